This design comes from an exercise in tuning for a short achievable clock period and few clock cycles on the open sky130 flow, not from production work. In this exercise RTL edits were held to simulation tests only and were not proved equivalent to the original. The runs stand in the order in which they began. Some may have run side by side, so a run need not build on the results above it, and the first need not be the original design. The series may have gaps, and a smaller design here may also do less where the tests do not look. Power and IR drop assume default switching activity.

==> flow/design.v <==
`timescale 1ns/100ps
`default_nettype none
package cache_geom_pkg;
    parameter int WORD_W = 32;
    parameter int PROC_ADDR_W = 30;
    parameter int WORDS_PER_LINE = 4;
    parameter int OFFSET_W = 2;
    parameter int LINE_W = WORD_W * WORDS_PER_LINE;
    parameter int MEM_ADDR_W = PROC_ADDR_W - OFFSET_W;
    typedef logic [WORD_W-1:0] word_t;
    typedef logic [LINE_W-1:0] line_t;
    typedef logic [PROC_ADDR_W-1:0] proc_addr_t;
    typedef logic [MEM_ADDR_W-1:0] mem_addr_t;
endpackage
`default_nettype wire
`timescale 1ns/100ps
`default_nettype none
package cache_ctrl_pkg;
    typedef enum logic [1:0] {
        ST_IDLE       = 2'd0,
        ST_WRITE_BACK = 2'd1,
        ST_ALLOCATE   = 2'd2,
        ST_OUTPUT     = 2'd3
    } cache_state_t;
    typedef logic way_t;
endpackage
`default_nettype wire
`timescale 1ns/100ps
`default_nettype none
module cache_tag_array #(
    parameter int SETS = 4
) (
    input logic clk,
    input logic proc_reset,
    input cache_geom_pkg::proc_addr_t proc_addr,
    output logic lookup_hit,
    output cache_ctrl_pkg::way_t lookup_hit_way,
    output cache_ctrl_pkg::way_t lookup_victim_way,
    output logic lookup_victim_dirty,
    output logic [cache_geom_pkg::MEM_ADDR_W-$clog2(SETS)-1:0] lookup_line_tag,
    input cache_ctrl_pkg::way_t lookup_way,
    input logic lookup_touch,
    input logic lookup_word_write,
    input logic lookup_fill
);
    localparam int IDX_W = $clog2(SETS);
    localparam int TAG_W = cache_geom_pkg::MEM_ADDR_W - IDX_W;
    logic [TAG_W-1:0] tags [SETS][2];
    logic [1:0] valid [SETS];
    logic [1:0] dirty [SETS];
    logic [SETS-1:0] lru;
    logic [IDX_W-1:0] req_index;
    logic [TAG_W-1:0] req_tag;
    logic way0_hit;
    logic way1_hit;
    cache_ctrl_pkg::way_t victim;
    assign req_index = proc_addr[cache_geom_pkg::OFFSET_W +: IDX_W];
    assign req_tag = proc_addr[cache_geom_pkg::PROC_ADDR_W-1 -: TAG_W];
    assign way0_hit = valid[req_index][0] && (tags[req_index][0] == req_tag);
    assign way1_hit = valid[req_index][1] && (tags[req_index][1] == req_tag);
    assign lookup_hit = way0_hit || way1_hit;
    assign lookup_hit_way = way0_hit ? 1'b0 : 1'b1;
    always_comb begin
        if (!valid[req_index][0]) begin
            victim = 1'b0;
        end else if (!valid[req_index][1]) begin
            victim = 1'b1;
        end else begin
            victim = lru[req_index];
        end
    end
    assign lookup_victim_way = victim;
    assign lookup_victim_dirty = valid[req_index][victim] && dirty[req_index][victim];
    assign lookup_line_tag = tags[req_index][lookup_way];
    always_ff @(posedge clk) begin
        if (proc_reset) begin
            for (int s = 0; s < SETS; s++) begin
                valid[s] <= 2'b00;
                dirty[s] <= 2'b00;
            end
            lru <= '0;
        end else begin
            if (lookup_touch) begin
                lru[req_index] <= ~lookup_way;
            end
            if (lookup_fill) begin
                valid[req_index][lookup_way] <= 1'b1;
                dirty[req_index][lookup_way] <= 1'b0;
                lru[req_index] <= ~lookup_way;
            end
            if (lookup_word_write) begin
                dirty[req_index][lookup_way] <= 1'b1;
            end
        end
    end
    always_ff @(posedge clk) begin
        if (lookup_fill) begin
            tags[req_index][lookup_way] <= req_tag;
        end
    end
endmodule
`default_nettype wire
`timescale 1ns/100ps
`default_nettype none
module cache_data_array #(
    parameter int SETS = 4
) (
    input logic clk,
    input cache_geom_pkg::proc_addr_t proc_addr,
    input cache_geom_pkg::word_t proc_wdata,
    input cache_geom_pkg::line_t mem_rdata,
    output cache_geom_pkg::word_t proc_rdata,
    output cache_geom_pkg::line_t mem_wdata,
    input cache_ctrl_pkg::way_t lookup_way,
    input logic lookup_word_write,
    input logic lookup_fill
);
    localparam int IDX_W = $clog2(SETS);
    cache_geom_pkg::line_t lines [SETS][2];
    logic [IDX_W-1:0] req_index;
    logic [cache_geom_pkg::OFFSET_W-1:0] req_offset;
    cache_geom_pkg::line_t cur_line;
    cache_geom_pkg::line_t next_line;
    assign req_index = proc_addr[cache_geom_pkg::OFFSET_W +: IDX_W];
    assign req_offset = proc_addr[cache_geom_pkg::OFFSET_W-1:0];
    assign cur_line = lines[req_index][lookup_way];
    assign proc_rdata = cur_line[req_offset * cache_geom_pkg::WORD_W +: cache_geom_pkg::WORD_W];
    assign mem_wdata = cur_line;
    always_comb begin
        if (lookup_fill) begin
            next_line = mem_rdata;
        end else begin
            next_line = cur_line;
        end
        if (lookup_word_write) begin
            next_line[req_offset * cache_geom_pkg::WORD_W +: cache_geom_pkg::WORD_W] = proc_wdata;
        end
    end
    always_ff @(posedge clk) begin
        if (lookup_fill || lookup_word_write) begin
            lines[req_index][lookup_way] <= next_line;
        end
    end
endmodule
`default_nettype wire
`timescale 1ns/100ps
`default_nettype none
module cache_ctrl #(
    parameter int SETS = 4
) (
    input logic clk,
    input logic proc_reset,
    input logic proc_read,
    input logic proc_write,
    input cache_geom_pkg::proc_addr_t proc_addr,
    output logic proc_stall,
    output logic mem_read,
    output logic mem_write,
    output cache_geom_pkg::mem_addr_t mem_addr,
    input logic mem_ready,
    input logic lookup_hit,
    input cache_ctrl_pkg::way_t lookup_hit_way,
    input cache_ctrl_pkg::way_t lookup_victim_way,
    input logic lookup_victim_dirty,
    input logic [cache_geom_pkg::MEM_ADDR_W-$clog2(SETS)-1:0] lookup_line_tag,
    output cache_ctrl_pkg::way_t lookup_way,
    output logic lookup_touch,
    output logic lookup_word_write,
    output logic lookup_fill
);
    localparam int IDX_W = $clog2(SETS);
    localparam int TAG_W = cache_geom_pkg::MEM_ADDR_W - IDX_W;
    cache_ctrl_pkg::cache_state_t state;
    cache_ctrl_pkg::cache_state_t state_next;
    cache_ctrl_pkg::way_t alloc_way;
    logic request;
    logic [IDX_W-1:0] req_index;
    logic [TAG_W-1:0] req_tag;
    assign request = proc_read || proc_write;
    assign req_index = proc_addr[cache_geom_pkg::OFFSET_W +: IDX_W];
    assign req_tag = proc_addr[cache_geom_pkg::PROC_ADDR_W-1 -: TAG_W];
    assign lookup_way = (state == cache_ctrl_pkg::ST_IDLE) ? lookup_hit_way : alloc_way;
    always_ff @(posedge clk) begin
        if (proc_reset) begin
            state <= cache_ctrl_pkg::ST_IDLE;
            alloc_way <= 1'b0;
        end else begin
            state <= state_next;
            if (state == cache_ctrl_pkg::ST_IDLE && request && !lookup_hit) begin
                alloc_way <= lookup_victim_way;
            end
        end
    end
    always_comb begin
        state_next = state;
        proc_stall = 1'b0;
        mem_read = 1'b0;
        mem_write = 1'b0;
        mem_addr = {req_tag, req_index};
        lookup_touch = 1'b0;
        lookup_word_write = 1'b0;
        lookup_fill = 1'b0;
        case (state)
            cache_ctrl_pkg::ST_IDLE: begin
                if (request && lookup_hit) begin
                    lookup_touch = 1'b1;
                    lookup_word_write = proc_write;
                end else if (request) begin
                    proc_stall = 1'b1;
                    if (lookup_victim_dirty) begin
                        state_next = cache_ctrl_pkg::ST_WRITE_BACK;
                    end else begin
                        mem_read = 1'b1;
                        state_next = cache_ctrl_pkg::ST_ALLOCATE;
                    end
                end
            end
            cache_ctrl_pkg::ST_WRITE_BACK: begin
                proc_stall = 1'b1;
                if (mem_ready) begin
                    mem_read = 1'b1;
                    state_next = cache_ctrl_pkg::ST_ALLOCATE;
                end else begin
                    mem_write = 1'b1;
                    mem_addr = {lookup_line_tag, req_index};
                end
            end
            cache_ctrl_pkg::ST_ALLOCATE: begin
                proc_stall = 1'b1;
                mem_read = 1'b1;
                if (mem_ready) begin
                    lookup_fill = 1'b1;
                    if (proc_write) begin
                        lookup_word_write = 1'b1;
                        proc_stall = 1'b0;
                        state_next = cache_ctrl_pkg::ST_IDLE;
                    end else begin
                        state_next = cache_ctrl_pkg::ST_OUTPUT;
                    end
                end
            end
            cache_ctrl_pkg::ST_OUTPUT: begin
                state_next = cache_ctrl_pkg::ST_IDLE;
            end
            default: begin
                state_next = cache_ctrl_pkg::ST_IDLE;
            end
        endcase
    end
endmodule
`default_nettype wire
`timescale 1ns/100ps
`default_nettype none
module cache_top #(
    parameter int SETS = 4
) (
    input logic clk,
    input logic proc_reset,
    input logic proc_read,
    input logic proc_write,
    input cache_geom_pkg::proc_addr_t proc_addr,
    input cache_geom_pkg::word_t proc_wdata,
    output logic proc_stall,
    output cache_geom_pkg::word_t proc_rdata,
    output logic mem_read,
    output logic mem_write,
    output cache_geom_pkg::mem_addr_t mem_addr,
    output cache_geom_pkg::line_t mem_wdata,
    input cache_geom_pkg::line_t mem_rdata,
    input logic mem_ready
);
    localparam int IDX_W = $clog2(SETS);
    localparam int TAG_W = cache_geom_pkg::MEM_ADDR_W - IDX_W;
    logic lookup_hit;
    cache_ctrl_pkg::way_t lookup_hit_way;
    cache_ctrl_pkg::way_t lookup_victim_way;
    logic lookup_victim_dirty;
    logic [TAG_W-1:0] lookup_line_tag;
    cache_ctrl_pkg::way_t lookup_way;
    logic lookup_touch;
    logic lookup_word_write;
    logic lookup_fill;
    cache_tag_array #(.SETS(SETS)) u_tag_array (
        .clk        (clk),
        .proc_reset (proc_reset),
        .proc_addr  (proc_addr),
        .lookup_hit          (lookup_hit),
        .lookup_hit_way      (lookup_hit_way),
        .lookup_victim_way   (lookup_victim_way),
        .lookup_victim_dirty (lookup_victim_dirty),
        .lookup_line_tag     (lookup_line_tag),
        .lookup_way          (lookup_way),
        .lookup_touch        (lookup_touch),
        .lookup_word_write   (lookup_word_write),
        .lookup_fill         (lookup_fill)
    );
    cache_data_array #(.SETS(SETS)) u_data_array (
        .clk        (clk),
        .proc_addr  (proc_addr),
        .proc_wdata (proc_wdata),
        .mem_rdata  (mem_rdata),
        .proc_rdata (proc_rdata),
        .mem_wdata  (mem_wdata),
        .lookup_way        (lookup_way),
        .lookup_word_write (lookup_word_write),
        .lookup_fill       (lookup_fill)
    );
    cache_ctrl #(.SETS(SETS)) u_ctrl (
        .clk        (clk),
        .proc_reset (proc_reset),
        .proc_read  (proc_read),
        .proc_write (proc_write),
        .proc_addr  (proc_addr),
        .proc_stall (proc_stall),
        .mem_read   (mem_read),
        .mem_write  (mem_write),
        .mem_addr   (mem_addr),
        .mem_ready  (mem_ready),
        .lookup_hit          (lookup_hit),
        .lookup_hit_way      (lookup_hit_way),
        .lookup_victim_way   (lookup_victim_way),
        .lookup_victim_dirty (lookup_victim_dirty),
        .lookup_line_tag     (lookup_line_tag),
        .lookup_way          (lookup_way),
        .lookup_touch        (lookup_touch),
        .lookup_word_write   (lookup_word_write),
        .lookup_fill         (lookup_fill)
    );
endmodule
`default_nettype wire
==> flow/run.sh <==
#!/bin/bash
# synth_recipe.tcl (not shown) runs the flow's synth.tcl, then flattens the netlist and writes it again
# the make line also repeats each setting of config.mk as NAME=value (left out here)
make -C /OpenROAD-flow-scripts/flow DESIGN_CONFIG=/design/flow/config.mk WORK_HOME=/design/flow/orfs CLKGATE_MAP_FILE= SYNTH_SCRIPT=/design/flow/synth_recipe.tcl finish
==> flow/config.mk <==
export PLATFORM = sky130hd
export DESIGN_NAME = cache_top
export DESIGN_NICKNAME = cache_top
export VERILOG_FILES = /design/flow/design.v
export SDC_FILE = /design/flow/constraint.sdc
export NUM_CORES = 4
export LEC_CHECK = 0
export CAP_MARGIN = 20
export CORE_MARGIN = 2
export CORE_UTILIZATION = 40
export SETUP_SLACK_MARGIN = 0.4
export SLEW_MARGIN = 20
==> flow/constraint.sdc <==
create_clock -name core_clock -period 7.2 [get_ports {clk}]
set_input_delay 1.4400 -clock core_clock [delete_from_list [all_inputs] [get_ports {clk}]]
set_output_delay 1.4400 -clock core_clock [all_outputs]
set_load 0.01 [all_outputs]
==> results of run 1 <==
-- worst max path at each step --
stage                                         endpoint  slack, ns         start
finish                                  proc_rdata[13]       0.24  proc_addr[2]
global route                            proc_rdata[13]       0.20  proc_addr[2]
CTS                                     proc_rdata[14]       0.24  proc_addr[2]
detailed placement                       proc_rdata[2]      -0.69  proc_addr[2]
global placement                         proc_rdata[2]      -0.74  proc_addr[2]
floorplan           u_data_array.lines[0][0]$_DFFE_PP_       0.64  proc_addr[3]
-- synthesized netlist by cell type, types with 67 or more instances --
| cell | count |
|---|---|
| a31oi_1 | 67 |
| nor4_1 | 99 |
| nor3_1 | 80 |
| o221ai_1 | 163 |
| nor2_1 | 348 |
| a21boi_0 | 193 |
| a22oi_1 | 162 |
| inv_1 | 133 |
| nand2b_1 | 68 |
| nand2_1 | 405 |
| o22ai_1 | 323 |
| o31ai_1 | 193 |
| buf_2 | 79 |
| clkbuf_1 | 342 |
| edfxtp_1 | 1248 |
| o21ai_0 | 117 |
| a211oi_1 | 193 |
| mux2_2 | 67 |
| a21oi_1 | 169 |
-- per-stage QoR --
stage          worst slack [ns]  cells  utilization (%)
5_1_grt                   0.200   8064             53.5
3_3_place_gp             -0.742   7618             47.9
2_1_floorplan             0.644   4999                -
3_5_place_dp             -0.687   7618             47.9
4_1_cts                   0.237   8001             52.6
6_report                  0.236   8068             53.5
-- registers in the layout, indices dropped and copies added (netlist names) --
register,count
u_tag_array.lru,4
u_tag_array.valid,8
u_data_array.lines,1024
u_tag_array.dirty,8
u_tag_array.tags,208
u_ctrl.state,2
u_ctrl.alloc_way,1
-- metal layers --
layer / GRT usage, % / up-vias
met5: 0 / -
met4: 19.3 / 24
met3: 8.70 / 676
met2: 47.1 / 3815
met1: 42.5 / 26079
li1: - / 21786
-- worst register-to-register path: stages, from the launching register on --
cell	delay, ns
edfxtp_1	0.41
mux4_2	0.50
xnor2_2	0.22
buf_4	0.18
nand4_1	0.13
buf_4	0.18
nor4_4	0.27
buf_6	0.18
inv_4	0.04
nor3_4	0.15
buf_12	0.16
buf_16	0.16
buf_12	0.17
buf_16	0.14
buf_4	0.12
clkbuf_16	0.13
o31ai_1	0.06
or4_1	0.58
buf_4	0.17
o21ai_0	0.82
-- cell families (layout without fill, tap and decap cells) --
| family | count (synthesis) | after routing |
|---|---|---|
| xor gates and xnor gates | 49 | 49 |
| DFF | 1255 | 1255 |
| adders and majority gates | 12 | 12 |
| muxes | 139 | 139 |
| AOI/OAI and AO/OA | 1769 | 1769 |
| buffers and inverters | 584 | 1618 |
| and+or+nand+nor | 1191 | 1192 |
| other | 0 | 4 |
-- placed cells by master (no fill, tap or decap), drive strengths merged, types with 141 or more instances in the layout --
cell type      netlist  layout
nand2              405     405
clkdlybuf4s50        0     204
nor4               141     141
nor2               348     348
a211oi             193     193
o22ai              323     323
o31ai              193     193
a21oi              169     169
clkbuf             342     202
buf                108     881
o221ai             163     163
a22oi              162     162
a21boi             193     193
edfxtp            1248    1248
-- area by class of cell --
type / instances / area, sq um
inverter: 134 / 536
clock inverter: 81 / 707
clock buffer: 163 / 3590
fill: 12695 / 70300
antenna: 4 / 10.0
tap: 2030 / 2540
sequential: 1255 / 37600
multi-input combinational: 3161 / 22400
timing repair buffer: 1240 / 13600
-- repair_timing --
| item | CTS | global route |
|---|---|---|
| setup buffers | 107 | 53 |
| setup endpoints to repair | 184 | 151 |
| gates cloned | 32 | 10 |
| gates resized for setup | 515 | 267 |
| pin swaps | 108 | 84 |
-- power groups by stage --
stage / registers [mW] / clock network [mW] / logic [mW]
floorplan: 8.74 / 0 / 1.31
global placement: 8.76 / 0 / 3.38
detailed placement: 8.76 / 0 / 3.39
CTS: 8.61 / 6.91 / 3.61
global route: 8.63 / 7.18 / 3.90
finish: 8.62 / 6.88 / 3.78
==> impl_metrics.json, run 1 <==
{
  "hold_path_class": "flop to flop",
  "syn_area_sq_um": 60800,
  "hold_end": "u_tag_array.lru[0]$_SDFF_PP0_",
  "cts_tree": "done",
  "status": "no timing/DRC/antenna violations",
  "wl_met3_mm": 32.8,
  "wirelength_met1_mm": 97.6,
  "rows": 143,
  "peakVddDrop_mv": 0.258,
  "ioPinCount": 386,
  "die_x_um": 394,
  "cp.depth": 20,
  "maxCapViolations": 0,
  "critPathMostFrequentCell": "buf_12",
  "swShare_pct": 27.8,
  "criticalPathCategory": "input port to primary output",
  "fin_nets": 6139,
  "clock_skew_ns": 0.0467,
  "start_util_pct": 40.1,
  "end_kind": "primary output",
  "worstReg2RegStart": "u_tag_array.tags[2][2]$_DFFE_PP_",
  "cts_root_buf": "clkbuf_16",
  "grt_setup_unrepaired": "true",
  "viasPerCell": 6.49,
  "clock.fmax_mhz": 144,
  "critical_path_arrival_ns": 5.52,
  "power_frac_seq_pct": 44.7,
  "finalSetupViolations": 0,
  "crit_path_max_fanout": 8,
  "fin_crit_ns": 6.96,
  "synth_fp_nets": 5206,
  "insertion_delay_ns": 0.79,
  "io_buffers": 385,
  "overflow": 0,
  "min_delay_path_depth": 2,
  "drive_above_1_share_pct": 26.1,
  "synth_cell_types": 60,
  "place.gp.congestion": 0.926,
  "area_delta_synth_final_pct": 33.3,
  "initialDrtViolationCount": 7952,
  "synth-compound-area-share_pct": 20.3,
  "num_vias": 52380,
  "gr-usage-all-layers_pct": 32.1,
  "path_buf_inv": 12,
  "ctsLongestPathBuffers": 3,
  "routed_wl_mm": 260,
  "intPower_mw": 13.9,
  "synth_edf_count": 1248,
  "holdWs_ns": 0.464,
  "avgSynthCellArea_sq_um": 12.2,
  "route.detailed.drc": 0,
  "synth_cells": 4999,
  "synth_seq_cells": 1255,
  "routedWlPerCell_um": 32.2,
  "cellPowerDensity_nw_per_um2": 238,
  "cp_cell_sequence": "buf_12 > buf_12 > mux4_2 > xnor2_2 > nand4_1 > buf_4 > nor4_4 > buf_6 > inv_4 > nor3_4 > buf_12 > buf_16 > buf_12 > buf_16 > buf_4 > clkbuf_16 > o31ai_1 > or4_1 > o221ai_1 > buf_2",
  "setup_tns_ns": 0,
  "grt_antenna_before_repair": 15,
  "dpl-instance-area_sq_um": 72400,
  "cts.clk_slew.worst_paths_ns": 0.06,
  "wl_met2_mm": 112,
  "grt_start_max_net_pins": 67,
  "synth-async-reset-ratio_pct": 0,
  "worst_pin_slew_ns": 1.12,
  "relSlewSlack_pct": 25.2,
  "reg2reg_slack_ns": 2.07,
  "power.switching_mw": 5.35,
  "final_cell_area_sq_um": 81000,
  "reg2reg_to": "u_data_array.lines[0][45]$_DFFE_PP_",
  "first_pass_iters": 6,
  "die_h_um": 394,
  "die-area_sq_um": 155000,
  "cts_max_level": 4,
  "grt_first_pass_wirelength_mm": 362,
  "synth_area_leaders": "edfxtp_1, o22ai_1, nand2_1, a211oi_1, a21boi_0",
  "combinationalPowerShare_pct": 19.6,
  "final-max-slew-violation-count": 0,
  "grt_pass1_vias": 49624,
  "hpwl_mm": 164,
  "clockPowerShare_pct": 35.7,
  "top_layer_used": "met5",
  "cts_hold_repair.buffers": 0,
  "power.leakage_nw": 28.1,
  "required_ns": 5.76,
  "synth.largest_area_cell": "edfxtp_1",
  "synthAdderAreaFrac_pct": 0.247,
  "min_period_over_period_pct": 96.7,
  "synth.area.mux_share_pct": 3.35,
  "r2r_cells": 19,
  "ant_nets": 0,
  "finalHoldViolCount": 0,
  "power_mw": 19.3,
  "cts.sinks": 1255,
  "slowest_delay_ns": 0.58,
  "cts_buffers": 140,
  "crit_path_start_kind": "input port",
  "synth_top_area_share_pct": 61.7,
  "ys_seq_area_share_pct": 61.9,
  "synthFlopType": "edfxtp_1",
  "ys_warn_count": 3,
  "yosys.area_share.xor_xnor_pct": 0.706,
  "synth-simple-area-share_pct": 9.63,
  "crit_family": "buffers and inverters",
  "hold_start": "u_tag_array.lru[0]$_SDFF_PP0_",
  "worst_path_max_delay_cell": "or4_1",
  "core_area_sq_um": 151000,
  "synth_comb_area_leader": "compound AO/OA/AOI/OAI gates"
}
Testbench counts, summed over its fixed seeds: cycles 90,586.
==> run 2, diff against run 1 <==
==> flow/design.v (replaced) <==
`timescale 1ns/100ps
`default_nettype none
package cache_geom_pkg;
    parameter int WORD_W = 32;
    parameter int PROC_ADDR_W = 30;
    parameter int WORDS_PER_LINE = 4;
    parameter int OFFSET_W = 2;
    parameter int LINE_W = WORD_W * WORDS_PER_LINE;
    parameter int MEM_ADDR_W = PROC_ADDR_W - OFFSET_W;
    typedef logic [WORD_W-1:0] word_t;
    typedef logic [LINE_W-1:0] line_t;
    typedef logic [PROC_ADDR_W-1:0] proc_addr_t;
    typedef logic [MEM_ADDR_W-1:0] mem_addr_t;
endpackage
`default_nettype wire
`timescale 1ns/100ps
`default_nettype none
package cache_ctrl_pkg;
    typedef logic way_t;
endpackage
`default_nettype wire
`timescale 1ns/100ps
`default_nettype none
module cache_tag_array #(
    parameter int SETS = 4
) (
    input logic clk,
    input logic proc_reset,
    input cache_geom_pkg::proc_addr_t proc_addr,
    output logic hit0,
    output logic hit1,
    output cache_ctrl_pkg::way_t victim_way,
    output logic victim_dirty,
    output logic [cache_geom_pkg::MEM_ADDR_W-$clog2(SETS)-1:0] victim_tag,
    input logic touch,
    input cache_ctrl_pkg::way_t touch_way,
    input logic fill,
    input logic fill_dirty,
    input logic word_write
);
    localparam int IDX_W = $clog2(SETS);
    localparam int TAG_W = cache_geom_pkg::MEM_ADDR_W - IDX_W;
    logic [TAG_W-1:0] tags [SETS][2];
    logic [1:0] valid [SETS];
    logic [1:0] dirty [SETS];
    logic [SETS-1:0] lru;
    logic [IDX_W-1:0] req_index;
    logic [TAG_W-1:0] req_tag;
    logic [SETS-1:0] match0;
    logic [SETS-1:0] match1;
    cache_ctrl_pkg::way_t victim;
    assign req_index = proc_addr[cache_geom_pkg::OFFSET_W +: IDX_W];
    assign req_tag = proc_addr[cache_geom_pkg::PROC_ADDR_W-1 -: TAG_W];
    always_comb begin
        for (int s = 0; s < SETS; s++) begin
            match0[s] = valid[s][0] && (tags[s][0] == req_tag) && (req_index == IDX_W'(s));
            match1[s] = valid[s][1] && (tags[s][1] == req_tag) && (req_index == IDX_W'(s));
        end
    end
    assign hit0 = |match0;
    assign hit1 = |match1;
    always_comb begin
        if (!valid[req_index][0]) begin
            victim = 1'b0;
        end else if (!valid[req_index][1]) begin
            victim = 1'b1;
        end else begin
            victim = lru[req_index];
        end
    end
    assign victim_way = victim;
    assign victim_dirty = valid[req_index][victim] && dirty[req_index][victim];
    assign victim_tag = tags[req_index][victim];
    always_ff @(posedge clk) begin
        if (proc_reset) begin
            for (int s = 0; s < SETS; s++) begin
                valid[s] <= 2'b00;
                dirty[s] <= 2'b00;
            end
            lru <= '0;
        end else begin
            if (touch) begin
                lru[req_index] <= ~touch_way;
                if (word_write) begin
                    dirty[req_index][touch_way] <= 1'b1;
                end
            end
            if (fill) begin
                valid[req_index][victim] <= 1'b1;
                dirty[req_index][victim] <= fill_dirty;
                lru[req_index] <= ~victim;
            end
        end
    end
    always_ff @(posedge clk) begin
        if (fill) begin
            tags[req_index][victim] <= req_tag;
        end
    end
endmodule
`default_nettype wire
`timescale 1ns/100ps
`default_nettype none
module cache_data_array #(
    parameter int SETS = 4
) (
    input logic clk,
    input cache_geom_pkg::proc_addr_t proc_addr,
    input cache_geom_pkg::word_t proc_wdata,
    input cache_geom_pkg::line_t mem_rdata,
    output cache_geom_pkg::word_t proc_rdata,
    output cache_geom_pkg::line_t mem_wdata,
    input logic hit0,
    input logic filling,
    input cache_ctrl_pkg::way_t victim_way,
    input logic touch,
    input cache_ctrl_pkg::way_t touch_way,
    input logic word_write,
    input logic fill
);
    localparam int IDX_W = $clog2(SETS);
    localparam int WORD_W = cache_geom_pkg::WORD_W;
    cache_geom_pkg::line_t lines [SETS][2];
    logic [IDX_W-1:0] req_index;
    logic [cache_geom_pkg::OFFSET_W-1:0] req_offset;
    cache_geom_pkg::word_t word0;
    cache_geom_pkg::word_t word1;
    cache_geom_pkg::word_t mem_word;
    cache_geom_pkg::line_t fill_line;
    assign req_index = proc_addr[cache_geom_pkg::OFFSET_W +: IDX_W];
    assign req_offset = proc_addr[cache_geom_pkg::OFFSET_W-1:0];
    assign word0 = lines[req_index][0][req_offset * WORD_W +: WORD_W];
    assign word1 = lines[req_index][1][req_offset * WORD_W +: WORD_W];
    assign mem_word = mem_rdata[req_offset * WORD_W +: WORD_W];
    assign proc_rdata = filling ? mem_word : (hit0 ? word0 : word1);
    assign mem_wdata = lines[req_index][victim_way];
    always_comb begin
        fill_line = mem_rdata;
        if (word_write) begin
            fill_line[req_offset * WORD_W +: WORD_W] = proc_wdata;
        end
    end
    always_ff @(posedge clk) begin
        if (fill) begin
            lines[req_index][victim_way] <= fill_line;
        end else if (touch && word_write) begin
            lines[req_index][touch_way][req_offset * WORD_W +: WORD_W] <= proc_wdata;
        end
    end
endmodule
`default_nettype wire
`timescale 1ns/100ps
`default_nettype none
module cache_ctrl #(
    parameter int SETS = 4
) (
    input logic clk,
    input logic proc_reset,
    input logic proc_read,
    input logic proc_write,
    input cache_geom_pkg::proc_addr_t proc_addr,
    output logic proc_stall,
    output logic mem_read,
    output logic mem_write,
    output cache_geom_pkg::mem_addr_t mem_addr,
    input logic mem_ready,
    input logic hit0,
    input logic hit1,
    input logic victim_dirty,
    input logic [cache_geom_pkg::MEM_ADDR_W-$clog2(SETS)-1:0] victim_tag,
    output logic touch,
    output cache_ctrl_pkg::way_t touch_way,
    output logic fill,
    output logic filling
);
    localparam int IDX_W = $clog2(SETS);
    logic st_wb;
    logic st_rd;
    logic idle;
    logic request;
    logic hit;
    logic miss;
    assign request = proc_read || proc_write;
    assign idle = !st_wb && !st_rd;
    assign hit = hit0 || hit1;
    assign miss = idle && request && !hit;
    assign touch = idle && request && hit;
    assign touch_way = !hit0;
    assign fill = st_rd && mem_ready;
    assign filling = st_rd;
    assign proc_stall = st_rd ? !mem_ready : (st_wb || !hit);
    assign mem_write = (miss && victim_dirty) || (st_wb && !mem_ready);
    assign mem_read = (miss && !victim_dirty) || st_rd;
    assign mem_addr = (!st_rd && victim_dirty) ?
                      {victim_tag, proc_addr[cache_geom_pkg::OFFSET_W +: IDX_W]} :
                      proc_addr[cache_geom_pkg::PROC_ADDR_W-1:cache_geom_pkg::OFFSET_W];
    always_ff @(posedge clk) begin
        if (proc_reset) begin
            st_wb <= 1'b0;
            st_rd <= 1'b0;
        end else begin
            if (miss) begin
                st_wb <= victim_dirty;
                st_rd <= !victim_dirty;
            end else if (st_wb && mem_ready) begin
                st_wb <= 1'b0;
                st_rd <= 1'b1;
            end else if (fill) begin
                st_rd <= 1'b0;
            end
        end
    end
endmodule
`default_nettype wire
`timescale 1ns/100ps
`default_nettype none
module cache_top #(
    parameter int SETS = 4
) (
    input logic clk,
    input logic proc_reset,
    input logic proc_read,
    input logic proc_write,
    input cache_geom_pkg::proc_addr_t proc_addr,
    input cache_geom_pkg::word_t proc_wdata,
    output logic proc_stall,
    output cache_geom_pkg::word_t proc_rdata,
    output logic mem_read,
    output logic mem_write,
    output cache_geom_pkg::mem_addr_t mem_addr,
    output cache_geom_pkg::line_t mem_wdata,
    input cache_geom_pkg::line_t mem_rdata,
    input logic mem_ready
);
    localparam int IDX_W = $clog2(SETS);
    localparam int TAG_W = cache_geom_pkg::MEM_ADDR_W - IDX_W;
    logic hit0;
    logic hit1;
    cache_ctrl_pkg::way_t victim_way;
    logic victim_dirty;
    logic [TAG_W-1:0] victim_tag;
    logic touch;
    cache_ctrl_pkg::way_t touch_way;
    logic fill;
    logic filling;
    cache_tag_array #(.SETS(SETS)) u_tag_array (
        .clk          (clk),
        .proc_reset   (proc_reset),
        .proc_addr    (proc_addr),
        .hit0         (hit0),
        .hit1         (hit1),
        .victim_way   (victim_way),
        .victim_dirty (victim_dirty),
        .victim_tag   (victim_tag),
        .touch        (touch),
        .touch_way    (touch_way),
        .fill         (fill),
        .fill_dirty   (proc_write),
        .word_write   (proc_write)
    );
    cache_data_array #(.SETS(SETS)) u_data_array (
        .clk        (clk),
        .proc_addr  (proc_addr),
        .proc_wdata (proc_wdata),
        .mem_rdata  (mem_rdata),
        .proc_rdata (proc_rdata),
        .mem_wdata  (mem_wdata),
        .hit0       (hit0),
        .filling    (filling),
        .victim_way (victim_way),
        .touch      (touch),
        .touch_way  (touch_way),
        .word_write (proc_write),
        .fill       (fill)
    );
    cache_ctrl #(.SETS(SETS)) u_ctrl (
        .clk          (clk),
        .proc_reset   (proc_reset),
        .proc_read    (proc_read),
        .proc_write   (proc_write),
        .proc_addr    (proc_addr),
        .proc_stall   (proc_stall),
        .mem_read     (mem_read),
        .mem_write    (mem_write),
        .mem_addr     (mem_addr),
        .mem_ready    (mem_ready),
        .hit0         (hit0),
        .hit1         (hit1),
        .victim_dirty (victim_dirty),
        .victim_tag   (victim_tag),
        .touch        (touch),
        .touch_way    (touch_way),
        .fill         (fill),
        .filling      (filling)
    );
endmodule
`default_nettype wire
==> run 2 against run 1 <==
- still clean on timing, DRC and antenna
- total power is 9.7% lower
- first-iteration DRC count is 25% lower
- via count is 18% lower
- sequential cell count is 1 lower
- area after synthesis is 4.5% higher
- global-route usage is 4.3 points lower
- clock power is 1% lower
- clock skew is 0.012 ns lower
- largest power group unchanged
==> impl_metrics.json, run 2 <==
{
  "overflow": 0,
  "cp.depth": 13,
  "required_ns": 5.76,
  "swShare_pct": 25.2,
  "synthTopCellsByCount": "edfxtp_1, nand2_1, mux4_2",
  "route.detailed.drc": 0,
  "cts_hold_repair.buffers": 0,
  "cp_cell_sequence": "clkdlybuf4s50_1 > buf_6 > xor2_1 > nor4_1 > nand4_1 > o22ai_4 > buf_4 > nor2_4 > buf_4 > or3_1 > a41oi_1 > a32oi_1 > clkdlybuf4s50_1",
  "drive_above_1_share_pct": 24.3,
  "critical_path_arrival_ns": 5.35,
  "post-synth-top-count-cell": "edfxtp_1",
  "min_period_over_period_pct": 94.2,
  "synth_seq_cells": 1254,
  "synth_cells": 4249,
  "initialDrtViolationCount": 5945,
  "relSlewSlack_pct": 22.2,
  "finalHoldViolCount": 0,
  "largest-register": "u_data_array.lines",
  "first_pass_iters": 7,
  "synthFlopType": "edfxtp_1",
  "combinationalPowerShare_pct": 13.7,
  "largestRegisters": "u_data_array.lines: 1024 flops, u_tag_array.tags: 208 flops",
  "cts.sinks": 1254,
  "final-max-slew-violation-count": 0,
  "clockPowerShare_pct": 39.0,
  "synth_fp_nets": 4453,
  "die_x_um": 402,
  "cts_buffers": 140,
  "peakVddDrop_mv": 0.252,
  "worst_pin_slew_ns": 1.16,
  "syn_area_sq_um": 63500,
  "status": "no timing/DRC/antenna violations",
  "synth_cell_types": 55,
  "viasPerCell": 6.23,
  "synth_area_leaders": "edfxtp_1, mux4_2, nand2_1, xor2_1, o21ai_0",
  "cts.clk_slew.worst_paths_ns": 0.05,
  "grt_first_pass_wirelength_mm": 319,
  "synth-simple-area-share_pct": 7.82,
  "end_kind": "primary output",
  "synth-compound-area-share_pct": 5.13,
  "finalSetupViolations": 0,
  "grt_pass1_vias": 40797,
  "synth.largest_area_cell": "edfxtp_1",
  "rows": 146,
  "grt_setup_unrepaired": "false",
  "clock_skew_ns": 0.0348,
  "crit_family": "buffers and inverters",
  "die_h_um": 402,
  "avgSynthCellArea_sq_um": 14.9,
  "insertion_delay_ns": 0.76,
  "maxCapViolations": 0,
  "fin_nets": 4874,
  "worst_path_max_delay_cell": "clkdlybuf4s50_1",
  "cts_root_buf": "clkbuf_16",
  "place.gp.congestion": 0.986,
  "slowest_delay_ns": 0.63,
  "power_mw": 17.4,
  "ant_nets": 0,
  "area_delta_synth_final_pct": 18.7,
  "setup_tns_ns": 0,
  "yosys.area_share.xor_xnor_pct": 2.87,
  "core_area_sq_um": 158000,
  "cellPowerDensity_nw_per_um2": 231,
  "largest_reg_flops": 1024,
  "min_delay_path_depth": 2,
  "hpwl_mm": 158,
  "routed_wl_mm": 229,
  "grt_antenna_before_repair": 30,
  "crit_path_max_fanout": 16,
  "criticalPathCategory": "input port to primary output",
  "crit_path_start_kind": "input port",
  "ioPinCount": 386,
  "path_buf_inv": 5,
  "fill_cells": 13375,
  "multi_input_area_sq_um": 24500,
  "cts_tree": "done",
  "num_vias": 42725,
  "final_common_cell": "edfxtp_1",
  "r2r_cells": 12,
  "die-area_sq_um": 162000,
  "power.switching_mw": 4.39,
  "synthAdderAreaFrac_pct": 0.177,
  "synth_edf_count": 1248,
  "synth_top_area_share_pct": 59.0,
  "fin_crit_ns": 6.79,
  "synth_comb_area_leader": "multiplexers",
  "synth.area.mux_share_pct": 21.9,
  "routedWlPerCell_um": 33.4,
  "ctsLongestPathBuffers": 3,
  "clock.fmax_mhz": 147,
  "grt_start_max_net_pins": 145,
  "power.leakage_nw": 25.2,
  "power_frac_seq_pct": 47.2,
  "io_buffers": 385,
  "gr-usage-all-layers_pct": 27.9,
  "cts_max_level": 4,
  "synth-async-reset-ratio_pct": 0,
  "intPower_mw": 13.0,
  "start_util_pct": 40.2,
  "ys_warn_count": 3,
  "regArea_sq_um": 37600,
  "hold_path_class": "flop to flop",
  "final_cell_mix": "edfxtp_1, nand2_1, mux4_2",
  "ys_seq_area_share_pct": 59.2
}
run 2: power by group through the flow:
stage	combinational [mW]	clock, mW	sequential (mW)
CTS	2.38	6.86	8.22
detailed placement	2.37	0	8.37
global placement	2.36	0	8.37
floorplan	1.29	0	8.35
global route	2.52	7.13	8.22
finish	2.39	6.80	8.22
run 2: worst paths after layout:
path | startpoint | endpoint | slack, ns
worst max-delay path | proc_addr[15] | proc_rdata[17] | 0.41
worst min-delay path | u_tag_array.lru[1]$_SDFF_PP0_ | u_tag_array.lru[1]$_SDFF_PP0_ | 0.48
worst max register to register | u_tag_array.tags[2][2]$_DFFE_PP_ | u_data_array.lines[3][46]$_DFFE_PP_ | 2.49
worst min register to register | u_tag_array.lru[1]$_SDFF_PP0_ | u_tag_array.lru[1]$_SDFF_PP0_ | 0.48
run 2: logic make-up after synthesis:
| family | count (synthesis) |
|---|---|
| flops | 1254 |
| simple gates | 1140 |
| mux | 668 |
| compound gates | 561 |
| buf+inv | 409 |
| xor+xnor | 208 |
| fa+ha+maj | 9 |
run 2: cell type report:
class	count	share of cell area, %
diodes	9	0.0299
clock buffers	185	5.01
clock inverters	59	0.614
flip-flops and latches	1254	49.9
repair buffers	615	8.18
well taps	2072	3.44
multi-input cells	2586	32.5
inverters	73	0.375
run 2: routing by layer:
layer / vias to the layer above / GRT usage, % / share of wire (%)
li1: 17536 / - / -
met1: 22162 / 38.7 / 40
met2: 2600 / 40.8 / 44
met3: 389 / 8.59 / 12
met4: 38 / 11.5 / 4.6
met5: - / 0 / 0.11
run 2: tightest hold or removal path: stages, from the launching register on:
cell     delay (ns)
dfxtp_1        0.31
nand2_1        0.06
o32ai_1        0.06
run 2: timing repair:
action,4_1_cts,5_1_grt
setup endpoints to repair,31,29
setup buffers,3,1
gates resized for setup,26,29
gates cloned,0,0
pin swaps,2,6
run 2: stage by stage:
step	std cells	instance area (sq um)	hold slack, ns	setup slack (ns)	utilization, %
5_1_grt	6844	75400	0.503	0.327	47.7
4_1_cts	6843	75300	0.478	0.366	47.6
3_3_place_gp	6596	70900	0.461	-0.148	44.9
2_1_floorplan	4249	63500	0.435	0.969	-
6_report	6853	75400	0.483	0.415	47.7
3_5_place_dp	6596	70900	0.471	-0.0986	44.9
Testbench counts for the RTL of run 2, summed over its fixed seeds: cycles 74,789.
==> run 3, diff against run 2 <==
--- a/flow/config.mk
+++ b/flow/config.mk
@@ -7,6 +7,7 @@
 export LEC_CHECK = 0
+export ABC_CLOCK_PERIOD_IN_PS = 1500
 export CAP_MARGIN = 20
 export CORE_MARGIN = 2
-export CORE_UTILIZATION = 40
-export SETUP_SLACK_MARGIN = 0.4
+export CORE_UTILIZATION = 55
+export SETUP_SLACK_MARGIN = 3.0
 export SLEW_MARGIN = 20
==> run 3 against run 2 <==
- utilization rose by 25 points
- critical path depth fell by 1
- sequential share of layout area fell by 4.5 points
- final cell count fell by 3.9%
- routed wire length rose by 5.2%
==> impl_metrics.json, run 3 <==
{
  "status": "no timing/DRC/antenna violations",
  "post-place-cells": 5957,
  "relSlewSlack_pct": 12.4,
  "clock_skew_ns": 0.0237,
  "hold_path_class": "flop to flop",
  "synth_area_leaders": "edfxtp_1, mux4_2, nand2_1, xor2_1, o21ai_0",
  "synth_cell_types": 55,
  "cts.clk_slew.worst_paths_ns": 0.05,
  "regArea_sq_um": 37600,
  "grt_first_pass_wirelength_mm": 325,
  "required_ns": 5.76,
  "multi_input_area_sq_um": 27700,
  "viasPerCell": 7.00,
  "holdWs_ns": 0.502,
  "place.gp.congestion": 0.991,
  "post-synth-top-count-cell": "edfxtp_1",
  "synthTopCellsByCount": "edfxtp_1, nand2_1, mux4_2",
  "core_area_sq_um": 115000,
  "finalSetupViolations": 0,
  "synth.largest_area_cell": "edfxtp_1",
  "area_delta_synth_final_pct": 30.4,
  "grt_antenna_before_repair": 15,
  "cts_tree": "done",
  "synth_seq_cells": 1254,
  "die-area_sq_um": 118000,
  "ys_warn_count": 3,
  "largest_reg_flops": 1024,
  "synth.area.mux_share_pct": 21.9,
  "grt_pass1_vias": 42765,
  "synth-compound-area-share_pct": 5.13,
  "syn_area_sq_um": 63500,
  "final_cell_area_sq_um": 82800,
  "crit_path_start_kind": "input port",
  "hpwl_mm": 145,
  "insertion_delay_ns": 0.77,
  "end_kind": "primary output",
  "fin_nets": 5165,
  "power.leakage_nw": 28.7,
  "worst_pin_slew_ns": 1.31,
  "ys_seq_area_share_pct": 59.2,
  "criticalPathCategory": "input port to primary output",
  "pre_cts_slack_ns": 0.125,
  "ctsLongestPathBuffers": 3,
  "instances_no_fill": 6588,
  "initialDrtViolationCount": 7091,
  "maxCapViolations": 0,
  "utilization_pct": 72.3,
  "cts_root_buf": "clkbuf_16",
  "overflow": 0,
  "dpl-instance-area_sq_um": 70600,
  "synth_cells": 4249,
  "rows": 124,
  "largestRegisters": "u_data_array.lines: 1024 flops, u_tag_array.tags: 208 flops",
  "first_pass_iters": 6,
  "gr-usage-all-layers_pct": 39.7,
  "crit_path_max_fanout": 7,
  "die_h_um": 344,
  "grt_start_max_net_pins": 140,
  "cellPowerDensity_nw_per_um2": 222,
  "synth_top_area_share_pct": 59.0,
  "clock.fmax_mhz": 171,
  "final_common_cell": "edfxtp_1",
  "cts_buffers": 140,
  "ant_nets": 0,
  "setup_tns_ns": 0,
  "peakVddDrop_mv": 0.254,
  "fill_cells": 7233,
  "grt_setup_unrepaired": "true",
  "cts_max_level": 4,
  "final_cell_mix": "edfxtp_1, mux4_2, nand2_1",
  "largest-register": "u_data_array.lines",
  "setup_slack_ns": 1.36,
  "synth_edf_count": 1248,
  "route.detailed.drc": 0,
  "fin_crit_ns": 5.84,
  "synthAdderAreaFrac_pct": 0.177,
  "yosys.area_share.xor_xnor_pct": 2.87,
  "io_buffers": 385,
  "synth-async-reset-ratio_pct": 0,
  "routed_wl_mm": 241,
  "num_vias": 46091,
  "synth_fp_nets": 4453,
  "routedWlPerCell_um": 36.6,
  "synthFlopType": "edfxtp_1",
  "power_mw": 18.4,
  "cts.sinks": 1254,
  "critical_path_arrival_ns": 4.40,
  "final-max-slew-violation-count": 0,
  "cts_hold_repair.buffers": 0,
  "die_x_um": 344,
  "synth_comb_area_leader": "multiplexers",
  "ioPinCount": 386,
  "drive_above_1_share_pct": 44.9,
  "finalHoldViolCount": 0,
  "synth-simple-area-share_pct": 7.82,
  "start_util_pct": 55.5,
  "min_period_over_period_pct": 81.1,
  "avgSynthCellArea_sq_um": 14.9
}
==> run 3: cell count changes in the layout (fill, tap and decap cells not counted), sizes merged <==
cell / before / now
and2: 14 / 21
buf: 237 / 695
bufbuf: 0 / 5
bufinv: 5 / 10
clkbuf: 187 / 193
clkdlybuf4s50: 357 / 168
clkinv: 47 / 57
clkinvlp: 6 / 4
diode: 9 / 8
dlygate4sd2: 8 / 0
inv: 74 / 77
or2: 6 / 7
==> run 3: layer usage <==
layer | vias up | global-route usage (%) | routed length (um)
li1 | 18141 | - | -
met1 | 23742 | 56.0 | 88600
met2 | 3618 | 55.8 | 104000
met3 | 576 | 13.5 | 34300
met4 | 14 | 18.7 | 13500
met5 | - | 0 | 86
==> run 3: cell type report <==
cell class	instances	share of cell area, %
antenna	8	0.0242
multi-input combinational	2594	33.5
clock inverter	75	0.873
clock buffer	174	4.51
inverter	73	0.367
timing repair buffer	898	13.1
sequential	1254	45.4
tap	1512	2.28
==> run 3: critical path: stages <==
cell	delay, ns
clkbuf_4	0.20
xor2_1	0.23
nor4_2	0.34
nand4_1	0.18
o22ai_4	0.21
nor2_4	0.10
buf_12	0.15
buf_16	0.13
mux2_4	0.29
o211ai_1	0.60
a32oi_2	0.28
buf_2	0.23
==> run 3: kinds of logic (layout without fill, tap and decap cells) <==
group | after synthesis | count (layout)
flip-flops | 1254 | 1254
buffers and inverters | 409 | 1220
XOR/XNOR | 208 | 208
adder cells (fa/ha/maj) | 9 | 9
multiplexers | 668 | 668
AO/OA/AOI/OAI | 561 | 561
AND/OR/NAND/NOR | 1140 | 1148
other | 0 | 8
==> run 3: path summary, 6_finish.rpt <==
kind / startpoint / endpoint / slack, ns / cells after the start
worst min-delay path: u_tag_array.lru[1]$_SDFF_PP0_ / u_tag_array.lru[1]$_SDFF_PP0_ / 0.50 / 2
worst min register to register: u_tag_array.lru[1]$_SDFF_PP0_ / u_tag_array.lru[1]$_SDFF_PP0_ / 0.50 / 2
worst max register to register: u_tag_array.tags[6][20]$_DFFE_PP_ / u_data_array.lines[2][90]$_DFFE_PP_ / 3.20 / 13
worst max-delay path: proc_addr[22] / proc_rdata[22] / 1.36 / 12
==> run 3: report_power, final <==
| group | total [mW] | internal, mW | switching, mW |
|---|---|---|---|
| clock | 7.08 | 4.06 | 3.02 |
| combinational | 3.10 | 1.40 | 1.70 |
| sequential | 8.22 | 8.17 | 0.0490 |
| total | 18.4 | 13.6 | 4.77 |
==> run 3: what timing repair did <==
item / 4_1_cts / 5_1_grt
gates cloned: 46 / 8
pin swaps: 142 / 154
gates resized for setup: 1276 / 601
endpoints found under the setup margin: 2240 / 2011
setup buffers: 183 / 137
==> run 4, diff against run 3 <==
--- a/flow/design.v
+++ b/flow/design.v
@@ -32,2 +32,3 @@
     output cache_ctrl_pkg::way_t victim_way,
+    output logic [SETS-1:0] set_victim_way,
     output logic victim_dirty,
@@ -61,14 +62,23 @@
     assign hit1 = |match1;
+    logic [SETS-1:0] set_victim;
+    logic [SETS-1:0] set_victim_dirty;
+    logic [TAG_W-1:0] set_victim_tag [SETS];
     always_comb begin
-        if (!valid[req_index][0]) begin
-            victim = 1'b0;
-        end else if (!valid[req_index][1]) begin
-            victim = 1'b1;
-        end else begin
-            victim = lru[req_index];
+        for (int s = 0; s < SETS; s++) begin
+            if (!valid[s][0]) begin
+                set_victim[s] = 1'b0;
+            end else if (!valid[s][1]) begin
+                set_victim[s] = 1'b1;
+            end else begin
+                set_victim[s] = lru[s];
+            end
+            set_victim_dirty[s] = valid[s][set_victim[s]] && dirty[s][set_victim[s]];
+            set_victim_tag[s] = tags[s][set_victim[s]];
         end
     end
+    assign set_victim_way = set_victim;
+    assign victim = set_victim[req_index];
     assign victim_way = victim;
-    assign victim_dirty = valid[req_index][victim] && dirty[req_index][victim];
-    assign victim_tag = tags[req_index][victim];
+    assign victim_dirty = set_victim_dirty[req_index];
+    assign victim_tag = set_victim_tag[req_index];
     always_ff @(posedge clk) begin
@@ -115,2 +125,3 @@
     input cache_ctrl_pkg::way_t victim_way,
+    input logic [SETS-1:0] set_victim_way,
     input logic touch,
@@ -134,4 +145,10 @@
     assign mem_word = mem_rdata[req_offset * WORD_W +: WORD_W];
-    assign proc_rdata = filling ? mem_word : (hit0 ? word0 : word1);
-    assign mem_wdata = lines[req_index][victim_way];
+    assign proc_rdata = hit0 ? word0 : (filling ? mem_word : word1);
+    cache_geom_pkg::line_t victim_line [SETS];
+    always_comb begin
+        for (int s = 0; s < SETS; s++) begin
+            victim_line[s] = lines[s][set_victim_way[s]];
+        end
+    end
+    assign mem_wdata = victim_line[req_index];
     always_comb begin
@@ -190,3 +207,3 @@
     assign filling = st_rd;
-    assign proc_stall = st_rd ? !mem_ready : (st_wb || !hit);
+    assign proc_stall = !(hit || (st_rd && mem_ready));
     assign mem_write = (miss && victim_dirty) || (st_wb && !mem_ready);
@@ -239,2 +256,3 @@
     cache_ctrl_pkg::way_t victim_way;
+    logic [SETS-1:0] set_victim_way;
     logic victim_dirty;
@@ -252,2 +270,3 @@
         .victim_way   (victim_way),
+        .set_victim_way (set_victim_way),
         .victim_dirty (victim_dirty),
@@ -270,2 +289,3 @@
         .victim_way (victim_way),
+        .set_victim_way (set_victim_way),
         .touch      (touch),
==> run 4 against run 3 <==
- worst hold slack improved by 0.11 ns
- final cell count rose by 16%
- register-to-register slack improved by 0.04 ns
- utilization rose by 5.5 points
- via count rose by 30%
- clock power rose by 2%
- clock-buffer cell count fell by 9
- worst setup slack improved by 0.49 ns
==> impl_metrics.json, run 4 <==
{
  "status": "no timing/DRC/antenna violations",
  "cts_tree": "done",
  "synthFlopType": "edfxtp_1",
  "ioPinCount": 386,
  "synthTopCellsByCount": "nand2_1, edfxtp_1, mux4_2",
  "crit_path_start_kind": "input port",
  "avgSynthCellArea_sq_um": 12.9,
  "fin_nets": 6157,
  "synth_comb_area_leader": "multiplexers",
  "hpwl_mm": 177,
  "cts_buffers": 139,
  "cts.clk_slew.worst_paths_ns": 0.05,
  "synth-simple-area-share_pct": 10.7,
  "criticalPathCategory": "input port to primary output",
  "critPathMostFrequentCell": "mux4_2",
  "worst_path_max_delay_cell": "mux4_2",
  "grt_antenna_before_repair": 53,
  "start_util_pct": 55.6,
  "clock.fmax_mhz": 187,
  "use_met2_pct": 72.1,
  "synth_cell_types": 59,
  "ctsLongestPathBuffers": 3,
  "relSlewSlack_pct": 31.5,
  "final-max-slew-violation-count": 0,
  "viasPerCell": 7.85,
  "largestRegisters": "u_data_array.lines: 1024 flops, u_tag_array.tags: 208 flops",
  "path_buf_inv": 3,
  "synth_top_area_share_pct": 57.9,
  "die-area_sq_um": 120000,
  "synth_edf_count": 1248,
  "initialDrtViolationCount": 13354,
  "routedWlPerCell_um": 45.9,
  "yosys.area_share.xor_xnor_pct": 2.82,
  "clock_skew_ns": 0.0282,
  "hold_path_class": "flop to flop",
  "route.detailed.drc": 0,
  "power_mw": 19.1,
  "largest_reg_flops": 1024,
  "min_period_over_period_pct": 74.3,
  "insertion_delay_ns": 0.79,
  "final_cell_mix": "nand2_1, edfxtp_1, buf_4",
  "first_pass_iters": 11,
  "grt_start_max_net_pins": 63,
  "reg2reg_slack_ns": 3.24,
  "gr-usage-all-layers_pct": 53.8,
  "synth-async-reset-ratio_pct": 0,
  "drive_above_1_share_pct": 39.1,
  "synth.largest_area_cell": "edfxtp_1",
  "cts_root_buf": "clkbuf_16",
  "grt_first_pass_wirelength_mm": 441,
  "peakVddDrop_mv": 0.240,
  "holdWs_ns": 0.615,
  "die_h_um": 347,
  "finalHoldViolCount": 0,
  "ys_warn_count": 5,
  "routed_wl_mm": 349,
  "grtUsageMet1_pct": 69.0,
  "overflow": 0,
  "r2r_cells": 14,
  "largest-register": "u_data_array.lines",
  "crit_path_max_fanout": 8,
  "setup_tns_ns": 0,
  "syn_area_sq_um": 64700,
  "slowest_delay_ns": 0.67,
  "fill_cells": 6631,
  "synthAdderAreaFrac_pct": 0.174,
  "place.gp.congestion": 1.02,
  "synth.area.mux_share_pct": 15.1,
  "io_buffers": 385,
  "cp.depth": 6,
  "ant_nets": 0,
  "end_kind": "primary output",
  "synth-compound-area-share_pct": 10.3,
  "synth_cells": 5028,
  "maxCapViolations": 0,
  "num_vias": 59739,
  "required_ns": 5.76,
  "ys_seq_area_share_pct": 58.1,
  "grt_pass1_vias": 53358,
  "busiest_layer": "met2",
  "grt_setup_unrepaired": "true",
  "power.leakage_nw": 31.5,
  "core_area_sq_um": 116000,
  "cts_max_level": 4,
  "cts.sinks": 1254,
  "die_x_um": 347,
  "cellPowerDensity_nw_per_um2": 211,
  "area_delta_synth_final_pct": 40.0,
  "synth_area_leaders": "edfxtp_1, mux4_2, nand2_1, a21boi_0, mux2_2",
  "synth_fp_nets": 5232,
  "critical_path_arrival_ns": 3.91,
  "post-synth-top-count-cell": "nand2_1",
  "final_common_cell": "nand2_1",
  "synth_seq_cells": 1254,
  "use_met3_pct": 25.8,
  "rows": 125,
  "worst_pin_slew_ns": 1.03,
  "cp_cell_sequence": "buf_16 > buf_16 > mux4_2 > mux4_2 > mux4_2 > buf_6",
  "crit_family": "multiplexers",
  "finalSetupViolations": 0,
  "fin_crit_ns": 5.35,
  "min_delay_path_depth": 2
}
run 4: layout make-up:
cell class | instances | area (sq um) | area share [%]
repair buffers | 1188 | 14800 | 16.4
inverters | 11 | 72.6 | 0.0802
clock inverters | 74 | 779 | 0.861
flip-flops and latches | 1254 | 37600 | 41.5
diodes | 38 | 95.1 | 0.105
well taps | 1524 | 1910 | 2.11
multi-input cells | 3359 | 31600 | 34.9
clock buffers | 165 | 3620 | 4.00
run 4: routing by layer:
metal  part of all wire, %  wire length, um
met1                    31           108000
met2                    39           135000
met3                    21            72100
met4                   9.8            34400
met5                  0.17              579
run 4: cells by family (layout without fill, tap and decap cells):
group,Yosys count,after routing
xor+xnor,208,208
flops,1254,1254
compound gates,957,960
mux,514,514
simple gates,1666,1668
buf+inv,420,1438
other cells,0,38
fa+ha+maj,9,9
run 4: repair_timing:
action | in CTS | in global routing
pin swaps | 131 | 171
endpoints found under the setup margin | 2248 | 1493
cloned | 93 | 37
hold buffers | 0 | 0
setup buffers | 202 | 212
gates resized for setup | 1531 | 805
run 4: stage by stage:
step	setup WS (ns)	area, sq um	instances	util [%]
detailed placement	0.411	73100	6792	62.9
global placement	0.425	73100	6791	62.8
finish	1.85	90500	7613	77.8
global route	1.94	90500	7581	77.7
CTS	1.97	84700	7326	72.8
floorplan	2.22	66800	5028	-
run 4: worst reg2reg max path, stage by stage, from the launching register on:
cell	delay, ns
edfxtp_1	0.53
xor2_2	0.24
nor4_2	0.32
nand3_1	0.15
nor4_4	0.34
a311oi_4	0.22
buf_4	0.18
buf_4	0.15
a21oi_4	0.19
buf_4	0.16
buf_12	0.27
nand2_2	0.22
buf_6	0.27
o21ai_0	0.34
buf_4	0.22
run 4: final timing paths:
kind,start,end
worst max register to register,u_tag_array.tags[6][5]$_DFFE_PP_,u_data_array.lines[2][70]$_DFFE_PP_
worst max-delay path,proc_addr[2],proc_rdata[7]
worst min-delay path,u_tag_array.lru[2]$_SDFF_PP0_,u_tag_array.lru[2]$_SDFF_PP0_
worst min register to register,u_tag_array.lru[2]$_SDFF_PP0_,u_tag_array.lru[2]$_SDFF_PP0_
run 4: where the power goes:
| part | internal (mW) | switching [mW] | total, mW |
|---|---|---|---|
| clock | 4.04 | 3.16 | 7.19 |
| sequential | 8.16 | 0.0631 | 8.22 |
| combinational | 1.54 | 2.18 | 3.71 |
Testbench counts for the RTL of run 4, summed over its fixed seeds: cycles 74,789.
==> run 5, diff against run 4 <==
--- a/flow/design.v
+++ b/flow/design.v
@@ -52,2 +52,3 @@
     cache_ctrl_pkg::way_t victim;
+    logic [SETS-1:0] set_sel;
     assign req_index = proc_addr[cache_geom_pkg::OFFSET_W +: IDX_W];
@@ -56,4 +57,5 @@
         for (int s = 0; s < SETS; s++) begin
-            match0[s] = valid[s][0] && (tags[s][0] == req_tag) && (req_index == IDX_W'(s));
-            match1[s] = valid[s][1] && (tags[s][1] == req_tag) && (req_index == IDX_W'(s));
+            set_sel[s] = (req_index == IDX_W'(s));
+            match0[s] = valid[s][0] && (tags[s][0] == req_tag) && set_sel[s];
+            match1[s] = valid[s][1] && (tags[s][1] == req_tag) && set_sel[s];
         end
@@ -79,6 +81,13 @@
     assign set_victim_way = set_victim;
-    assign victim = set_victim[req_index];
+    always_comb begin
+        victim = 1'b0;
+        victim_dirty = 1'b0;
+        victim_tag = '0;
+        for (int s = 0; s < SETS; s++) begin
+            victim = victim | (set_victim[s] & set_sel[s]);
+            victim_dirty = victim_dirty | (set_victim_dirty[s] & set_sel[s]);
+            victim_tag = victim_tag | (set_victim_tag[s] & {TAG_W{set_sel[s]}});
+        end
+    end
     assign victim_way = victim;
-    assign victim_dirty = set_victim_dirty[req_index];
-    assign victim_tag = set_victim_tag[req_index];
     always_ff @(posedge clk) begin
@@ -142,6 +151,4 @@
     assign req_offset = proc_addr[cache_geom_pkg::OFFSET_W-1:0];
-    assign word0 = lines[req_index][0][req_offset * WORD_W +: WORD_W];
-    assign word1 = lines[req_index][1][req_offset * WORD_W +: WORD_W];
-    assign mem_word = mem_rdata[req_offset * WORD_W +: WORD_W];
-    assign proc_rdata = hit0 ? word0 : (filling ? mem_word : word1);
+    logic [SETS-1:0] set_sel;
+    cache_geom_pkg::word_t line_word [SETS][2];
     cache_geom_pkg::line_t victim_line [SETS];
@@ -149,2 +156,6 @@
         for (int s = 0; s < SETS; s++) begin
+            set_sel[s] = (req_index == IDX_W'(s));
+            for (int w = 0; w < 2; w++) begin
+                line_word[s][w] = lines[s][w][req_offset * WORD_W +: WORD_W];
+            end
             victim_line[s] = lines[s][set_victim_way[s]];
@@ -152,3 +163,14 @@
     end
-    assign mem_wdata = victim_line[req_index];
+    always_comb begin
+        word0 = '0;
+        word1 = '0;
+        mem_wdata = '0;
+        for (int s = 0; s < SETS; s++) begin
+            word0 = word0 | (line_word[s][0] & {WORD_W{set_sel[s]}});
+            word1 = word1 | (line_word[s][1] & {WORD_W{set_sel[s]}});
+            mem_wdata = mem_wdata | (victim_line[s] & {cache_geom_pkg::LINE_W{set_sel[s]}});
+        end
+    end
+    assign mem_word = mem_rdata[req_offset * WORD_W +: WORD_W];
+    assign proc_rdata = hit0 ? word0 : (filling ? mem_word : word1);
     always_comb begin
==> run 5 against run 4 <==
- register-to-register slack got worse by 0.60 ns
- critical path depth grew 6
- final cell count decreased by 7.2%
- total power fell by 5.9%
- worst setup slack better by 0.24 ns
- first-iteration DRC count fell by 31%
- utilization fell by 1.2 points
- critical path type unchanged
- critical endpoint is now proc_rdata[12]
- highest routed layer unchanged
==> impl_metrics.json, run 5 <==
{
  "cts_buffers": 138,
  "viasPerCell": 7.55,
  "cp_cell_sequence": "buf_6 > buf_12 > xor2_4 > nor4_2 > nand4_1 > nor4_2 > a211o_4 > buf_12 > buf_12 > a211oi_2 > a31oi_4 > buf_6",
  "peakVddDrop_mv": 0.258,
  "power.leakage_nw": 31.3,
  "synthFlopType": "edfxtp_1",
  "ctsLongestPathBuffers": 3,
  "critPathMostFrequentCell": "buf_12",
  "place.gp.congestion": 0.989,
  "setup_tns_ns": 0,
  "overflow": 0,
  "power_frac_seq_pct": 45.7,
  "fin_nets": 5658,
  "crit_path_start_kind": "input port",
  "worst_path_max_delay_cell": "a31oi_4",
  "synth_seq_cells": 1254,
  "rows": 124,
  "fill_cells": 6756,
  "cts.sinks": 1254,
  "cts_hold_repair.buffers": 0,
  "final-max-slew-violation-count": 0,
  "hold_path_class": "flop to flop",
  "largestRegisters": "u_data_array.lines: 1024 flops, u_tag_array.tags: 208 flops",
  "insertion_delay_ns": 0.76,
  "combinationalPowerShare_pct": 15.5,
  "ioPinCount": 386,
  "fin_crit_ns": 5.11,
  "core_area_sq_um": 114000,
  "gr-usage-all-layers_pct": 48.2,
  "worst_pin_slew_ns": 1.21,
  "final_cell_area_sq_um": 87600,
  "status": "no timing/DRC/antenna violations",
  "initialDrtViolationCount": 9181,
  "synth_edf_count": 1248,
  "cts_max_level": 4,
  "critical_path_arrival_ns": 3.67,
  "synth_area_leaders": "edfxtp_1, mux4_2, mux2_2, a22oi_1, o21ai_0",
  "largest-register": "u_data_array.lines",
  "final_cell_mix": "edfxtp_1, nand2_1, mux4_2",
  "intPower_mw": 13.3,
  "hpwl_mm": 153,
  "maxCapViolations": 0,
  "routed_wl_mm": 294,
  "synth-async-reset-ratio_pct": 0,
  "ant_nets": 0,
  "post-synth-top-count-cell": "edfxtp_1",
  "drive_above_1_share_pct": 43.2,
  "finalHoldViolCount": 0,
  "synth_top_area_share_pct": 59.1,
  "crit_family": "simple AND/OR/NAND/NOR gates",
  "required_ns": 5.76,
  "synth.largest_area_cell": "edfxtp_1",
  "cts_root_buf": "clkbuf_16",
  "final_common_cell": "edfxtp_1",
  "clockPowerShare_pct": 38.8,
  "die-area_sq_um": 118000,
  "criticalPathCategory": "input port to primary output",
  "finalSetupViolations": 0,
  "routedWlPerCell_um": 41.5,
  "clock_skew_ns": 0.0240,
  "relSlewSlack_pct": 19.1,
  "grt_start_max_net_pins": 105,
  "ys_warn_count": 6,
  "grt_first_pass_wirelength_mm": 392,
  "post-place-cells": 6273,
  "die_h_um": 344,
  "cts_tree": "done",
  "synth_cell_types": 61,
  "area_delta_synth_final_pct": 38.1,
  "ys_seq_area_share_pct": 59.3,
  "crit_path_max_fanout": 6,
  "grt_antenna_before_repair": 17,
  "cts.clk_slew.worst_paths_ns": 0.06,
  "path_buf_inv": 5,
  "grt_pass1_vias": 50369,
  "synthTopCellsByCount": "edfxtp_1, nand2_1, o21ai_0",
  "grt_setup_unrepaired": "true",
  "start_util_pct": 55.5,
  "cellPowerDensity_nw_per_um2": 205,
  "syn_area_sq_um": 63500,
  "clock.fmax_mhz": 196,
  "power_mw": 18.0,
  "synth_fp_nets": 4780,
  "die_x_um": 344,
  "io_buffers": 385,
  "min_period_over_period_pct": 71.0,
  "avgSynthCellArea_sq_um": 13.9,
  "power.switching_mw": 4.69,
  "end_kind": "primary output",
  "largest_reg_flops": 1024,
  "synth_cells": 4576,
  "dpl-instance-area_sq_um": 70600,
  "slowest_delay_ns": 0.33,
  "swShare_pct": 26.1,
  "num_vias": 53359,
  "route.detailed.drc": 0,
  "instances_no_fill": 7067,
  "utilization_pct": 76.6,
  "first_pass_iters": 6
}
## run 5: logic make-up (layout without fill, tap and decap cells)
kind of cell	count (synthesis)	in the layout	share of synthesized area (%)
buf+inv	400	1363	2.54
mux	729	729	17.7
simple gates	715	727	5.00
fa+ha+maj	9	9	0.177
flops	1254	1254	59.3
xor+xnor	208	208	2.87
other cells	0	4	0
compound gates	1261	1261	12.4
## run 5: per-layer routing
layer | up-vias | wire [um] | global-route usage, % | share of wire, %
li1 | 20043 | - | - | -
met4 | 26 | 23400 | 30.7 | 8.0
met2 | 5533 | 125000 | 68.8 | 43
met5 | - | 180 | 0 | 0.061
met3 | 1350 | 48200 | 16.6 | 16
met1 | 26407 | 96900 | 63.2 | 33
## run 5: layout make-up
| cell class | instances | area, sq um | share of cell area, % |
|---|---|---|---|
| sequential | 1254 | 37600 | 42.9 |
| inverter | 13 | 88.8 | 0.101 |
| timing repair buffer | 1112 | 14200 | 16.2 |
| multi-input combinational | 2934 | 29500 | 33.7 |
| tap | 1512 | 1890 | 2.16 |
| antenna | 4 | 10.0 | 0.0114 |
| clock inverter | 62 | 552 | 0.630 |
| clock buffer | 175 | 3740 | 4.27 |
| timing repair inverter | 1 | 8.76 | 0.0100 |
## run 5: stage by stage
step / worst slack (ns) / hold slack, ns
after floorplan: 2.67 / 0.487
after global placement: 0.544 / 0.519
after detailed placement: 0.532 / 0.540
after CTS: 2.16 / 0.554
after global routing: 2.08 / 0.583
final: 2.09 / 0.568
## run 5: path summary, 6_finish.rpt
| check | startpoint | endpoint | slack (ns) | cells after the start |
|---|---|---|---|---|
| worst min register to register | u_tag_array.lru[1]$_SDFF_PP0_ | u_tag_array.lru[1]$_SDFF_PP0_ | 0.57 | 2 |
| worst min-delay path | u_tag_array.lru[1]$_SDFF_PP0_ | u_tag_array.lru[1]$_SDFF_PP0_ | 0.57 | 2 |
| worst max register to register | u_tag_array.valid[1][0]$_SDFFCE_PN0P_ | u_data_array.lines[3][96]$_DFFE_PP_ | 2.64 | 27 |
| worst max-delay path | proc_addr[6] | proc_rdata[12] | 2.09 | 12 |
## run 5: worst reg2reg max path: cells and delay by family (launching register included)
family          cells  cell delay (ns)
flops               1             0.48
buf+inv            20             2.36
simple gates        5             1.05
compound gates      2             0.48
## run 5: what timing repair did
item                       4_1_cts  5_1_grt
setup endpoints to repair     2346     2017
cloned                         104        6
setup buffers                  304      138
resized for setup             1864      568
pin swaps                      195      156
## run 5: power by group through the flow
stage / logic [mW] / registers, mW / clock network, mW
2_1_floorplan: 1.20 / 8.34 / 0
3_3_place_gp: 2.14 / 8.37 / 0
3_5_place_dp: 2.14 / 8.37 / 0
4_1_cts: 2.53 / 8.22 / 6.92
5_1_grt: 2.83 / 8.23 / 7.19
6_report: 2.78 / 8.23 / 6.98
Testbench counts for the RTL of run 5, summed over its fixed seeds: cycles 74,789.
==> run 6, diff against run 5 <==
--- a/flow/design.v
+++ b/flow/design.v
@@ -31,2 +31,5 @@
     output logic hit1,
+    output logic predict0,
+    output logic predict1,
+    output logic victim_ambiguous,
     output cache_ctrl_pkg::way_t victim_way,
@@ -64,2 +67,18 @@
     assign hit1 = |match1;
+    localparam int PRED_W = 4;
+    logic [SETS-1:0] set_predict0;
+    logic [SETS-1:0] set_predict1;
+    logic [SETS-1:0] set_ambiguous;
+    always_comb begin
+        for (int s = 0; s < SETS; s++) begin
+            set_predict0[s] = valid[s][0] && set_sel[s] &&
+                              (tags[s][0][PRED_W-1:0] == req_tag[PRED_W-1:0]);
+            set_predict1[s] = valid[s][1] && set_sel[s] &&
+                              (tags[s][1][PRED_W-1:0] == req_tag[PRED_W-1:0]);
+            set_ambiguous[s] = valid[s][0] && valid[s][1] &&
+                               (tags[s][0][PRED_W-1:0] == tags[s][1][PRED_W-1:0]);
+        end
+    end
+    assign predict0 = |set_predict0;
+    assign predict1 = |set_predict1;
     logic [SETS-1:0] set_victim;
@@ -84,2 +103,3 @@
         victim_dirty = 1'b0;
+        victim_ambiguous = 1'b0;
         victim_tag = '0;
@@ -88,2 +108,3 @@
             victim_dirty = victim_dirty | (set_victim_dirty[s] & set_sel[s]);
+            victim_ambiguous = victim_ambiguous | (set_ambiguous[s] & set_sel[s]);
             victim_tag = victim_tag | (set_victim_tag[s] & {TAG_W{set_sel[s]}});
@@ -131,3 +152,6 @@
     output cache_geom_pkg::line_t mem_wdata,
-    input logic hit0,
+    input logic predict0,
+    input logic predict1,
+    input logic ambiguous,
+    input logic retry,
     input logic filling,
@@ -174,3 +198,11 @@
     assign mem_word = mem_rdata[req_offset * WORD_W +: WORD_W];
-    assign proc_rdata = hit0 ? word0 : (filling ? mem_word : word1);
+    localparam int HALF = WORD_W / 2;
+    logic pick0;
+    logic pick1;
+    assign pick0 = predict0 && !retry && !filling;
+    assign pick1 = ((predict1 && !ambiguous) || retry) && !filling;
+    assign proc_rdata[HALF-1:0] = pick0 ? word0[HALF-1:0] :
+                                  (filling ? mem_word[HALF-1:0] : word1[HALF-1:0]);
+    assign proc_rdata[WORD_W-1:HALF] = pick1 ? word1[WORD_W-1:HALF] :
+                                       (filling ? mem_word[WORD_W-1:HALF] : word0[WORD_W-1:HALF]);
     always_comb begin
@@ -207,2 +239,3 @@
     input logic hit1,
+    input logic victim_ambiguous,
     input logic victim_dirty,
@@ -212,3 +245,4 @@
     output logic fill,
-    output logic filling
+    output logic filling,
+    output logic retry
 );
@@ -217,2 +251,3 @@
     logic st_rd;
+    logic st_retry;
     logic idle;
@@ -220,2 +255,3 @@
     logic hit;
+    logic hit_done;
     logic miss;
@@ -224,4 +260,5 @@
     assign hit = hit0 || hit1;
+    assign hit_done = hit0 || (hit1 && (!victim_ambiguous || proc_write || st_retry));
     assign miss = idle && request && !hit;
-    assign touch = idle && request && hit;
+    assign touch = idle && request && hit_done;
     assign touch_way = !hit0;
@@ -229,3 +266,4 @@
     assign filling = st_rd;
-    assign proc_stall = !(hit || (st_rd && mem_ready));
+    assign retry = st_retry;
+    assign proc_stall = !(hit_done || (st_rd && mem_ready));
     assign mem_write = (miss && victim_dirty) || (st_wb && !mem_ready);
@@ -239,3 +277,5 @@
             st_rd <= 1'b0;
+            st_retry <= 1'b0;
         end else begin
+            st_retry <= idle && request && hit && !hit_done;
             if (miss) begin
@@ -277,2 +317,6 @@
     logic hit1;
+    logic predict0;
+    logic predict1;
+    logic victim_ambiguous;
+    logic retry;
     cache_ctrl_pkg::way_t victim_way;
@@ -291,2 +335,5 @@
         .hit1         (hit1),
+        .predict0     (predict0),
+        .predict1     (predict1),
+        .victim_ambiguous (victim_ambiguous),
         .victim_way   (victim_way),
@@ -308,3 +355,6 @@
         .mem_wdata  (mem_wdata),
-        .hit0       (hit0),
+        .predict0   (predict0),
+        .predict1   (predict1),
+        .ambiguous  (victim_ambiguous),
+        .retry      (retry),
         .filling    (filling),
@@ -330,2 +380,3 @@
         .hit1         (hit1),
+        .victim_ambiguous (victim_ambiguous),
         .victim_dirty (victim_dirty),
@@ -335,3 +386,4 @@
         .fill         (fill),
-        .filling      (filling)
+        .filling      (filling),
+        .retry        (retry)
     );
==> flow/flow/run.sh (new file) <==
#!/bin/bash
# The standard layout, except that the ports get plain buf_4 buffers in
# place of the delay cells buffer_ports picks by default; the platform sizes
# port buffers only within their footprint, so a delay-cell port buffer can
# never be sized up to a fast one. Synthesis is the standard one, unchanged.
set -euo pipefail
bash standard.sh synth > flow_synth.log 2>&1
bash standard.sh 'BUFFER_PORTS_ARGS=-buffer_cell sky130_fd_sc_hd__buf_4' finish > flow_layout.log 2>&1
==> flow/standard.sh (new file) <==
#!/bin/bash
# synth_recipe.tcl (not shown) runs the flow's synth.tcl, then flattens the netlist and writes it again
# the make line also repeats each setting of config.mk as NAME=value (left out here)
make -C /OpenROAD-flow-scripts/flow DESIGN_CONFIG=/design/flow/config.mk WORK_HOME=/design/flow/orfs CLKGATE_MAP_FILE= SYNTH_SCRIPT=/design/flow/synth_recipe.tcl "${@:-finish}"
--- a/flow/config.mk
+++ b/flow/config.mk
@@ -8,3 +8,3 @@
 export ABC_CLOCK_PERIOD_IN_PS = 1500
-export CAP_MARGIN = 20
+export CAP_MARGIN = 30
 export CORE_MARGIN = 2
@@ -12,2 +12,2 @@
 export SETUP_SLACK_MARGIN = 3.0
-export SLEW_MARGIN = 20
+export SLEW_MARGIN = 30
removed: flow/run.sh
==> run 6 against run 5 <==
- worst hold slack gained 0.016 ns
- critical endpoint is now mem_wdata[55]
- largest power group unchanged
- critical path type unchanged
- clock skew shrank 0.0037 ns
- routed wire length shrank 12%
==> impl_metrics.json, run 6 <==
{
  "status": "no timing/DRC/antenna violations",
  "routed_wl_mm": 259,
  "synth_seq_cells": 1255,
  "largestRegisters": "u_data_array.lines: 1024 flops, u_tag_array.tags: 208 flops",
  "multi_input_area_sq_um": 26400,
  "reg2reg_slack_ns": 3.34,
  "cts_tree": "done",
  "final_cell_mix": "edfxtp_1, mux2_2, buf_4",
  "min_period_over_period_pct": 69.7,
  "overflow": 0,
  "synth.largest_area_cell": "edfxtp_1",
  "finalHoldViolCount": 0,
  "final-max-slew-violation-count": 0,
  "regArea_sq_um": 37600,
  "gr-usage-all-layers_pct": 43.2,
  "crit_path_max_fanout": 11,
  "criticalPathCategory": "input port to primary output",
  "cts_buffers": 135,
  "grt_first_pass_wirelength_mm": 350,
  "ys_seq_area_share_pct": 60.0,
  "ioPinCount": 386,
  "r2r_cells": 9,
  "avgSynthCellArea_sq_um": 15.2,
  "worstReg2RegStart": "u_tag_array.tags[3][5]$_DFFE_PP_",
  "fill_cells": 7575,
  "num_vias": 47061,
  "worst_pin_slew_ns": 0.954,
  "core_area_sq_um": 113000,
  "largest-register": "u_data_array.lines",
  "reg2reg_to": "u_data_array.lines[2][27]$_DFFE_PP_",
  "required_ns": 5.76,
  "route.detailed.drc": 0,
  "critical_path_arrival_ns": 3.58,
  "end_kind": "primary output",
  "cts_root_buf": "clkbuf_16",
  "ant_nets": 0,
  "setup_tns_ns": 0,
  "io_buffers": 385,
  "synth_area_leaders": "edfxtp_1, mux4_2, mux2_2, a22oi_1, a222oi_1",
  "syn_area_sq_um": 62700,
  "maxCapViolations": 0,
  "grt_setup_unrepaired": "true",
  "relSlewSlack_pct": 36.4,
  "final_common_cell": "edfxtp_1",
  "hpwl_mm": 141,
  "crit_path_start_kind": "input port",
  "use_met2_pct": 63.8,
  "synth_edf_count": 1248,
  "die_x_um": 342,
  "place.gp.congestion": 0.964,
  "fin_crit_ns": 5.02,
  "grt_pass1_vias": 44895,
  "synth_fp_nets": 4322,
  "cts.clk_slew.worst_paths_ns": 0.06,
  "die-area_sq_um": 117000,
  "power.leakage_nw": 26.3,
  "yosys.area_share.xor_xnor_pct": 3.14,
  "viasPerCell": 7.53,
  "cts_max_level": 4,
  "initialDrtViolationCount": 8991,
  "ys_warn_count": 6,
  "synth-simple-area-share_pct": 4.76,
  "fin_nets": 4838,
  "synth-async-reset-ratio_pct": 0,
  "clock_skew_ns": 0.0202,
  "synthAdderAreaFrac_pct": 0.180,
  "start_util_pct": 55.6,
  "grtUsageMet1_pct": 57.5,
  "synth_top_area_share_pct": 59.8,
  "synth_cell_types": 63,
  "routedWlPerCell_um": 41.4,
  "finalSetupViolations": 0,
  "cellPowerDensity_nw_per_um2": 225,
  "crit_start": "proc_addr[2]",
  "drive_above_1_share_pct": 43.8,
  "largest_reg_flops": 1024,
  "first_pass_iters": 9,
  "synth.area.mux_share_pct": 18.7,
  "clock.fmax_mhz": 199,
  "insertion_delay_ns": 0.76,
  "setup_slack_ns": 2.18,
  "cp-endpoint": "mem_wdata[55]",
  "rows": 123,
  "synthTopCellsByCount": "edfxtp_1, mux2_2, mux4_2",
  "ctsLongestPathBuffers": 3,
  "synthFlopType": "edfxtp_1",
  "synth-compound-area-share_pct": 10.7,
  "die_h_um": 342,
  "instances_no_fill": 6248,
  "area_delta_synth_final_pct": 25.7,
  "busiest_layer": "met2",
  "synth_cells": 4118,
  "grt_start_max_net_pins": 100,
  "hold_path_class": "flop to flop",
  "post-place-cells": 5768,
  "grt_antenna_before_repair": 4,
  "synth_comb_area_leader": "multiplexers",
  "post-synth-top-count-cell": "edfxtp_1",
  "peakVddDrop_mv": 0.235,
  "pre_cts_slack_ns": 1.29,
  "use_met3_pct": 13.6,
  "cts.sinks": 1255
}
[run 6: logic make-up after synthesis]
logic type               after synthesis
adder cells (fa/ha/maj)                9
flip-flops                          1255
AND/OR/NAND/NOR                      644
multiplexers                         756
XOR/XNOR                             224
AO/OA/AOI/OAI                        869
buffers and inverters                361
[run 6: stage by stage]
step                      area, sq um  power, mW  hold slack [ns]  utilization [%]
after floorplan                 64500       9.54            0.492                -
after global placement          68500       10.3            0.546             60.7
after detailed placement        68500       10.4            0.560             60.7
after CTS                       77200       17.5            0.570             68.4
after global routing            78700       18.0            0.580             69.8
final                           78800       17.7            0.584             69.8
[run 6: worst min path at each step]
| stage | start | to | cells past startpoint |
|---|---|---|---|
| final | u_tag_array.lru[0]$_SDFF_PP0_ | u_tag_array.lru[0]$_SDFF_PP0_ | 2 |
| after global routing | u_tag_array.lru[0]$_SDFF_PP0_ | u_tag_array.lru[0]$_SDFF_PP0_ | 2 |
| after global placement | u_ctrl.st_wb$_SDFFE_PP0P_ | u_ctrl.st_rd$_SDFFE_PP0P_ | 2 |
| after detailed placement | u_tag_array.lru[0]$_SDFF_PP0_ | u_tag_array.lru[0]$_SDFF_PP0_ | 2 |
| after CTS | u_tag_array.lru[0]$_SDFF_PP0_ | u_tag_array.lru[0]$_SDFF_PP0_ | 2 |
| after floorplan | u_tag_array.lru[0]$_SDFF_PP0_ | u_tag_array.lru[0]$_SDFF_PP0_ | 2 |
[run 6: power by group]
part	total, mW	internal, mW	switching [mW]
sequential	8.23	8.17	0.0569
clock	7.04	4.04	3.00
combinational	2.42	0.989	1.43
total	17.7	13.2	4.49
[run 6: final cells by class]
| cell class | count | share of cell area [%] |
|---|---|---|
| Sequential cell | 1255 | 47.8 |
| Multi-Input combinational cell | 2509 | 33.5 |
| Timing Repair Buffer | 720 | 10.7 |
| Clock buffer | 168 | 4.59 |
| Tap cell | 1500 | 2.38 |
| Clock inverter | 78 | 0.952 |
| Inverter | 13 | 0.0763 |
| Antenna cell | 5 | 0.0159 |
[run 6: layer usage]
layer	share of wire [%]	wire, um
met2	44	115000
met1	35	89800
met4	6.3	16200
met3	15	38300
met5	0.0039	10
[run 6: timing repair]
action | 4_1_cts | 5_1_grt
endpoints found under the setup margin | 2241 | 1599
pin swaps | 172 | 110
setup buffers | 120 | 43
hold buffers | 0 | 0
resized for setup | 365 | 149
cloned | 54 | 12
[run 6: critical path, stage by stage]
cell and delay [ns]:
buf_16 0.10, clkinvlp_4 0.14, ha_4 0.23, a21boi_4 0.19, buf_6 0.19, buf_12 0.13, buf_4 0.14, buf_16 0.16
a222oi_1 0.50, nand2_1 0.17, buf_6 0.16
Testbench counts for the RTL of run 6, summed over its fixed seeds: cycles 74,833.
==> run 7, diff against run 6 <==
==> flow/run.sh (new file) <==
#!/bin/bash
# synth_recipe.tcl (not shown) runs the flow's synth.tcl, then flattens the netlist and writes it again
# the make line also repeats each setting of config.mk as NAME=value (left out here)
make -C /OpenROAD-flow-scripts/flow DESIGN_CONFIG=/design/flow/config.mk WORK_HOME=/design/flow/orfs CLKGATE_MAP_FILE= SYNTH_SCRIPT=/design/flow/synth_recipe.tcl finish
removed: flow/flow/run.sh
removed: flow/standard.sh
==> run 7 against run 6 <==
- still clean
- routed wire length is 1.7% higher
- area after synthesis stayed put
- fmax is 0.59% lower
- total power is 1.4% higher
- clock-buffer cell count is 3 lower
- die area stayed put
- non-clock buffer count is 87 higher
- cell area is 2.6% higher
- sequential power hardly changed
- worst setup slack worse by 0.030 ns
- global-route usage is 0.098 points higher
- largest cell class unchanged
==> impl_metrics.json, run 7 <==
{
  "syn_area_sq_um": 62700,
  "intPower_mw": 13.4,
  "final_cell_mix": "edfxtp_1, mux2_2, mux4_2",
  "final_cell_area_sq_um": 80800,
  "cellPowerDensity_nw_per_um2": 222,
  "power.leakage_nw": 26.9,
  "cp_cell_sequence": "buf_8 > clkinvlp_4 > ha_4 > buf_16 > a21boi_4 > buf_12 > buf_12 > buf_12 > buf_6 > buf_16 > a222oi_1 > nand2_1 > buf_2",
  "routed_wl_mm": 263,
  "required_ns": 5.76,
  "synth-async-reset-ratio_pct": 0,
  "routedWlPerCell_um": 41.6,
  "peakVddDrop_mv": 0.241,
  "regArea_sq_um": 37600,
  "hpwl_mm": 144,
  "critical_path_arrival_ns": 3.61,
  "place.gp.congestion": 1.00,
  "core_area_sq_um": 113000,
  "avgSynthCellArea_sq_um": 15.2,
  "largest_reg_flops": 1024,
  "ys_seq_area_share_pct": 60.0,
  "cts_max_level": 4,
  "ys_warn_count": 6,
  "synthFlopType": "edfxtp_1",
  "cts_tree": "done",
  "rows": 123,
  "final-max-slew-violation-count": 0,
  "cts_root_buf": "clkbuf_16",
  "grt_first_pass_wirelength_mm": 351,
  "power.switching_mw": 4.55,
  "ctsLongestPathBuffers": 3,
  "num_vias": 47635,
  "fin_crit_ns": 5.05,
  "largestRegisters": "u_data_array.lines: 1024 flops, u_tag_array.tags: 208 flops",
  "grt_antenna_before_repair": 6,
  "overflow": 0,
  "final_common_cell": "edfxtp_1",
  "insertion_delay_ns": 0.77,
  "min_period_over_period_pct": 70.1,
  "grt_pass1_vias": 45703,
  "area_delta_synth_final_pct": 28.9,
  "gr-usage-all-layers_pct": 43.3,
  "crit_path_start_kind": "input port",
  "io_buffers": 385,
  "power_frac_seq_pct": 45.9,
  "clock_skew_ns": 0.0286,
  "synth_fp_nets": 4322,
  "ioPinCount": 386,
  "critPathMostFrequentCell": "buf_12",
  "dpl-instance-area_sq_um": 69700,
  "finalSetupViolations": 0,
  "synth.largest_area_cell": "edfxtp_1",
  "largest-register": "u_data_array.lines",
  "ant_nets": 0,
  "route.detailed.drc": 0,
  "synth_edf_count": 1248,
  "die_h_um": 342,
  "utilization_pct": 71.6,
  "grt_setup_unrepaired": "true",
  "status": "no timing/DRC/antenna violations",
  "min_delay_path_depth": 2,
  "initialDrtViolationCount": 9531,
  "r2r_cells": 19,
  "relSlewSlack_pct": 38.4,
  "cts_hold_repair.buffers": 0,
  "synth_top_area_share_pct": 59.8,
  "clockPowerShare_pct": 40.1,
  "clock.fmax_mhz": 198,
  "cts.sinks": 1255,
  "swShare_pct": 25.4,
  "cts.clk_slew.worst_paths_ns": 0.06,
  "maxCapViolations": 0,
  "die_x_um": 342,
  "grt_start_max_net_pins": 90,
  "post-synth-top-count-cell": "edfxtp_1",
  "cp.depth": 13,
  "drive_above_1_share_pct": 42.1,
  "fin_nets": 4929,
  "worst_path_max_delay_cell": "a222oi_1",
  "path_buf_inv": 9,
  "viasPerCell": 7.52,
  "hold_path_class": "flop to flop",
  "worst_pin_slew_ns": 0.924,
  "crit_family": "buffers and inverters",
  "criticalPathCategory": "input port to primary output",
  "finalHoldViolCount": 0,
  "synth_seq_cells": 1255,
  "combinationalPowerShare_pct": 14.0,
  "cts_buffers": 137,
  "synth_area_leaders": "edfxtp_1, mux4_2, mux2_2, a22oi_1, a222oi_1",
  "synthTopCellsByCount": "edfxtp_1, mux2_2, mux4_2",
  "first_pass_iters": 10,
  "fill_cells": 7250,
  "crit_path_max_fanout": 6,
  "multi_input_area_sq_um": 27000,
  "start_util_pct": 55.6,
  "end_kind": "primary output",
  "synth_cells": 4118,
  "slowest_delay_ns": 0.38,
  "synth_cell_types": 63,
  "die-area_sq_um": 117000,
  "setup_tns_ns": 0
}
[run 7: cell count changes in the layout (fill, tap and decap cells not counted), moves of 20 or more]
| cell | delta |
|---|---|
| buf_2 | +146 |
| o2bb2ai_4 | +22 |
| clkdlybuf4s50_1 | +165 |
| clkbuf_2 | +23 |
| buf_12 | +20 |
| buf_4 | -286 |
| o2bb2ai_2 | -22 |
| xor2_1 | -20 |
[run 7: repair_timing]
| action | CTS | global route |
|---|---|---|
| setup buffers | 133 | 55 |
| gates resized for setup | 1200 | 380 |
| endpoints found under the setup margin | 2249 | 1814 |
| cloned | 59 | 26 |
| pin swaps | 285 | 222 |
[run 7: worst paths after layout]
path,startpoint,to,slack (ns)
hold / removal,u_tag_array.lru[0]$_SDFF_PP0_,u_tag_array.lru[0]$_SDFF_PP0_,0.57
setup / recovery,proc_addr[2],mem_wdata[51],2.15
setup reg to reg,u_tag_array.valid[0][0]$_SDFFCE_PN0P_,u_data_array.lines[4][73]$_DFFE_PP_,3.10
hold reg to reg,u_tag_array.lru[0]$_SDFF_PP0_,u_tag_array.lru[0]$_SDFF_PP0_,0.57
[run 7: area by class of cell]
class	count	share of cell area (%)
clock inverters	80	1.01
multi-input cells	2511	33.5
well taps	1500	2.32
repair buffers	807	12.0
flip-flops and latches	1255	46.6
clock buffers	165	4.56
inverters	13	0.0712
diodes	4	0.0124
[run 7: cell families (layout without fill, tap and decap cells)]
kind of cell | Yosys count | count (layout) | synth area share (%)
DFF | 1255 | 1255 | 60.0
buffers and inverters | 361 | 1065 | 2.44
AOI/OAI and AO/OA | 869 | 869 | 10.7
and+or+nand+nor | 644 | 653 | 4.76
adders and majority gates | 9 | 9 | 0.180
xor gates and xnor gates | 224 | 224 | 3.14
muxes | 756 | 756 | 18.7
other | 0 | 4 | 0
[run 7: power groups by stage]
stage / logic (mW) / clock network (mW) / registers, mW
6_report: 2.50 / 7.20 / 8.23
5_1_grt: 2.55 / 7.46 / 8.23
4_1_cts: 2.28 / 7.17 / 8.23
3_5_place_dp: 2.07 / 0 / 8.38
3_3_place_gp: 2.06 / 0 / 8.38
2_1_floorplan: 1.19 / 0 / 8.35
[run 7: metal layers]
metal / wire length, um / up-vias / global-route usage, %
met5: 130 / - / 0
met4: 17300 / 8 / 21.4
met3: 40000 / 915 / 12.3
met2: 116000 / 4541 / 65.3
met1: 89800 / 23945 / 58.0
li1: - / 18226 / -
[run 7: per-stage QoR]
stage	hold slack (ns)	instances	setup slack, ns	total power [mW]
floorplan	0.492	4118	2.49	9.54
global placement	0.551	5813	0.674	10.4
detailed placement	0.563	5813	0.654	10.4
CTS	0.571	6250	2.20	17.7
global route	0.599	6331	2.08	18.2
finish	0.566	6335	2.15	17.9
[run 7: tightest hold or removal path, cell delays in order (launching register included)]
cell and delay (ns):
dfxtp_1 0.36, nand3b_1 0.10, o21ai_0 0.06
==> run 8, diff against run 7 <==
--- a/flow/design.v
+++ b/flow/design.v
@@ -32,3 +32,2 @@
     output logic predict0,
-    output logic predict1,
     output logic victim_ambiguous,
@@ -69,3 +68,2 @@
     logic [SETS-1:0] set_predict0;
-    logic [SETS-1:0] set_predict1;
     logic [SETS-1:0] set_ambiguous;
@@ -75,4 +73,2 @@
                               (tags[s][0][PRED_W-1:0] == req_tag[PRED_W-1:0]);
-            set_predict1[s] = valid[s][1] && set_sel[s] &&
-                              (tags[s][1][PRED_W-1:0] == req_tag[PRED_W-1:0]);
             set_ambiguous[s] = valid[s][0] && valid[s][1] &&
@@ -82,3 +78,2 @@
     assign predict0 = |set_predict0;
-    assign predict1 = |set_predict1;
     logic [SETS-1:0] set_victim;
@@ -153,4 +148,2 @@
     input logic predict0,
-    input logic predict1,
-    input logic ambiguous,
     input logic retry,
@@ -198,11 +191,5 @@
     assign mem_word = mem_rdata[req_offset * WORD_W +: WORD_W];
-    localparam int HALF = WORD_W / 2;
     logic pick0;
-    logic pick1;
     assign pick0 = predict0 && !retry && !filling;
-    assign pick1 = ((predict1 && !ambiguous) || retry) && !filling;
-    assign proc_rdata[HALF-1:0] = pick0 ? word0[HALF-1:0] :
-                                  (filling ? mem_word[HALF-1:0] : word1[HALF-1:0]);
-    assign proc_rdata[WORD_W-1:HALF] = pick1 ? word1[WORD_W-1:HALF] :
-                                       (filling ? mem_word[WORD_W-1:HALF] : word0[WORD_W-1:HALF]);
+    assign proc_rdata = pick0 ? word0 : (filling ? mem_word : word1);
     always_comb begin
@@ -318,3 +305,2 @@
     logic predict0;
-    logic predict1;
     logic victim_ambiguous;
@@ -336,3 +322,2 @@
         .predict0     (predict0),
-        .predict1     (predict1),
         .victim_ambiguous (victim_ambiguous),
@@ -356,4 +341,2 @@
         .predict0   (predict0),
-        .predict1   (predict1),
-        .ambiguous  (victim_ambiguous),
         .retry      (retry),
==> flow/flow/run.sh (new file) <==
#!/bin/bash
# The standard layout, except that the ports get plain buf_4 buffers in
# place of the delay cells buffer_ports picks by default; the platform sizes
# port buffers only within their footprint, so a delay-cell port buffer can
# never be sized up to a fast one. Synthesis is the standard one, unchanged.
set -euo pipefail
bash standard.sh synth > flow_synth.log 2>&1
bash standard.sh 'BUFFER_PORTS_ARGS=-buffer_cell sky130_fd_sc_hd__buf_4' finish > flow_layout.log 2>&1
==> flow/standard.sh (new file) <==
#!/bin/bash
# synth_recipe.tcl (not shown) runs the flow's synth.tcl, then flattens the netlist and writes it again
# the make line also repeats each setting of config.mk as NAME=value (left out here)
make -C /OpenROAD-flow-scripts/flow DESIGN_CONFIG=/design/flow/config.mk WORK_HOME=/design/flow/orfs CLKGATE_MAP_FILE= SYNTH_SCRIPT=/design/flow/synth_recipe.tcl "${@:-finish}"
removed: flow/run.sh
==> run 8 against run 7 <==
- final cell count increased by 6.1%
- area after synthesis increased by 2.9%
- sequential share of layout area decreased by 2.0 points
- sequential power about the same
- cell area increased by 4.6%
- sequential cell count unchanged
==> impl_metrics.json, run 8 <==
{
  "hold_path_class": "flop to flop",
  "area_delta_synth_final_pct": 31.0,
  "setup_slack_ns": 2.25,
  "route.detailed.drc": 0,
  "overflow": 0,
  "maxCapViolations": 0,
  "synthTopCellsByCount": "edfxtp_1, mux2_2, nand2_1",
  "pre_cts_slack_ns": 1.17,
  "fin_nets": 5295,
  "synth.largest_area_cell": "edfxtp_1",
  "min_delay_path_depth": 2,
  "regArea_sq_um": 37600,
  "setup_tns_ns": 0,
  "synth-compound-area-share_pct": 8.71,
  "worst_pin_slew_ns": 1.09,
  "power.leakage_nw": 28.8,
  "critical_path_arrival_ns": 3.51,
  "ctsLongestPathBuffers": 3,
  "grt_first_pass_wirelength_mm": 384,
  "initialDrtViolationCount": 9595,
  "start_util_pct": 55.5,
  "routed_wl_mm": 287,
  "fin_crit_ns": 4.95,
  "post-synth-top-count-cell": "edfxtp_1",
  "clock.fmax_mhz": 202,
  "finalSetupViolations": 0,
  "end_kind": "primary output",
  "status": "no timing/DRC/antenna violations",
  "final_cell_mix": "edfxtp_1, mux2_2, buf_4",
  "synth_cell_types": 64,
  "synth-async-reset-ratio_pct": 0,
  "synth_seq_cells": 1255,
  "critPathMostFrequentCell": "buf_4",
  "syn_area_sq_um": 64500,
  "peakVddDrop_mv": 0.296,
  "gr-usage-all-layers_pct": 46.3,
  "core_area_sq_um": 116000,
  "synth_edf_count": 1248,
  "criticalPathCategory": "input port to primary output",
  "synth_cells": 4490,
  "avgSynthCellArea_sq_um": 14.4,
  "synth_comb_area_leader": "multiplexers",
  "ant_nets": 0,
  "drive_above_1_share_pct": 49.7,
  "largestRegisters": "u_data_array.lines: 1024 flops, u_tag_array.tags: 208 flops",
  "crit_path_max_fanout": 24,
  "insertion_delay_ns": 0.77,
  "ys_seq_area_share_pct": 58.3,
  "r2r_cells": 9,
  "largest-register": "u_data_array.lines",
  "yosys.area_share.xor_xnor_pct": 3.04,
  "final-max-slew-violation-count": 0,
  "min_period_over_period_pct": 68.7,
  "rows": 125,
  "place.gp.congestion": 0.928,
  "die-area_sq_um": 120000,
  "crit_path_start_kind": "input port",
  "grt_setup_unrepaired": "true",
  "first_pass_iters": 7,
  "relSlewSlack_pct": 27.5,
  "cp_cell_sequence": "buf_12 > inv_8 > ha_4 > nand2_2 > nor2_2 > nand4_1 > buf_4 > a311oi_4 > buf_6 > buf_16 > nand2_1 > o21ai_2 > buf_4",
  "cts_tree": "done",
  "synth_top_area_share_pct": 58.1,
  "cellPowerDensity_nw_per_um2": 218,
  "finalHoldViolCount": 0,
  "ioPinCount": 386,
  "synth_area_leaders": "edfxtp_1, mux2_2, mux4_2, a22oi_1, xor2_1",
  "required_ns": 5.76,
  "synthFlopType": "edfxtp_1",
  "grt_start_max_net_pins": 133,
  "post-place-cells": 6102,
  "cts_hold_repair.buffers": 0,
  "cts.sinks": 1255,
  "instances_no_fill": 6724,
  "grt_pass1_vias": 48011,
  "final_common_cell": "edfxtp_1",
  "die_x_um": 346,
  "largest_reg_flops": 1024,
  "synth-simple-area-share_pct": 6.80,
  "grt_antenna_before_repair": 14,
  "fill_cells": 7320,
  "clock_skew_ns": 0.0320,
  "cts.clk_slew.worst_paths_ns": 0.06,
  "synth.area.mux_share_pct": 20.4,
  "synth_fp_nets": 4695,
  "io_buffers": 385,
  "num_vias": 50983,
  "slowest_delay_ns": 0.26,
  "cts_buffers": 135,
  "multi_input_area_sq_um": 29600,
  "ys_warn_count": 6,
  "worst_path_max_delay_cell": "a311oi_4",
  "viasPerCell": 7.58,
  "hpwl_mm": 139,
  "cts_root_buf": "clkbuf_16",
  "synthAdderAreaFrac_pct": 0.194,
  "die_h_um": 346,
  "cts_max_level": 4,
  "routedWlPerCell_um": 42.7
}
-- run 8: cell count changes in the layout (fill, tap and decap cells not counted), sizes merged, moves of 98 or more --
cell	delta
nand3	+102
clkdlybuf4s50	-165
a22oi	+102
mux2	+129
o22ai	-98
o21ai	+121
buf	+192
nand2	+151
a222oi	-153
-- run 8: kinds of logic (layout without fill, tap and decap cells) --
group | count (synthesis) | after routing
adders and majority gates | 10 | 10
muxes | 882 | 882
buffers and inverters | 383 | 1054
other | 0 | 5
AOI/OAI and AO/OA | 806 | 806
xor gates and xnor gates | 224 | 224
and+or+nand+nor | 930 | 964
DFF | 1255 | 1255
-- run 8: worst paths after layout --
path                                          start                                 end  slack (ns)
setup reg to reg  u_tag_array.tags[0][14]$_DFFE_PP_  u_data_array.lines[3][2]$_DFFE_PP_        3.21
hold / removal        u_tag_array.lru[3]$_SDFF_PP0_       u_tag_array.lru[3]$_SDFF_PP0_        0.52
setup / recovery                       proc_addr[2]                      proc_rdata[30]        2.25
hold reg to reg       u_tag_array.lru[3]$_SDFF_PP0_       u_tag_array.lru[3]$_SDFF_PP0_        0.52
-- run 8: power by group --
group / leakage [nW] / total (mW) / switching [mW] / internal, mW
Combinational: 15.2 / 2.88 / 1.68 / 1.20
Clock: 2.20 / 7.30 / 3.01 / 4.29
Sequential: 11.4 / 8.23 / 0.0597 / 8.17
-- run 8: layout make-up --
| class | instances | area share, % |
|---|---|---|
| multi-input cells | 2886 | 35.0 |
| well taps | 1524 | 2.26 |
| diodes | 5 | 0.0148 |
| flip-flops and latches | 1255 | 44.5 |
| clock buffers | 168 | 4.38 |
| clock inverters | 74 | 0.987 |
| inverters | 8 | 0.0667 |
| repair buffers | 804 | 12.7 |
-- run 8: critical path, delay by kind of cell --
kind            cells  cell delay [ns]
buf+inv             6             0.94
compound gates      2             0.41
fa+ha+maj           1             0.18
simple gates        4             0.41
-- run 8: per-stage QoR --
step / utilization (%) / area [sq um] / hold slack (ns) / power (mW)
5_1_grt: 72.7 / 84500 / 0.532 / 18.7
4_1_cts: 70.5 / 81900 / 0.505 / 18.1
6_report: 72.7 / 84500 / 0.519 / 18.4
2_1_floorplan: - / 65700 / 0.473 / 9.55
3_5_place_dp: 59.8 / 69500 / 0.528 / 10.4
3_3_place_gp: 59.8 / 69500 / 0.524 / 10.4
-- run 8: layer usage --
layer | wire, um | GRT usage, %
met1 | 97000 | 59.8
met2 | 122000 | 66.5
met3 | 45000 | 16.6
met4 | 22800 | 29.6
met5 | 133 | 0
-- run 8: repair_timing --
item / 4_1_cts / 5_1_grt
pin swaps: 281 / 166
hold endpoints to repair: 0 / 0
endpoints found under the setup margin: 2161 / 1553
cloned: 119 / 14
setup buffers: 156 / 86
gates resized for setup: 807 / 241
Testbench counts for the RTL of run 8, summed over its fixed seeds: cycles 74,833.

## port drivers added, routing unchanged
The results above use ideal ports. As a check the final layouts listed here were re-extracted and re-timed, cells and wires unchanged.
Step 1 (the two cells are an assumption about what drives the block):
set clk [get_ports {clk}]
set_driving_cell -lib_cell sky130_fd_sc_hd__clkbuf_16 $clk
set_driving_cell -lib_cell sky130_fd_sc_hd__buf_2 [delete_from_list [all_inputs] $clk]
Step 2, shift: input delay + t, output delay - t, t = (earliest + latest rising clock arrival at the registers) / 2. This alone moves slack from input paths to output paths.
a / b / c = ideal ports / drivers / drivers and shift; a / b = the first two.
run | t (ns) | setup slack, ns | worst setup path at the end | latest minus earliest clock arrival (ns) | slew at the worst register clock pin (ns)
run 1 | 0.853 | 0.236 / 0.168 / 0.168 | input to output | 0.047 / 0.047 | 0.06 / 0.06
run 2 | 0.831 | 0.415 / 0.373 / 0.373 | input to output | 0.045 / 0.045 | 0.06 / 0.06
run 3 | 0.839 | 1.358 / 1.178 / 1.178 | input to output | 0.030 / 0.030 | 0.07 / 0.07
run 4 | 0.868 | 1.848 / 1.517 / 1.517 | input to output | 0.028 / 0.028 | 0.07 / 0.07
run 5 | 0.832 | 2.085 / 1.926 / 1.469 | input to register | 0.024 / 0.024 | 0.07 / 0.07
run 6 | 0.825 | 2.183 / 2.088 / 1.997 | input to register | 0.024 / 0.023 | 0.07 / 0.07
run 7 | 0.837 | 2.153 / 1.999 / 1.909 | input to register | 0.031 / 0.031 | 0.07 / 0.07
run 8 | 0.838 | 2.255 / 1.916 / 1.884 | input to register | 0.032 / 0.032 | 0.07 / 0.07
After both steps every run listed still meets setup and hold. The setup slack of run 5, which loses most, moves by -0.159 ns with the drivers and by -0.616 ns with both steps.
